Background: an optimization exercise with open tools, aiming at small area, a short achievable clock period and few clock cycles. Do not read the settings as production practice.
Function was checked by simulation only, so behaviour that the tests miss may differ from the original.
Order is by start time. A run may have started before the one above it ended, and the first run may already hold edits.
Some runs may be left out. An edit can pass the tests and still lose a function that they never use.
Power is estimated from default activity; no workload was simulated.

### flow/design.v
package aee_pkg;
   localparam int unsigned FDIG_W      = 5;
   localparam int unsigned QUEUE_DEPTH = 4;
   localparam int unsigned PTR_W       = $clog2(QUEUE_DEPTH);
   localparam int unsigned CNT_W       = $clog2(QUEUE_DEPTH + 1);
   localparam logic [63:0] SIGN_BIT   = 64'h8000_0000_0000_0000;
   localparam logic [63:0] MAX_POS    = 64'h7FFF_FFFF_FFFF_FFFF;
   localparam logic [63:0] MANT_LIMIT = 64'd1844674407370955160;
   localparam logic [7:0] CHAR_0     = 8'h30;
   localparam logic [7:0] CHAR_9     = 8'h39;
   localparam logic [7:0] CHAR_DOT   = 8'h2E;
   localparam logic [7:0] CHAR_PLUS  = 8'h2B;
   localparam logic [7:0] CHAR_MINUS = 8'h2D;
   localparam logic [7:0] CHAR_STAR  = 8'h2A;
   localparam logic [7:0] CHAR_SLASH = 8'h2F;
   typedef enum logic [2:0] {
      STATUS_OK       = 3'd0,
      STATUS_BAD_CHAR = 3'd1,
      STATUS_TWO_DOTS = 3'd2,
      STATUS_DIV_ZERO = 3'd3,
      STATUS_OVERFLOW = 3'd4
   } status_type;
   typedef enum logic [2:0] {
      KIND_DIGIT,
      KIND_DOT,
      KIND_MULDIV,
      KIND_ADDSUB,
      KIND_BAD
   } kind_type;
   typedef enum logic [3:0] {
      S_IDLE,
      S_CONV_START,
      S_CONV_WAIT,
      S_FACTOR,
      S_MUL,
      S_MUL_DONE,
      S_DIV_START,
      S_DIV_WAIT,
      S_POST,
      S_OUT
   } back_state_type;
   typedef enum logic [1:0] {
      AFTER_MULDIV,
      AFTER_ADDSUB,
      AFTER_FINAL
   } after_type;
   typedef struct packed {
      kind_type   kind;
      logic [3:0] digit;
      logic       alt_op;
      logic       is_last;
   } entry_type;
   localparam int unsigned ENTRY_W = 9;   
   typedef struct packed {
      logic [7:0] char_code;
      logic       is_last;
   } req_payload_type;
   typedef struct packed {
      logic signed [63:0] value;
      logic [2:0]         status;
   } rsp_payload_type;
   typedef struct packed {
      logic busy;
      logic done;
   } div_flags_type;
   typedef struct packed {
      logic [63:0] value;
      logic        ovf;
   } sat_type;
   function automatic logic [63:0] magnitude(input logic [63:0] x);
      magnitude = x[63] ? (64'd0 - x) : x;
   endfunction
   function automatic logic [64:0] saturate(input logic neg, input logic hi_nz,
                                        input logic [63:0] mag);
      sat_type r;
      r.ovf = 1'b0;
      if (!neg) begin
         if (hi_nz || (mag > 64'h7FFF_FFFF_FFFF_FFFF)) begin
            r.value = 64'h7FFF_FFFF_FFFF_FFFF;
            r.ovf   = 1'b1;
         end else begin
            r.value = mag;
         end
      end else begin
         if (hi_nz || (mag > 64'h8000_0000_0000_0000)) begin
            r.value = 64'h8000_0000_0000_0000;
            r.ovf   = 1'b1;
         end else begin
            r.value = 64'd0 - mag;
         end
      end
      saturate = r;
   endfunction
   function automatic logic [64:0] fx_add(input logic [63:0] a, input logic [63:0] b,
                                      input logic subtract);
      sat_type     r;
      logic [63:0] same;
      r.value = subtract ? (a - b) : (a + b);
      same    = subtract ? (a ^ b) : ~(a ^ b);
      r.ovf   = ((same & (a ^ r.value) & 64'h8000_0000_0000_0000) != 64'd0);
      if (r.ovf) begin
         r.value = a[63] ? 64'h8000_0000_0000_0000 : 64'h7FFF_FFFF_FFFF_FFFF;
      end
      fx_add = r;
   endfunction
   function automatic logic [2:0] note(input logic [2:0] cur, input logic [2:0] code);
      note = ((cur == 3'd0) || (code < cur)) ? code : cur;
   endfunction
   function automatic logic [63:0] pow10(input logic [FDIG_W-1:0] n);
      logic [63:0] p;
      case (n)
         5'd0:    p = 64'd1;
         5'd1:    p = 64'd10;
         5'd2:    p = 64'd100;
         5'd3:    p = 64'd1000;
         5'd4:    p = 64'd10000;
         5'd5:    p = 64'd100000;
         5'd6:    p = 64'd1000000;
         5'd7:    p = 64'd10000000;
         5'd8:    p = 64'd100000000;
         5'd9:    p = 64'd1000000000;
         5'd10:   p = 64'd10000000000;
         5'd11:   p = 64'd100000000000;
         5'd12:   p = 64'd1000000000000;
         5'd13:   p = 64'd10000000000000;
         5'd14:   p = 64'd100000000000000;
         5'd15:   p = 64'd1000000000000000;
         5'd16:   p = 64'd10000000000000000;
         5'd17:   p = 64'd100000000000000000;
         default: p = 64'd1000000000000000000;
      endcase
      pow10 = p;
   endfunction
endpackage
module aee_front (
   input  logic               req_valid,
   input  logic [7:0]         req_char,
   input  logic               req_last,
   output logic               req_ready,
   input  logic               full,
   output logic               push,
   output aee_pkg::entry_type entry
);
   logic [7:0] c;
   assign c         = req_char;
   assign req_ready = !full;
   assign push      = req_valid && !full;
   always_comb begin
      entry.digit   = c[3:0];
      entry.is_last = req_last;
      entry.alt_op  = (c == aee_pkg::CHAR_SLASH) || (c == aee_pkg::CHAR_MINUS);
      if ((c >= aee_pkg::CHAR_0) && (c <= aee_pkg::CHAR_9)) begin
         entry.kind = aee_pkg::KIND_DIGIT;
      end else if (c == aee_pkg::CHAR_DOT) begin
         entry.kind = aee_pkg::KIND_DOT;
      end else if ((c == aee_pkg::CHAR_STAR) || (c == aee_pkg::CHAR_SLASH)) begin
         entry.kind = aee_pkg::KIND_MULDIV;
      end else if ((c == aee_pkg::CHAR_PLUS) || (c == aee_pkg::CHAR_MINUS)) begin
         entry.kind = aee_pkg::KIND_ADDSUB;
      end else begin
         entry.kind = aee_pkg::KIND_BAD;
      end
   end
endmodule
module aee_queue (
   input  logic               clock,
   input  logic               reset,
   input  logic               push,
   input  aee_pkg::entry_type push_entry,
   output logic               full,
   input  logic               pop,
   output aee_pkg::entry_type pop_entry,
   output logic               not_empty
);
   logic [aee_pkg::ENTRY_W-1:0]        slots_ff [0:aee_pkg::QUEUE_DEPTH-1];
   logic [aee_pkg::PTR_W-1:0]          wr_ptr_ff, wr_ptr_in;
   logic [aee_pkg::PTR_W-1:0]          rd_ptr_ff, rd_ptr_in;
   logic [aee_pkg::CNT_W-1:0]          count_ff, count_in;
   assign full      = (count_ff == aee_pkg::CNT_W'(aee_pkg::QUEUE_DEPTH));
   assign not_empty = (count_ff != '0);
   assign pop_entry = slots_ff[rd_ptr_ff];
   always_comb begin
      wr_ptr_in = push ? wr_ptr_ff + 1'b1 : wr_ptr_ff;
      rd_ptr_in = pop ? rd_ptr_ff + 1'b1 : rd_ptr_ff;
      count_in  = count_ff + aee_pkg::CNT_W'(push) - aee_pkg::CNT_W'(pop);
   end
   always_ff @(posedge clock) begin
      if (reset) begin
         wr_ptr_ff <= '0;
         rd_ptr_ff <= '0;
         count_ff  <= '0;
      end else begin
         wr_ptr_ff <= wr_ptr_in;
         rd_ptr_ff <= rd_ptr_in;
         count_ff  <= count_in;
      end
   end
   always_ff @(posedge clock) begin
      if (push) begin
         slots_ff[wr_ptr_ff] <= push_entry;
      end
   end
endmodule
module aee_divider (
   input  logic                   clock,
   input  logic                   reset,
   input  logic                   start,
   input  logic [127:0]           numer,
   input  logic [63:0]            denom,
   output aee_pkg::div_flags_type flags,
   output logic [127:0]           quot,
   output logic [63:0]            rem
);
   logic [127:0] numer_ff, numer_in;
   logic [127:0] quot_ff, quot_in;
   logic [63:0]  rem_ff, rem_in;
   logic [63:0]  denom_ff, denom_in;
   logic [6:0]   count_ff, count_in;
   logic         busy_ff, busy_in;
   logic         done_ff, done_in;
   logic [64:0]  trial;
   logic         fits;
   assign trial       = {rem_ff, numer_ff[127]};
   assign fits        = (trial >= {1'b0, denom_ff});
   assign flags.busy  = busy_ff;
   assign flags.done  = done_ff;
   assign quot        = quot_ff;
   assign rem         = rem_ff;
   always_comb begin
      numer_in = numer_ff;
      quot_in  = quot_ff;
      rem_in   = rem_ff;
      denom_in = denom_ff;
      count_in = count_ff;
      busy_in  = busy_ff;
      done_in  = 1'b0;
      if (start) begin
         numer_in = numer;
         denom_in = denom;
         quot_in  = '0;
         rem_in   = '0;
         count_in = 7'd127;
         busy_in  = 1'b1;
      end else if (busy_ff) begin
         rem_in   = fits ? 64'(trial - {1'b0, denom_ff}) : trial[63:0];
         quot_in  = {quot_ff[126:0], fits};
         numer_in = {numer_ff[126:0], 1'b0};
         count_in = count_ff - 1'b1;
         if (count_ff == '0) begin
            busy_in = 1'b0;
            done_in = 1'b1;
         end
      end
   end
   always_ff @(posedge clock) begin
      if (reset) begin
         busy_ff  <= 1'b0;
         done_ff  <= 1'b0;
         count_ff <= '0;
      end else begin
         busy_ff  <= busy_in;
         done_ff  <= done_in;
         count_ff <= count_in;
      end
   end
   always_ff @(posedge clock) begin
      numer_ff <= numer_in;
      quot_ff  <= quot_in;
      rem_ff   <= rem_in;
      denom_ff <= denom_in;
   end
endmodule
module aee_back #(
   parameter int FRAC_BITS  = 32,
   parameter int MAX_DIGITS = 18
) (
   input  logic               clock,
   input  logic               reset,
   input  logic               entry_valid,
   input  aee_pkg::entry_type entry,
   output logic               pop,
   output logic               rsp_valid,
   input  logic               rsp_ready,
   output logic [63:0]        rsp_value,
   output logic [2:0]         rsp_status
);
   localparam logic [aee_pkg::FDIG_W-1:0] MAX_FDIG = aee_pkg::FDIG_W'(MAX_DIGITS);
   localparam logic [63:0] ONE = 64'd1 << FRAC_BITS;
   aee_pkg::back_state_type state_ff, state_in;
   aee_pkg::after_type      after_ff, after_in;
   aee_pkg::entry_type      item_ff, item_in;
   logic [2:0]              err_ff, err_in;
   logic [63:0]             sum_ff, sum_in;
   logic [63:0]             prod_ff, prod_in;
   logic [63:0]             mant_ff, mant_in;
   logic [aee_pkg::FDIG_W-1:0] fdig_ff, fdig_in;
   logic                    dot_ff, dot_in;
   logic                    pdiv_ff, pdiv_in;
   logic                    neg_ff, neg_in;
   logic                    tstart_ff, tstart_in;
   logic [63:0]             q_ff, q_in;
   logic [127:0]            acc_ff, acc_in;
   logic [1:0]              mul_idx_ff, mul_idx_in;
   logic [63:0]             ma_ff, ma_in;
   logic [63:0]             mb_ff, mb_in;
   logic                    mneg_ff, mneg_in;
   logic [63:0]             out_value_ff, out_value_in;
   logic [2:0]              out_status_ff, out_status_in;
   logic                    div_start;
   logic [127:0]            div_numer;
   logic [63:0]             div_denom;
   aee_pkg::div_flags_type  div_flags;
   logic [127:0]            div_quot;
   logic [63:0]             div_rem;
   logic [63:0]             p10;
   logic [63:0]             mant_x10;
   logic [127:0]            qfull;
   logic                    round_up;
   logic [63:0]             qval;
   logic                    qovf;
   logic [31:0]             mul_a;
   logic [31:0]             mul_b;
   logic [63:0]             mul_pp;
   logic [6:0]              mul_sh;
   aee_pkg::sat_type        mul_sat;
   aee_pkg::sat_type        div_sat;
   aee_pkg::sat_type        add_sat;
   logic                    rsp_fire;
   aee_divider u_divider (
      .clock (clock),
      .reset (reset),
      .start (div_start),
      .numer (div_numer),
      .denom (div_denom),
      .flags (div_flags),
      .quot  (div_quot),
      .rem   (div_rem)
   );
   assign mant_x10 = (mant_ff << 3) + (mant_ff << 1) + {60'd0, entry.digit};
   assign round_up = ({div_rem, 1'b0} >= {1'b0, p10});
   assign qfull    = div_quot + {127'd0, round_up};
   assign qovf     = (qfull[127:63] != '0);
   assign qval     = qovf ? aee_pkg::MAX_POS : qfull[63:0];
   assign mul_a    = mul_idx_ff[0] ? ma_ff[63:32] : ma_ff[31:0];
   assign mul_b    = mul_idx_ff[1] ? mb_ff[63:32] : mb_ff[31:0];
   assign mul_pp   = mul_a * mul_b;
   assign mul_sh   = {({1'b0, mul_idx_ff[0]} + {1'b0, mul_idx_ff[1]}), 5'b0};
   assign mul_sat  = aee_pkg::saturate(mneg_ff, (acc_ff[127:64+FRAC_BITS] != '0),
                                       acc_ff[63+FRAC_BITS:FRAC_BITS]);
   assign div_sat  = aee_pkg::saturate(prod_ff[63] ^ q_ff[63], (div_quot[127:64] != '0),
                                       div_quot[63:0]);
   assign add_sat  = aee_pkg::fx_add(sum_ff, prod_ff, neg_ff);
   assign rsp_fire = rsp_valid && rsp_ready;
   assign rsp_valid          = (state_ff == aee_pkg::S_OUT);
   assign rsp_value          = out_value_ff;
   assign rsp_status         = out_status_ff;
   always_comb begin
      case (fdig_ff)
         5'd0:     p10 = 64'd1;
         5'd1:     p10 = 64'd10;
         5'd2:     p10 = 64'd100;
         5'd3:     p10 = 64'd1000;
         5'd4:     p10 = 64'd10000;
         5'd5:     p10 = 64'd100000;
         5'd6:     p10 = 64'd1000000;
         5'd7:     p10 = 64'd10000000;
         5'd8:     p10 = 64'd100000000;
         5'd9:     p10 = 64'd1000000000;
         5'd10:    p10 = 64'd10000000000;
         5'd11:    p10 = 64'd100000000000;
         5'd12:    p10 = 64'd1000000000000;
         5'd13:    p10 = 64'd10000000000000;
         5'd14:    p10 = 64'd100000000000000;
         5'd15:    p10 = 64'd1000000000000000;
         5'd16:    p10 = 64'd10000000000000000;
         5'd17:    p10 = 64'd100000000000000000;
         default: p10 = 64'd1000000000000000000;
      endcase
   end
   always_comb begin
      div_start = (state_ff == aee_pkg::S_CONV_START) || (state_ff == aee_pkg::S_DIV_START);
      if (state_ff == aee_pkg::S_DIV_START) begin
         div_numer = {64'd0, aee_pkg::magnitude(prod_ff)} << FRAC_BITS;
         div_denom = aee_pkg::magnitude(q_ff);
      end else begin
         div_numer = {64'd0, mant_ff} << FRAC_BITS;
         div_denom = p10;
      end
   end
   always_comb begin
      state_in = state_ff;
      case (state_ff)
         aee_pkg::S_IDLE: begin
            if (entry_valid) begin
               if ((entry.kind == aee_pkg::KIND_ADDSUB) || entry.is_last ||
                   ((entry.kind == aee_pkg::KIND_MULDIV) && !tstart_ff)) begin
                  state_in = aee_pkg::S_CONV_START;
               end
            end
         end
         aee_pkg::S_CONV_START: state_in = aee_pkg::S_CONV_WAIT;
         aee_pkg::S_CONV_WAIT: begin
            if (div_flags.done) begin
               state_in = aee_pkg::S_FACTOR;
            end
         end
         aee_pkg::S_FACTOR: begin
            if (!pdiv_ff) begin
               state_in = aee_pkg::S_MUL;
            end else if (qval == '0) begin
               state_in = aee_pkg::S_POST;
            end else begin
               state_in = aee_pkg::S_DIV_START;
            end
         end
         aee_pkg::S_MUL: begin
            if (mul_idx_ff == 2'd3) begin
               state_in = aee_pkg::S_MUL_DONE;
            end
         end
         aee_pkg::S_MUL_DONE:  state_in = aee_pkg::S_POST;
         aee_pkg::S_DIV_START: state_in = aee_pkg::S_DIV_WAIT;
         aee_pkg::S_DIV_WAIT: begin
            if (div_flags.done) begin
               state_in = aee_pkg::S_POST;
            end
         end
         aee_pkg::S_POST: begin
            if (after_ff == aee_pkg::AFTER_FINAL) begin
               state_in = aee_pkg::S_OUT;
            end else if (item_ff.is_last) begin
               state_in = aee_pkg::S_CONV_START;
            end else begin
               state_in = aee_pkg::S_IDLE;
            end
         end
         aee_pkg::S_OUT: begin
            if (rsp_fire) begin
               state_in = aee_pkg::S_IDLE;
            end
         end
         default: state_in = aee_pkg::S_IDLE;
      endcase
   end
   always_comb begin
      pop           = 1'b0;
      after_in      = after_ff;
      item_in       = item_ff;
      err_in        = err_ff;
      sum_in        = sum_ff;
      prod_in       = prod_ff;
      mant_in       = mant_ff;
      fdig_in       = fdig_ff;
      dot_in        = dot_ff;
      pdiv_in       = pdiv_ff;
      neg_in        = neg_ff;
      tstart_in     = tstart_ff;
      q_in          = q_ff;
      acc_in        = acc_ff;
      mul_idx_in    = mul_idx_ff;
      ma_in         = ma_ff;
      mb_in         = mb_ff;
      mneg_in       = mneg_ff;
      out_value_in  = out_value_ff;
      out_status_in = out_status_ff;
      case (state_ff)
         aee_pkg::S_IDLE: begin
            if (entry_valid) begin
               pop     = 1'b1;
               item_in = entry;
               if (entry.is_last) begin
                  after_in = aee_pkg::AFTER_FINAL;
               end
               case (entry.kind)
                  aee_pkg::KIND_DIGIT: begin
                     tstart_in = 1'b0;
                     if (dot_ff) begin
                        if ((fdig_ff < MAX_FDIG) && (mant_ff <= aee_pkg::MANT_LIMIT)) begin
                           mant_in = mant_x10;
                           fdig_in = fdig_ff + 1'b1;
                        end
                     end else if (mant_ff > aee_pkg::MANT_LIMIT) begin
                        mant_in = '1;
                     end else begin
                        mant_in = mant_x10;
                     end
                  end
                  aee_pkg::KIND_DOT: begin
                     tstart_in = 1'b0;
                     if (dot_ff) begin
                        err_in = aee_pkg::note(err_ff, aee_pkg::STATUS_TWO_DOTS);
                     end else begin
                        dot_in = 1'b1;
                     end
                  end
                  aee_pkg::KIND_MULDIV: begin
                     if (!tstart_ff) begin
                        after_in = aee_pkg::AFTER_MULDIV;
                     end else begin
                        tstart_in = 1'b0;
                        pdiv_in   = entry.alt_op;
                     end
                  end
                  aee_pkg::KIND_ADDSUB: after_in = aee_pkg::AFTER_ADDSUB;
                  default: err_in = aee_pkg::note(err_ff, aee_pkg::STATUS_BAD_CHAR);
               endcase
            end
         end
         aee_pkg::S_FACTOR: begin
            q_in = qval;
            if (qovf) begin
               err_in = aee_pkg::note(err_ff, aee_pkg::STATUS_OVERFLOW);
            end
            if (pdiv_ff && (qval == '0)) begin
               err_in  = aee_pkg::note(err_ff, aee_pkg::STATUS_DIV_ZERO);
               prod_in = '0;
            end
            ma_in      = aee_pkg::magnitude(prod_ff);
            mb_in      = aee_pkg::magnitude(qval);
            mneg_in    = prod_ff[63] ^ qval[63];
            acc_in     = '0;
            mul_idx_in = '0;
         end
         aee_pkg::S_MUL: begin
            acc_in     = acc_ff + ({64'd0, mul_pp} << mul_sh);
            mul_idx_in = mul_idx_ff + 1'b1;
         end
         aee_pkg::S_MUL_DONE: begin
            prod_in = mul_sat.value;
            if (mul_sat.ovf) begin
               err_in = aee_pkg::note(err_ff, aee_pkg::STATUS_OVERFLOW);
            end
         end
         aee_pkg::S_DIV_WAIT: begin
            if (div_flags.done) begin
               prod_in = div_sat.value;
               if (div_sat.ovf) begin
                  err_in = aee_pkg::note(err_ff, aee_pkg::STATUS_OVERFLOW);
               end
            end
         end
         aee_pkg::S_POST: begin
            mant_in = '0;
            fdig_in = '0;
            dot_in  = 1'b0;
            if (after_ff == aee_pkg::AFTER_MULDIV) begin
               pdiv_in   = item_ff.alt_op;
               tstart_in = 1'b0;
            end else begin
               sum_in    = add_sat.value;
               if (add_sat.ovf) begin
                  err_in = aee_pkg::note(err_ff, aee_pkg::STATUS_OVERFLOW);
               end
               prod_in   = ONE;
               pdiv_in   = 1'b0;
               tstart_in = 1'b1;
               if (after_ff == aee_pkg::AFTER_ADDSUB) begin
                  neg_in = item_ff.alt_op;
               end
            end
            if (after_ff == aee_pkg::AFTER_FINAL) begin
               out_status_in = err_in;
               out_value_in  = ((err_in == aee_pkg::STATUS_BAD_CHAR) ||
                                (err_in == aee_pkg::STATUS_TWO_DOTS) ||
                                (err_in == aee_pkg::STATUS_DIV_ZERO)) ? '0 : sum_in;
            end else if (item_ff.is_last) begin
               after_in = aee_pkg::AFTER_FINAL;
            end
         end
         aee_pkg::S_OUT: begin
            if (rsp_fire) begin
               sum_in    = '0;
               prod_in   = ONE;
               mant_in   = '0;
               fdig_in   = '0;
               dot_in    = 1'b0;
               pdiv_in   = 1'b0;
               neg_in    = 1'b0;
               tstart_in = 1'b1;
               err_in    = aee_pkg::STATUS_OK;
            end
         end
         default: begin
         end
      endcase
   end
   always_ff @(posedge clock) begin
      if (reset) begin
         state_ff  <= aee_pkg::S_IDLE;
         after_ff  <= aee_pkg::AFTER_MULDIV;
         err_ff    <= aee_pkg::STATUS_OK;
         sum_ff    <= '0;
         prod_ff   <= ONE;
         mant_ff   <= '0;
         fdig_ff   <= '0;
         dot_ff    <= 1'b0;
         pdiv_ff   <= 1'b0;
         neg_ff    <= 1'b0;
         tstart_ff <= 1'b1;
      end else begin
         state_ff  <= state_in;
         after_ff  <= after_in;
         err_ff    <= err_in;
         sum_ff    <= sum_in;
         prod_ff   <= prod_in;
         mant_ff   <= mant_in;
         fdig_ff   <= fdig_in;
         dot_ff    <= dot_in;
         pdiv_ff   <= pdiv_in;
         neg_ff    <= neg_in;
         tstart_ff <= tstart_in;
      end
   end
   always_ff @(posedge clock) begin
      item_ff       <= item_in;
      q_ff          <= q_in;
      acc_ff        <= acc_in;
      mul_idx_ff    <= mul_idx_in;
      ma_ff         <= ma_in;
      mb_ff         <= mb_in;
      mneg_ff       <= mneg_in;
      out_value_ff  <= out_value_in;
      out_status_ff <= out_status_in;
   end
endmodule
module arith_expression_evaluator_top #(
   parameter int FRAC_BITS  = 32,
   parameter int MAX_DIGITS = 18
) (
   input  logic        clock,
   input  logic        reset,
   input  logic        req_valid,
   output logic        req_ready,
   input  logic [7:0]  req_char,
   input  logic        req_last,
   output logic        rsp_valid,
   input  logic        rsp_ready,
   output logic [63:0] rsp_value,
   output logic [2:0]  rsp_status
);
   logic               push;
   logic               full;
   logic               pop;
   logic               not_empty;
   aee_pkg::entry_type push_entry;
   aee_pkg::entry_type pop_entry;
   aee_front u_front (
      .req_valid (req_valid),
      .req_char  (req_char),
      .req_last  (req_last),
      .req_ready (req_ready),
      .full  (full),
      .push  (push),
      .entry (push_entry)
   );
   aee_queue u_queue (
      .clock      (clock),
      .reset      (reset),
      .push       (push),
      .push_entry (push_entry),
      .full       (full),
      .pop        (pop),
      .pop_entry  (pop_entry),
      .not_empty  (not_empty)
   );
   aee_back #(
      .FRAC_BITS  (FRAC_BITS),
      .MAX_DIGITS (MAX_DIGITS)
   ) u_back (
      .clock       (clock),
      .reset       (reset),
      .entry_valid (not_empty),
      .entry       (pop_entry),
      .pop         (pop),
      .rsp_valid   (rsp_valid),
      .rsp_ready   (rsp_ready),
      .rsp_value   (rsp_value),
      .rsp_status  (rsp_status)
   );
endmodule
### flow/run.sh
#!/bin/bash
# synth_recipe.tcl (not shown) runs the flow's synth.tcl, then flattens the netlist and writes it again
# the make line also repeats each setting of config.mk as NAME=value (left out here)
make -C /OpenROAD-flow-scripts/flow DESIGN_CONFIG=/design/flow/config.mk WORK_HOME=/design/flow/orfs CLKGATE_MAP_FILE= SYNTH_SCRIPT=/design/flow/synth_recipe.tcl finish
### flow/config.mk
export PLATFORM = sky130hd
export DESIGN_NAME = arith_expression_evaluator_top
export DESIGN_NICKNAME = arith_expression_evaluator_top
export VERILOG_FILES = /design/flow/design.v
export SDC_FILE = /design/flow/constraint.sdc
export NUM_CORES = 4
export LEC_CHECK = 0
export CAP_MARGIN = 30
export CORE_MARGIN = 2
export CORE_UTILIZATION = 40
export SLEW_MARGIN = 30
### flow/constraint.sdc
create_clock -name core_clock -period 14.5 [get_ports {clock}]
set_input_delay 2.9000 -clock core_clock [delete_from_list [all_inputs] [get_ports {clock}]]
set_output_delay 2.9000 -clock core_clock [all_outputs]
set_load 0.01 [all_outputs]
==> results of run 1 <==
==> cells by family (layout without fill, tap and decap cells) <==
| group | Yosys count | in the layout | synth area share |
|---|---|---|---|
| xor gates and xnor gates | 662 | 662 | 0.0542 |
| and+or+nand+nor | 4463 | 4463 | 0.188 |
| DFF | 1058 | 1058 | 0.252 |
| AOI/OAI and AO/OA | 2559 | 2559 | 0.149 |
| buffers and inverters | 1901 | 1763 | 0.0669 |
| muxes | 378 | 378 | 0.0371 |
| adders and majority gates | 1622 | 1622 | 0.252 |
| other | 1 | 7 | 0.0000350 |
==> area by class of cell <==
type / count / share of cell area
Clock buffer: 147 / 0.0272
Tap cell: 3552 / 0.0380
Clock inverter: 79 / 0.00902
Timing Repair Buffer: 372 / 0.0267
Sequential cell: 1058 / 0.231
Multi-Input combinational cell: 9686 / 0.630
Antenna cell: 5 / 0.000107
Inverter: 1165 / 0.0375
==> cell usage after synthesis, drive strengths merged, types with 66 or more instances <==
master	count
nor3	254
o21ai	687
fa	902
a21o	258
dfxtp	471
edfxtp	587
a21oi	741
nor2	1582
o31ai	70
nor2b	66
o22ai	68
xor2	272
clkbuf	677
nand2	1406
a211oi	95
a31oi	88
nand3	213
nor4	116
o21a	70
nand2b	115
o211ai	92
or3	75
and2	127
mux2	70
nand4	185
and3	101
ha	720
xnor2	389
inv	1163
mux2i	299
==> layer usage <==
| metal | vias up | routed length (um) | share of wire | GRT usage |
|---|---|---|---|---|
| met2 | 4266 | 174000 | 0.43 | 0.443 |
| met4 | 26 | 20900 | 0.052 | 0.128 |
| met5 | - | 180 | 0.00044 | 0 |
| li1 | 42781 | - | - | - |
| met1 | 46076 | 170000 | 0.42 | 0.399 |
| met3 | 797 | 39700 | 0.098 | 0.0666 |
==> worst max path at each step <==
stage,end,slack (ps),cells past startpoint
after floorplan,u_back.acc_ff[119],2240,47
after global placement,u_back.acc_ff[119],160,45
after detailed placement,u_back.acc_ff[119],4,45
after CTS,u_back.acc_ff[119],190,46
after global routing,u_back.acc_ff[119],50,48
final,u_back.acc_ff[119],510,46
==> critical path, delay by kind of cell (launching register included) <==
kind / cells / cell delay (ps)
xor+xnor: 2 / 390
fa+ha+maj: 10 / 4820
flops: 1 / 540
simple gates: 12 / 2620
compound gates: 11 / 2990
mux: 2 / 680
buf+inv: 9 / 1640
==> timing repair <==
action	4_1_cts	5_1_grt
gates resized for setup	2	13
setup endpoints to repair	5	12
setup buffers	0	13
==> stage by stage <==
stage,utilization,cells,hold WS (ps)
5_1_grt,0.438,16060,485
3_3_place_gp,0.420,15819,456
3_5_place_dp,0.420,15819,457
2_1_floorplan,-,12645,440
6_report,0.438,16064,470
4_1_cts,0.436,16045,469
==> state kept, by name, summed over array words and instances (netlist names), 36 cells and up, named ones only <==
| signal | cells |
|---|---|
| u_back.acc_ff | 128 |
| u_back.ma_ff | 64 |
| u_back.mant_ff | 64 |
| u_back.mb_ff | 64 |
| u_back.out_value_ff | 64 |
| u_back.p10 | 51 |
| u_back.prod_ff | 64 |
| u_back.q_ff | 63 |
| u_back.sum_ff | 64 |
| u_back.u_divider.denom_ff | 64 |
| u_back.u_divider.numer_ff | 96 |
| u_back.u_divider.quot_ff | 128 |
| u_back.u_divider.rem_ff | 64 |
| u_queue.slots_ff | 36 |
==> results.txt, run 1 <==
pre-CTS WS=4.43 ps; first-pass GRT wire length=600000 um; hpwl dp=317000 um; Initial DRT Pass Iterations=9; Reg2Reg Launch Point=u_back.mul_idx_ff[0]; final setup TNS=0 ps; commonest non-fill, non-tap cell in the layout=nor2_1; type of the worst setup path=flip-flop to flip-flop; Async SR Flop Fraction=0; CTS Buffer Depth=3; status=timing/DRC/antenna clean; crit path DAT=14470 ps; footprint of the multi-input gates=73800 um^2; CP Launch Type=flip-flop; Largest stage delay, worst path=560 ps; row count=190; GRT Util Overall=0.293; Die X=522 um; clk slew on worst S/H paths=90 ps; clk sinks=1058; Post-CTS Hold Fix Bufs=0; sequential-to-total area share from yosys stat=0.252; ratio of cells with drive above 1 in the final layout=0.0623; num ports=82; Cell Area, Synth=107000 um^2; worst setup margin=507 ps; Max H-tree Level=3; Post-DRT Antenna Nets=0; MaxCap Viol Count=0; Fmax=71.5 MHz; Cells after Synth=12644; DR vias/cell=5.85; R2R Path End=u_back.acc_ff[119]; Die ar.=272000 um^2; Layout Cell Area excl Fill=117000 um^2; PortBufs=81; syn avg cell area=8.48 um^2; cell taking the most area after synthesis=fa_1; ranking of synthesized cells by area=fa_1, edfxtp_1, dfxtp_1; Main synth FF type=edfxtp_1; total CTS buffers=118; CP startpoint=u_back.mul_idx_ff[0]; insertion delay to the later sink of the worst-skew pair=800 ps; #FFs+latches synth=1058; commonest cells after routing, fill and taps aside=nor2_1, nand2_1, inv_1; initial antenna violation count=21; dpl cell area=112000 um^2; Register Area=27100 um^2; worst clock skew=79.7 ps; drt drc=0; Top cell by count, worst path=fa_1; Tcrit/Tclk final=0.965; nets=14036; slowest cell on the critical path=fa_1; DRT iter0 DRCs=10782; Wirelength per Cell=25.2 um; Worst Hold Class=flip-flop to flip-flop; Finish-stage setup viols=0; Area Growth Syn to Fin=9.11%; die height=522 um; final hold violation count=0; final wirelength=405000 um; CP required=14980 ps; maximum number of pins on one net before global-route repair=169; clk root buf=clkbuf_16; Worst Setup End Kind=flip-flop; Hold EP=u_back.sum_ff[44]; Reg2Reg Depth=46; hold wc startpoint=u_back.sum_ff[44]; worst slew pin tran=1230 ps; Post-synth EDFFs=587; Rel. slew slack=0.176; number of global-route vias before repair=90338; Initial Util=0.401; Yosys cell types=91; Synth warnings=4; Final Critical Period=13990 ps; CTS tree=done; Critical Path Fanout Max=31; Vias=93946; unrepaired setup endpoints after global routing=no; Slew Viols, Final=0; area share of the leading cell type in the synthesized netlist=0.168; GP Congestion=1.02; Congestion Overflow GR=0; R2R setup slack=510 ps; core region area=267000 um^2; hold depth=2; Filler Cell Count=26586
Testbench counts, summed over its fixed seeds: cycles 827,881.
Power of run 1 is not shown: default switching activity piles up to over one toggle a cycle in this logic, so the estimate is an artifact.
==> run 2: changes to the inputs <==
==> flow/design.v (replaced) <==
module arith_expression_evaluator_top #(
   parameter int FRAC_BITS  = 32,
   parameter int MAX_DIGITS = 18
) (
   input  logic        clock,
   input  logic        reset,
   input  logic        req_valid,
   output logic        req_ready,
   input  logic [7:0]  req_char,
   input  logic        req_last,
   output logic        rsp_valid,
   input  logic        rsp_ready,
   output logic [63:0] rsp_value,
   output logic [2:0]  rsp_status
);
   localparam logic [3:0] S_IDLE   = 4'd0;
   localparam logic [3:0] S_CONV   = 4'd1;
   localparam logic [3:0] S_RADD   = 4'd2;
   localparam logic [3:0] S_APPLY  = 4'd3;
   localparam logic [3:0] S_MUL    = 4'd4;
   localparam logic [3:0] S_DIVCHK = 4'd5;
   localparam logic [3:0] S_DIV    = 4'd6;
   localparam logic [3:0] S_WB     = 4'd7;
   localparam logic [3:0] S_TERM   = 4'd8;
   localparam logic [1:0] AF_NONE  = 2'd0;
   localparam logic [1:0] AF_TERM  = 2'd1;
   localparam logic [1:0] AF_FINAL = 2'd2;
   localparam logic [63:0] MAX_POS  = 64'h7FFF_FFFF_FFFF_FFFF;
   localparam logic [63:0] SIGN_BIT = 64'h8000_0000_0000_0000;
   localparam logic [63:0] ONE      = 64'h0000_0001_0000_0000;
   logic [3:0]  st_ff;
   logic        bv_ff, bl_ff, bdone_ff;
   logic [7:0]  bc_ff;
   logic [63:0] a_ff, b_ff;
   logic [4:0]  fcnt_ff;
   logic        dot_ff, big_ff;
   logic        ts_ff, pd_ff, neg_ff, nsign_ff, adiv_ff;
   logic [1:0]  after_ff;
   logic [1:0]  fe_ff;
   logic [2:0]  be_ff;
   logic [2:0]  status_ff;
   logic        rv_ff;
   logic [63:0] sum_ff, pm_ff;
   logic        ps_ff, one_ff;
   logic [6:0]  cnt_ff;
   logic        mint_ff, ovf_ff, rbit_ff;
   logic [3:0]  st_in;
   logic        bv_in, bl_in, bdone_in;
   logic [7:0]  bc_in;
   logic [63:0] a_in, b_in;
   logic [4:0]  fcnt_in;
   logic        dot_in, big_in;
   logic        ts_in, pd_in, neg_in, nsign_in, adiv_in;
   logic [1:0]  after_in;
   logic [1:0]  fe_in;
   logic [2:0]  be_in;
   logic [2:0]  status_in;
   logic        rv_in;
   logic [63:0] sum_in, pm_in;
   logic        ps_in, one_in;
   logic [6:0]  cnt_in;
   logic        mint_in, ovf_in, rbit_in;
   logic       is_dig, is_dot, is_md, is_as;
   logic [3:0] dig;
   assign dig    = bc_ff[3:0];
   assign is_dig = (bc_ff >= 8'h30) && (bc_ff <= 8'h39);
   assign is_dot = (bc_ff == 8'h2E);
   assign is_md  = (bc_ff == 8'h2A) || (bc_ff == 8'h2F);
   assign is_as  = (bc_ff == 8'h2B) || (bc_ff == 8'h2D);
   logic [59:0] src;
   logic [63:0] t10;
   assign src = dot_ff ? a_ff[59:0] : {29'd0, b_ff[62:32]};
   assign t10 = {1'b0, src, 3'd0} + {3'd0, src, 1'd0} + {60'd0, dig};
   logic [30:0] lim_i;
   logic [59:0] lim_f;
   always_comb begin
      case (fcnt_ff)
         5'd9:    begin lim_i = 31'd1844674407; lim_f = 60'd370955160;         end
         5'd10:   begin lim_i = 31'd184467440;  lim_f = 60'd7370955160;        end
         5'd11:   begin lim_i = 31'd18446744;   lim_f = 60'd7370955160;        end
         5'd12:   begin lim_i = 31'd1844674;    lim_f = 60'd407370955160;      end
         5'd13:   begin lim_i = 31'd184467;     lim_f = 60'd4407370955160;     end
         5'd14:   begin lim_i = 31'd18446;      lim_f = 60'd74407370955160;    end
         5'd15:   begin lim_i = 31'd1844;       lim_f = 60'd674407370955160;   end
         5'd16:   begin lim_i = 31'd184;        lim_f = 60'd4674407370955160;  end
         default: begin lim_i = 31'd18;         lim_f = 60'd44674407370955160; end
      endcase
   end
   logic take_frac;
   assign take_frac = !big_ff && (fcnt_ff < 5'd18) &&
                      ((fcnt_ff <= 5'd8) || (b_ff[62:32] < lim_i) ||
                       ((b_ff[62:32] == lim_i) && (a_ff[59:0] <= lim_f)));
   logic [59:0] p10;
   always_comb begin
      case (fcnt_ff)
         5'd1:    p10 = 60'd10;
         5'd2:    p10 = 60'd100;
         5'd3:    p10 = 60'd1000;
         5'd4:    p10 = 60'd10000;
         5'd5:    p10 = 60'd100000;
         5'd6:    p10 = 60'd1000000;
         5'd7:    p10 = 60'd10000000;
         5'd8:    p10 = 60'd100000000;
         5'd9:    p10 = 60'd1000000000;
         5'd10:   p10 = 60'd10000000000;
         5'd11:   p10 = 60'd100000000000;
         5'd12:   p10 = 60'd1000000000000;
         5'd13:   p10 = 60'd10000000000000;
         5'd14:   p10 = 60'd100000000000000;
         5'd15:   p10 = 60'd1000000000000000;
         5'd16:   p10 = 60'd10000000000000000;
         5'd17:   p10 = 60'd100000000000000000;
         default: p10 = 60'd1000000000000000000;
      endcase
   end
   logic        esub;
   logic [63:0] ax, ay;
   logic        acin;
   logic [64:0] as;
   assign esub = ps_ff ^ neg_ff;
   always_comb begin
      ax   = a_ff;
      ay   = ~b_ff;
      acin = 1'b1;
      case (st_ff)
         S_CONV: begin
            ax = {a_ff[62:0], 1'b0};
            ay = ~{4'd0, p10};
         end
         S_DIV:  ax = {a_ff[62:0], pm_ff[63]};
         S_MUL: begin
            ay   = b_ff[0] ? pm_ff : 64'd0;
            acin = 1'b0;
         end
         S_RADD: begin
            ax   = b_ff;
            ay   = 64'd0;
            acin = rbit_ff;
         end
         S_TERM: begin
            ax   = sum_ff;
            ay   = esub ? ~pm_ff : pm_ff;
            acin = esub;
         end
         default: begin
         end
      endcase
   end
   assign as = {1'b0, ax} + {1'b0, ay} + {64'd0, acin};
   logic r64, add_ovf;
   logic [63:0] add_val;
   assign r64     = sum_ff[63] ^ esub ^ as[64];
   assign add_ovf = (r64 != as[63]);
   assign add_val = add_ovf ? (r64 ? SIGN_BIT : MAX_POS) : as[63:0];
   logic        qsat;
   logic [63:0] qe;
   assign qsat = big_ff || b_ff[63];
   assign qe   = qsat ? MAX_POS : b_ff;
   logic [63:0] wval;
   logic        wclamp;
   assign wval   = adiv_ff ? pm_ff : a_ff;
   assign wclamp = ovf_ff || (ps_ff ? (wval > SIGN_BIT) : wval[63]);
   logic [2:0] fin_status;
   always_comb begin
      st_in     = st_ff;
      bv_in     = bv_ff;
      bl_in     = bl_ff;
      bdone_in  = bdone_ff;
      bc_in     = bc_ff;
      a_in      = a_ff;
      b_in      = b_ff;
      fcnt_in   = fcnt_ff;
      dot_in    = dot_ff;
      big_in    = big_ff;
      ts_in     = ts_ff;
      pd_in     = pd_ff;
      neg_in    = neg_ff;
      nsign_in  = nsign_ff;
      adiv_in   = adiv_ff;
      after_in  = after_ff;
      fe_in     = fe_ff;
      be_in     = be_ff;
      status_in = status_ff;
      rv_in     = rv_ff;
      sum_in    = sum_ff;
      pm_in     = pm_ff;
      ps_in     = ps_ff;
      one_in    = one_ff;
      cnt_in    = cnt_ff;
      mint_in   = mint_ff;
      ovf_in    = ovf_ff;
      rbit_in   = rbit_ff;
      fin_status = 3'd0;
      if (rv_ff && rsp_ready) begin
         rv_in  = 1'b0;
         sum_in = 64'd0;
      end
      case (st_ff)
         S_IDLE: begin
            if (bv_ff) begin
               if (bdone_ff) begin
                  bv_in    = 1'b0;
                  bdone_in = 1'b0;
                  adiv_in  = pd_ff;
                  after_in = AF_FINAL;
                  pd_in    = 1'b0;
                  ts_in    = 1'b1;
                  st_in    = ((fcnt_ff != 5'd0) && !big_ff) ? S_CONV : S_APPLY;
                  cnt_in   = 7'd32;
               end else begin
                  if (bl_ff) begin
                     bdone_in = 1'b1;
                  end else begin
                     bv_in = 1'b0;
                  end
                  if (is_dig) begin
                     ts_in = 1'b0;
                     if (!dot_ff) begin
                        b_in[62:32] = t10[30:0];
                        big_in      = big_ff || (t10[34:31] != 4'd0);
                     end else if (take_frac) begin
                        a_in    = {4'd0, t10[59:0]};
                        fcnt_in = fcnt_ff + 5'd1;
                     end
                  end else if (is_dot) begin
                     ts_in = 1'b0;
                     if (dot_ff) begin
                        if ((fe_ff == 2'd0) || (fe_ff > 2'd2)) fe_in = 2'd2;
                     end else begin
                        dot_in = 1'b1;
                     end
                  end else if (is_md) begin
                     pd_in = (bc_ff == 8'h2F);
                     if (ts_ff) begin
                        ts_in = 1'b0;
                     end else begin
                        adiv_in  = pd_ff;
                        after_in = AF_NONE;
                        st_in    = ((fcnt_ff != 5'd0) && !big_ff) ? S_CONV : S_APPLY;
                        cnt_in   = 7'd32;
                     end
                  end else if (is_as) begin
                     adiv_in  = pd_ff;
                     after_in = AF_TERM;
                     nsign_in = (bc_ff == 8'h2D);
                     pd_in    = 1'b0;
                     ts_in    = 1'b1;
                     st_in    = ((fcnt_ff != 5'd0) && !big_ff) ? S_CONV : S_APPLY;
                     cnt_in   = 7'd32;
                  end else begin
                     fe_in = 2'd1;
                  end
               end
            end
         end
         S_CONV: begin
            if (cnt_ff != 7'd0) begin
               a_in        = as[64] ? as[63:0] : ax;
               b_in[31:0]  = {b_ff[30:0], as[64]};
               cnt_in      = cnt_ff - 7'd1;
            end else begin
               rbit_in = as[64];
               st_in   = S_RADD;
            end
         end
         S_RADD: begin
            b_in  = as[63:0];
            st_in = S_APPLY;
         end
         S_APPLY: begin
            if (qsat) begin
               if ((be_ff == 3'd0) || (be_ff > 3'd4)) be_in = 3'd4;
            end
            one_in = 1'b0;
            if (!adiv_ff) begin
               if (one_ff) begin
                  pm_in = qe;
                  ps_in = 1'b0;
                  st_in = (after_ff == AF_NONE) ? S_IDLE : S_TERM;
               end else if ((pm_ff == 64'd0) || (qe == 64'd0)) begin
                  pm_in = 64'd0;
                  st_in = (after_ff == AF_NONE) ? S_IDLE : S_TERM;
               end else begin
                  a_in    = 64'd0;
                  ovf_in  = 1'b0;
                  cnt_in  = 7'd31;
                  if (qe[31:0] == 32'd0) begin
                     b_in    = {32'd0, qe[63:32]};
                     mint_in = 1'b1;
                  end else begin
                     b_in    = qe;
                     mint_in = 1'b0;
                  end
                  st_in = S_MUL;
               end
            end else begin
               if (qe == 64'd0) begin
                  be_in = 3'd3;
                  if ((be_ff != 3'd0) && (be_ff < 3'd3)) be_in = be_ff;
                  pm_in = 64'd0;
                  st_in = (after_ff == AF_NONE) ? S_IDLE : S_TERM;
               end else if (pm_ff == 64'd0) begin
                  st_in = (after_ff == AF_NONE) ? S_IDLE : S_TERM;
               end else begin
                  a_in  = {32'd0, pm_ff[63:32]};
                  pm_in = {pm_ff[31:0], 32'd0};
                  b_in  = qe;
                  st_in = S_DIVCHK;
               end
            end
         end
         S_MUL: begin
            b_in = {1'b0, b_ff[63:1]};
            if (!mint_ff) begin
               a_in   = as[64:1];
               cnt_in = cnt_ff - 7'd1;
               if (cnt_ff == 7'd0) begin
                  mint_in = 1'b1;
                  if (b_ff[63:1] == 63'd0) st_in = S_WB;
               end
            end else begin
               a_in   = as[63:0];
               ovf_in = ovf_ff || as[64] || (pm_ff[63] && (b_ff[63:1] != 63'd0));
               pm_in  = {pm_ff[62:0], 1'b0};
               if (b_ff[63:1] == 63'd0) st_in = S_WB;
            end
         end
         S_DIVCHK: begin
            ovf_in = as[64];
            cnt_in = 7'd63;
            st_in  = as[64] ? S_WB : S_DIV;
         end
         S_DIV: begin
            a_in   = as[64] ? as[63:0] : ax;
            pm_in  = {pm_ff[62:0], as[64]};
            cnt_in = cnt_ff - 7'd1;
            if (cnt_ff == 7'd0) st_in = S_WB;
         end
         S_WB: begin
            if (wclamp) begin
               pm_in = ps_ff ? SIGN_BIT : MAX_POS;
               if ((be_ff == 3'd0) || (be_ff > 3'd4)) be_in = 3'd4;
            end else begin
               pm_in = wval;
            end
            st_in = (after_ff == AF_NONE) ? S_IDLE : S_TERM;
         end
         S_TERM: begin
            if (!rv_ff) begin
               be_in = be_ff;
               if (add_ovf) begin
                  if ((be_ff == 3'd0) || (be_ff > 3'd4)) be_in = 3'd4;
               end
               sum_in = add_val;
               pm_in  = ONE;
               ps_in  = 1'b0;
               one_in = 1'b1;
               neg_in = nsign_ff;
               if (after_ff == AF_FINAL) begin
                  fin_status = (fe_ff != 2'd0) ? {1'b0, fe_ff} : be_in;
                  status_in  = fin_status;
                  if ((fin_status != 3'd0) && (fin_status != 3'd4)) sum_in = 64'd0;
                  rv_in  = 1'b1;
                  neg_in = 1'b0;
                  fe_in  = 2'd0;
                  be_in  = 3'd0;
               end
               st_in = S_IDLE;
            end
         end
         default: st_in = S_IDLE;
      endcase
      if ((st_ff != S_IDLE) && (st_in == S_IDLE)) begin
         a_in    = 64'd0;
         b_in    = 64'd0;
         fcnt_in = 5'd0;
         dot_in  = 1'b0;
         big_in  = 1'b0;
      end
      if (req_valid && req_ready) begin
         bv_in    = 1'b1;
         bc_in    = req_char;
         bl_in    = req_last;
         bdone_in = 1'b0;
      end
   end
   assign req_ready  = !bv_ff || ((st_ff == S_IDLE) && (!bl_ff || bdone_ff));
   assign rsp_valid  = rv_ff;
   assign rsp_value  = sum_ff;
   assign rsp_status = status_ff;
   always_ff @(posedge clock) begin
      if (reset) begin
         st_ff     <= S_IDLE;
         bv_ff     <= 1'b0;
         bdone_ff  <= 1'b0;
         a_ff      <= 64'd0;
         b_ff      <= 64'd0;
         fcnt_ff   <= 5'd0;
         dot_ff    <= 1'b0;
         big_ff    <= 1'b0;
         ts_ff     <= 1'b1;
         pd_ff     <= 1'b0;
         neg_ff    <= 1'b0;
         fe_ff     <= 2'd0;
         be_ff     <= 3'd0;
         rv_ff     <= 1'b0;
         sum_ff    <= 64'd0;
         pm_ff     <= ONE;
         ps_ff     <= 1'b0;
         one_ff    <= 1'b1;
      end else begin
         st_ff     <= st_in;
         bv_ff     <= bv_in;
         bdone_ff  <= bdone_in;
         a_ff      <= a_in;
         b_ff      <= b_in;
         fcnt_ff   <= fcnt_in;
         dot_ff    <= dot_in;
         big_ff    <= big_in;
         ts_ff     <= ts_in;
         pd_ff     <= pd_in;
         neg_ff    <= neg_in;
         fe_ff     <= fe_in;
         be_ff     <= be_in;
         rv_ff     <= rv_in;
         sum_ff    <= sum_in;
         pm_ff     <= pm_in;
         ps_ff     <= ps_in;
         one_ff    <= one_in;
      end
   end
   always_ff @(posedge clock) begin
      bl_ff     <= bl_in;
      bc_ff     <= bc_in;
      nsign_ff  <= nsign_in;
      adiv_ff   <= adiv_in;
      after_ff  <= after_in;
      status_ff <= status_in;
      cnt_ff    <= cnt_in;
      mint_ff   <= mint_in;
      ovf_ff    <= ovf_in;
      rbit_ff   <= rbit_in;
   end
endmodule
==> run 2 against run 1 <==
Net effect:
- sequential cell count is 650 lower
- core utilization is 1.4 points higher
- via count is 58% lower
- critical path type unchanged
- critical endpoint is now sum_ff[35]
- highest routed layer unchanged
==> results.txt, run 2 <==
Die ar.=85800 um^2 (-69%); syn avg cell area=7.37 um^2 (-13%); Die X=293 um (-44%); Async SR Flop Fraction=0 (unchanged); maximum number of pins on one net before global-route repair=88 (-48%); Post-DRT Antenna Nets=0 (unchanged); Wirelength per Cell=34.9 um (+38%); DRT iter0 DRCs=7225 (-33%); Most Crowded Layer GR=met2; num ports=82 (unchanged); row count=105 (-45%); worst clock skew=48.1 ps (-31.5 ps); met3 usage=0.175 (+0.109); R2R Path End=sum_ff[35]; Final Critical Period=10230 ps (-3760 ps); status=timing/DRC/antenna clean; PortBufs=81 (unchanged); Slew Viols, Final=0 (unchanged); CTS tree=done; slowest cell on the critical path=dfxtp_1; clk root buf=clkbuf_16; Worst Setup End Kind=flip-flop; CP required=15050 ps (+70 ps); Tcrit/Tclk final=0.705 (-0.260); Post-CTS Hold Fix Bufs=0 (unchanged); Psw=2.75 mW; met1 usage=0.548 (+0.150); final setup TNS=0 ps (unchanged); Filler Cell Count=8461 (-68%); MaxCap Viol Count=0 (unchanged); clk sinks=408 (-61%); GP Congestion=1.13 (+10%); Congestion Overflow GR=0 (unchanged); first-pass GRT wire length=268000 um (-55%); GRT Util Overall=0.431 (+0.138); clk slew on worst S/H paths=60 ps (-30 ps); Flop pwr share=0.233; Worst Hold Class=flip-flop to flip-flop; Fmax=97.8 MHz (+37%); core region area=82400 um^2 (-69%); Finish-stage setup viols=0 (unchanged); placed cell count=5418 (-66%); Max H-tree Level=2 (-1); Sw Share=0.502; sequential-to-total area share from yosys stat=0.253 (+0.000348); number of global-route vias before repair=35361 (-61%); most numerous cell in the Yosys netlist=a21oi_1; final wirelength=193000 um (-52%); Cells after Synth=4531 (-64%); insertion delay to the later sink of the worst-skew pair=660 ps (-140 ps); R2R setup slack=4270 ps (+3760 ps); CTS Buffer Depth=3 (unchanged); Main synth FF type=dfxtp_1; crit path DAT=10770 ps (-3700 ps); Largest stage delay, worst path=790 ps (+230 ps); Vias=39364 (-58%); Critical Path Fanout Max=65 (+110%); P_leak=14.6 nW; footprint of the multi-input gates=23200 um^2 (-69%); worst slew pin tran=1190 ps (-39.0 ps); worst vdd ir=0.241 mV; Initial Util=0.405 (+0.00401); Reg2Reg Launch Point=st_ff[3]; Synth warnings=1 (-3); CP Launch Type=flip-flop; Top cell by count, worst path=nand2_1; power density over cell area=147 nW/um^2; total CTS buffers=51 (-57%); setup bufs post-CTS=0 (unchanged); Post-synth EDFFs=26 (-96%); Yosys cell types=85 (-6.6%); commonest non-fill, non-tap cell in the layout=a21oi_1; hold depth=0 (-2); Reg2Reg Depth=28 (-39%); hold wc startpoint=pd_ff; Cell Area, Synth=33400 um^2 (-69%); unrepaired setup endpoints after global routing=no; Rel. slew slack=0.208 (+0.0319); Register Area=8430 um^2 (-69%); area share of the leading cell type in the synthesized netlist=0.229 (+0.0608); DR vias/cell=7.13 (+22%); Area Growth Syn to Fin=11.5%; cell taking the most area after synthesis=dfxtp_1; power share of the combinational group=0.501; commonest cells after routing, fill and taps aside=a21oi_1, nand2_1, dfxtp_1; initial antenna violation count=15 (-29%); met2 usage=0.591 (+0.148); type of the worst setup path=flip-flop to flip-flop; Commonest cells post-synth=a21oi_1, nand2_1, dfxtp_1; ranking of synthesized cells by area=dfxtp_1, ha_1, a21oi_1; Initial DRT Pass Iterations=11 (+2); die height=293 um (-44%); drt drc=0 (unchanged); Final Non-Filler Cells=5524 (-66%); ratio of cells with drive above 1 in the final layout=0.0743 (+0.0120); Clk pwr share=0.266; Hold EP=adiv_ff; hpwl dp=141000 um (-56%); #FFs+latches synth=408 (-61%); Cell Int Power=2.73 mW; CTS resizes=0 (-2); nets=4687 (-67%); final hold violation count=0 (unchanged)
run 2: cell type report:
cell class | instances | area share
multi-input cells | 3599 | 0.624
flip-flops and latches | 408 | 0.227
repair buffers | 214 | 0.0497
clock buffers | 66 | 0.0382
well taps | 1070 | 0.0360
inverters | 128 | 0.0129
clock inverters | 26 | 0.0117
diodes | 13 | 0.000875
run 2: logic make-up (layout without fill, tap and decap cells):
logic type | Yosys count | count (layout) | synth area share
AOI/OAI and AO/OA | 1814 | 1814 | 0.349
and+or+nand+nor | 1332 | 1332 | 0.185
buffers and inverters | 524 | 434 | 0.0597
DFF | 408 | 408 | 0.253
adders and majority gates | 272 | 272 | 0.103
xor gates and xnor gates | 131 | 131 | 0.0346
muxes | 50 | 50 | 0.0165
other | 0 | 13 | 0
run 2: power by group through the flow:
stage	combinational, mW	sequential (mW)	clock [mW]
after floorplan	1.52	1.22	0
final	2.74	1.28	1.46
after global placement	2.56	1.29	0
after CTS	2.55	1.26	1.45
after global routing	2.80	1.27	1.49
after detailed placement	2.54	1.29	0
run 2: stage by stage:
stage / hold WS, ps / area (um^2) / utilization / setup WS (ps) / power [mW]
global route: 462 / 37200 / 0.451 / 3920 / 5.57
CTS: 450 / 37100 / 0.451 / 3960 / 5.27
floorplan: 402 / 33400 / - / 7450 / 2.74
finish: 449 / 37200 / 0.452 / 4270 / 5.47
global placement: 429 / 35200 / 0.427 / 4260 / 3.85
detailed placement: 420 / 35300 / 0.428 / 4030 / 3.83
run 2: worst max-delay path: cells and delay by family (launching register included):
| family | cells | cell delay [ps] |
|---|---|---|
| flops | 1 | 790 |
| buf+inv | 3 | 1680 |
| compound gates | 13 | 4260 |
| fa+ha+maj | 2 | 950 |
| simple gates | 10 | 2370 |
run 2: how the worst max path moves through the flow:
stage	startpoint	to	cells past startpoint
after global placement	st_ff[3]	sum_ff[43]	28
after floorplan	st_ff[1]	sum_ff[27]	30
after global routing	st_ff[3]	sum_ff[56]	28
after detailed placement	st_ff[3]	sum_ff[40]	28
after CTS	st_ff[3]	sum_ff[40]	28
final	st_ff[3]	sum_ff[35]	28
run 2: layer usage:
layer | up-vias | wire, um
li1 | 16711 | -
met1 | 18598 | 73500
met2 | 3213 | 74100
met5 | - | 57
met3 | 834 | 28500
met4 | 8 | 16300
Testbench counts for the RTL of run 2, summed over its fixed seeds: cycles 131,383.
==> run 3: changes to the inputs <==
==> flow/design.v (replaced) <==
module arith_expression_evaluator_top #(
   parameter int FRAC_BITS  = 32,
   parameter int MAX_DIGITS = 18
) (
   input  logic        clock,
   input  logic        reset,
   input  logic        req_valid,
   output logic        req_ready,
   input  logic [7:0]  req_char,
   input  logic        req_last,
   output logic        rsp_valid,
   input  logic        rsp_ready,
   output logic [63:0] rsp_value,
   output logic [2:0]  rsp_status
);
   localparam logic [3:0] S_IDLE   = 4'd0;
   localparam logic [3:0] S_CONV   = 4'd1;
   localparam logic [3:0] S_RCONV  = 4'd2;
   localparam logic [3:0] S_RADD   = 4'd3;
   localparam logic [3:0] S_APPLY  = 4'd4;
   localparam logic [3:0] S_MUL    = 4'd5;
   localparam logic [3:0] S_DIVCHK = 4'd6;
   localparam logic [3:0] S_DIV    = 4'd7;
   localparam logic [3:0] S_WB     = 4'd8;
   localparam logic [3:0] S_TERM   = 4'd9;
   localparam logic [1:0] AF_NONE  = 2'd0;
   localparam logic [1:0] AF_TERM  = 2'd1;
   localparam logic [1:0] AF_FINAL = 2'd2;
   localparam logic [63:0] MAX_POS  = 64'h7FFF_FFFF_FFFF_FFFF;
   localparam logic [63:0] SIGN_BIT = 64'h8000_0000_0000_0000;
   localparam logic [63:0] ONE      = 64'h0000_0001_0000_0000;
   logic        bv_ff, bl_ff, bdone_ff;
   logic [7:0]  bc_ff;
   logic [30:0] fi_ff;
   logic [59:0] ff_ff;
   logic [4:0]  fcnt_ff;
   logic        fdot_ff, fbig_ff;
   logic        ts_ff, pd_ff, neg_ff;
   logic [1:0]  fe_ff;
   logic        bv_in, bl_in, bdone_in;
   logic [7:0]  bc_in;
   logic [30:0] fi_in;
   logic [59:0] ff_in;
   logic [4:0]  fcnt_in;
   logic        fdot_in, fbig_in;
   logic        ts_in, pd_in, neg_in;
   logic [1:0]  fe_in;
   logic [3:0]  st_ff, st_in;
   logic [63:0] a_ff, a_in;
   logic [63:0] b_ff, b_in;
   logic [4:0]  bf_ff, bf_in;
   logic        bbig_ff, bbig_in;
   logic        adiv_ff, adiv_in;
   logic [1:0]  after_ff, after_in;
   logic        tsign_ff, tsign_in;
   logic [1:0]  tfe_ff, tfe_in;
   logic [2:0]  be_ff, be_in;
   logic [2:0]  status_ff, status_in;
   logic        rv_ff, rv_in;
   logic [63:0] sum_ff, sum_in;
   logic [63:0] pm_ff, pm_in;
   logic        ps_ff, ps_in;
   logic        one_ff, one_in;
   logic [6:0]  cnt_ff, cnt_in;
   logic        mint_ff, mint_in;
   logic        ovf_ff, ovf_in;
   logic        skp_ff, skp_in;
   logic       is_dig, is_dot, is_md, is_as;
   logic [3:0] dig;
   assign dig    = bc_ff[3:0];
   assign is_dig = (bc_ff >= 8'h30) && (bc_ff <= 8'h39);
   assign is_dot = (bc_ff == 8'h2E);
   assign is_md  = (bc_ff == 8'h2A) || (bc_ff == 8'h2F);
   assign is_as  = (bc_ff == 8'h2B) || (bc_ff == 8'h2D);
   logic [59:0] src;
   logic [63:0] t10;
   assign src = fdot_ff ? ff_ff : {29'd0, fi_ff};
   assign t10 = {1'b0, src, 3'd0} + {3'd0, src, 1'd0} + {60'd0, dig};
   logic [30:0] lim_i;
   logic [59:0] lim_f;
   always_comb begin
      case (fcnt_ff)
         5'd9:    begin lim_i = 31'd1844674407; lim_f = 60'd370955160;         end
         5'd10:   begin lim_i = 31'd184467440;  lim_f = 60'd7370955160;        end
         5'd11:   begin lim_i = 31'd18446744;   lim_f = 60'd7370955160;        end
         5'd12:   begin lim_i = 31'd1844674;    lim_f = 60'd407370955160;      end
         5'd13:   begin lim_i = 31'd184467;     lim_f = 60'd4407370955160;     end
         5'd14:   begin lim_i = 31'd18446;      lim_f = 60'd74407370955160;    end
         5'd15:   begin lim_i = 31'd1844;       lim_f = 60'd674407370955160;   end
         5'd16:   begin lim_i = 31'd184;        lim_f = 60'd4674407370955160;  end
         default: begin lim_i = 31'd18;         lim_f = 60'd44674407370955160; end
      endcase
   end
   logic take_frac;
   assign take_frac = !fbig_ff && (fcnt_ff < 5'd18) &&
                      ((fcnt_ff <= 5'd8) || (fi_ff < lim_i) ||
                       ((fi_ff == lim_i) && (ff_ff <= lim_f)));
   logic [59:0] p10;
   always_comb begin
      case (bf_ff)
         5'd6:    p10 = 60'd1000000;
         5'd7:    p10 = 60'd10000000;
         5'd8:    p10 = 60'd100000000;
         5'd9:    p10 = 60'd1000000000;
         5'd10:   p10 = 60'd10000000000;
         5'd11:   p10 = 60'd100000000000;
         5'd12:   p10 = 60'd1000000000000;
         5'd13:   p10 = 60'd10000000000000;
         5'd14:   p10 = 60'd100000000000000;
         5'd15:   p10 = 60'd1000000000000000;
         5'd16:   p10 = 60'd10000000000000000;
         5'd17:   p10 = 60'd100000000000000000;
         default: p10 = 60'd1000000000000000000;
      endcase
   end
   logic [57:0] rcp;
   logic [6:0]  rsteps;
   always_comb begin
      case (fcnt_ff)
         5'd1:    rsteps = 7'd3;
         5'd2:    rsteps = 7'd6;
         5'd3:    rsteps = 7'd9;
         5'd4:    rsteps = 7'd13;
         default: rsteps = 7'd16;
      endcase
      case (bf_ff)
         5'd1:    rcp = 58'd230584300926402560;
         5'd2:    rcp = 58'd23058430092247040;
         5'd3:    rcp = 58'd2305843009214464;
         5'd4:    rcp = 58'd230584300921408;
         default: rcp = 58'd23058430092137;
      endcase
   end
   logic        esub;
   logic [63:0] ax, ay;
   logic        acin;
   logic [64:0] as;
   assign esub = ps_ff ^ tsign_ff;
   always_comb begin
      ax   = a_ff;
      ay   = ~b_ff;
      acin = 1'b1;
      case (st_ff)
         S_CONV: begin
            ax = {a_ff[62:0], 1'b0};
            ay = ~{4'd0, p10};
         end
         S_RCONV: begin
            ax   = {a_ff[62:0], 1'b0};
            ay   = b_ff[cnt_ff[4:0]] ? {6'd0, rcp} : 64'd0;
            acin = 1'b0;
         end
         S_DIV: begin
            if (skp_ff) ay = ~{8'd0, b_ff[63:8]};
            else        ax = {a_ff[62:0], pm_ff[63]};
         end
         S_MUL: begin
            ay   = b_ff[0] ? pm_ff : 64'd0;
            acin = 1'b0;
         end
         S_RADD: begin
            ax   = {b_ff[63:33], (bf_ff > 5'd5) ? b_ff[32:0] : a_ff[60:28]};
            ay   = 64'd0;
         end
         S_TERM: begin
            ax   = sum_ff;
            ay   = esub ? ~pm_ff : pm_ff;
            acin = esub;
         end
         default: begin
         end
      endcase
   end
   assign as = {1'b0, ax} + {1'b0, ay} + {64'd0, acin};
   logic        r64, add_ovf;
   logic [63:0] add_val;
   assign r64     = sum_ff[63] ^ esub ^ as[64];
   assign add_ovf = (r64 != as[63]);
   assign add_val = add_ovf ? (r64 ? SIGN_BIT : MAX_POS) : as[63:0];
   logic        qsat;
   logic [63:0] qe;
   assign qsat = bbig_ff || b_ff[63];
   assign qe   = qsat ? MAX_POS : b_ff;
   logic [63:0] wval;
   logic        wclamp;
   assign wval   = adiv_ff ? pm_ff : a_ff;
   assign wclamp = ovf_ff || (ps_ff ? (wval > SIGN_BIT) : wval[63]);
   logic bfree;
   assign bfree = (st_ff == S_IDLE) ||
                  ((st_ff == S_TERM) && !rv_ff) ||
                  ((st_ff == S_WB) && (after_ff == AF_NONE)) ||
                  ((st_ff == S_APPLY) && (after_ff == AF_NONE) && !adiv_ff && one_ff);
   logic tok_char, final_tok, want_tok, proc;
   assign final_tok = bl_ff && bdone_ff;
   assign tok_char  = (is_md && !ts_ff) || is_as;
   assign want_tok  = final_tok || tok_char;
   assign proc      = bv_ff && (!want_tok || bfree);
   logic       tok_go;
   logic       tok_div;
   logic [1:0] tok_after;
   logic [2:0] fin_status;
   always_comb begin
      bv_in     = bv_ff;
      bl_in     = bl_ff;
      bdone_in  = bdone_ff;
      bc_in     = bc_ff;
      fi_in     = fi_ff;
      ff_in     = ff_ff;
      fcnt_in   = fcnt_ff;
      fdot_in   = fdot_ff;
      fbig_in   = fbig_ff;
      ts_in     = ts_ff;
      pd_in     = pd_ff;
      neg_in    = neg_ff;
      fe_in     = fe_ff;
      st_in     = st_ff;
      a_in      = a_ff;
      b_in      = b_ff;
      bf_in     = bf_ff;
      bbig_in   = bbig_ff;
      adiv_in   = adiv_ff;
      after_in  = after_ff;
      tsign_in  = tsign_ff;
      tfe_in    = tfe_ff;
      be_in     = be_ff;
      status_in = status_ff;
      rv_in     = rv_ff;
      sum_in    = sum_ff;
      pm_in     = pm_ff;
      ps_in     = ps_ff;
      one_in    = one_ff;
      cnt_in    = cnt_ff;
      mint_in   = mint_ff;
      ovf_in    = ovf_ff;
      skp_in    = skp_ff;
      fin_status = 3'd0;
      tok_go    = 1'b0;
      tok_div   = pd_ff;
      tok_after = AF_NONE;
      if (rv_ff && rsp_ready) begin
         rv_in  = 1'b0;
         sum_in = 64'd0;
      end
      case (st_ff)
         S_CONV: begin
            a_in       = as[64] ? as[63:0] : ax;
            b_in[32:0] = {b_ff[31:0], as[64]};
            cnt_in     = cnt_ff - 7'd1;
            if (cnt_ff == 7'd0) st_in = S_RADD;
         end
         S_RCONV: begin
            a_in   = as[63:0];
            cnt_in = cnt_ff - 7'd1;
            if (cnt_ff == 7'd0) st_in = S_RADD;
         end
         S_RADD: begin
            b_in  = as[64:1];
            st_in = S_APPLY;
         end
         S_APPLY: begin
            if (qsat) begin
               if ((be_ff == 3'd0) || (be_ff > 3'd4)) be_in = 3'd4;
            end
            one_in = 1'b0;
            if (!adiv_ff) begin
               if (one_ff) begin
                  pm_in = qe;
                  ps_in = 1'b0;
                  st_in = (after_ff == AF_NONE) ? S_IDLE : S_TERM;
               end else if ((pm_ff == 64'd0) || (qe == 64'd0)) begin
                  pm_in = 64'd0;
                  st_in = (after_ff == AF_NONE) ? S_IDLE : S_TERM;
               end else begin
                  a_in   = 64'd0;
                  ovf_in = 1'b0;
                  cnt_in = 7'd31;
                  if (qe[31:0] == 32'd0) begin
                     b_in    = {32'd0, qe[63:32]};
                     mint_in = 1'b1;
                  end else begin
                     b_in    = qe;
                     mint_in = 1'b0;
                  end
                  st_in = S_MUL;
               end
            end else begin
               if (qe == 64'd0) begin
                  be_in = 3'd3;
                  if ((be_ff != 3'd0) && (be_ff < 3'd3)) be_in = be_ff;
                  pm_in = 64'd0;
                  st_in = (after_ff == AF_NONE) ? S_IDLE : S_TERM;
               end else if (pm_ff == 64'd0) begin
                  st_in = (after_ff == AF_NONE) ? S_IDLE : S_TERM;
               end else begin
                  a_in  = {32'd0, pm_ff[63:32]};
                  pm_in = {pm_ff[31:0], 32'd0};
                  b_in  = qe;
                  st_in = S_DIVCHK;
               end
            end
         end
         S_MUL: begin
            b_in = {1'b0, b_ff[63:1]};
            if (!mint_ff) begin
               a_in   = as[64:1];
               cnt_in = cnt_ff - 7'd1;
               if (cnt_ff == 7'd0) begin
                  mint_in = 1'b1;
                  if (b_ff[63:1] == 63'd0) st_in = S_WB;
               end
            end else begin
               a_in   = as[63:0];
               ovf_in = ovf_ff || as[64] || (pm_ff[63] && (b_ff[63:1] != 63'd0));
               pm_in  = {pm_ff[62:0], 1'b0};
               if (b_ff[63:1] == 63'd0) st_in = S_WB;
            end
         end
         S_DIVCHK: begin
            ovf_in = as[64];
            cnt_in = 7'd63;
            skp_in = 1'b1;
            st_in  = as[64] ? S_WB : S_DIV;
         end
         S_DIV: begin
            if (skp_ff) begin
               if (!as[64] && (cnt_ff >= 7'd8)) begin
                  a_in   = {a_ff[55:0], pm_ff[63:56]};
                  pm_in  = {pm_ff[55:0], 8'd0};
                  cnt_in = cnt_ff - 7'd8;
               end else begin
                  skp_in = 1'b0;
               end
            end else begin
               a_in   = as[64] ? as[63:0] : ax;
               pm_in  = {pm_ff[62:0], as[64]};
               cnt_in = cnt_ff - 7'd1;
               if (cnt_ff == 7'd0) st_in = S_WB;
            end
         end
         S_WB: begin
            if (wclamp) begin
               pm_in = ps_ff ? SIGN_BIT : MAX_POS;
               if ((be_ff == 3'd0) || (be_ff > 3'd4)) be_in = 3'd4;
            end else begin
               pm_in = wval;
            end
            st_in = (after_ff == AF_NONE) ? S_IDLE : S_TERM;
         end
         S_TERM: begin
            if (!rv_ff) begin
               if (add_ovf) begin
                  if ((be_ff == 3'd0) || (be_ff > 3'd4)) be_in = 3'd4;
               end
               sum_in = add_val;
               pm_in  = ONE;
               ps_in  = 1'b0;
               one_in = 1'b1;
               if (after_ff == AF_FINAL) begin
                  fin_status = (tfe_ff != 2'd0) ? {1'b0, tfe_ff} : be_in;
                  status_in  = fin_status;
                  if ((fin_status != 3'd0) && (fin_status != 3'd4)) sum_in = 64'd0;
                  rv_in = 1'b1;
                  be_in = 3'd0;
               end
               st_in = S_IDLE;
            end
         end
         default: st_in = S_IDLE;
      endcase
      if (proc) begin
         if (final_tok) begin
            bv_in     = 1'b0;
            bdone_in  = 1'b0;
            tok_go    = 1'b1;
            tok_after = AF_FINAL;
            pd_in     = 1'b0;
            ts_in     = 1'b1;
            neg_in    = 1'b0;
            fe_in     = 2'd0;
         end else begin
            if (bl_ff) bdone_in = 1'b1;
            else       bv_in    = 1'b0;
            if (is_dig) begin
               ts_in = 1'b0;
               if (!fdot_ff) begin
                  fi_in   = t10[30:0];
                  fbig_in = fbig_ff || (t10[34:31] != 4'd0);
               end else if (take_frac) begin
                  ff_in   = t10[59:0];
                  fcnt_in = fcnt_ff + 5'd1;
               end
            end else if (is_dot) begin
               ts_in = 1'b0;
               if (fdot_ff) begin
                  if (fe_ff == 2'd0) fe_in = 2'd2;
               end else begin
                  fdot_in = 1'b1;
               end
            end else if (is_md) begin
               pd_in = (bc_ff == 8'h2F);
               ts_in = 1'b0;
               if (!ts_ff) begin
                  tok_go    = 1'b1;
                  tok_after = AF_NONE;
               end
            end else if (is_as) begin
               tok_go    = 1'b1;
               tok_after = AF_TERM;
               neg_in    = (bc_ff == 8'h2D);
               pd_in     = 1'b0;
               ts_in     = 1'b1;
            end else begin
               fe_in = 2'd1;
            end
         end
      end
      if (tok_go) begin
         adiv_in  = tok_div;
         after_in = tok_after;
         tsign_in = neg_ff;
         tfe_in   = fe_ff;
         bf_in    = fcnt_ff;
         bbig_in  = fbig_ff;
         if ((fcnt_ff == 5'd0) || fbig_ff) begin
            a_in  = 64'd0;
            b_in  = {1'b0, fi_ff, 32'd0};
            st_in = S_APPLY;
         end else if (fcnt_ff <= 5'd5) begin
            a_in   = 64'd0;
            b_in   = {fi_ff, 16'd0, ff_ff[16:0]};
            cnt_in = rsteps;
            st_in  = S_RCONV;
         end else begin
            a_in   = {4'd0, ff_ff};
            b_in   = {fi_ff, 33'd0};
            cnt_in = 7'd32;
            st_in  = S_CONV;
         end
         fi_in   = 31'd0;
         ff_in   = 60'd0;
         fcnt_in = 5'd0;
         fdot_in = 1'b0;
         fbig_in = 1'b0;
      end
      if (req_valid && req_ready) begin
         bv_in    = 1'b1;
         bc_in    = req_char;
         bl_in    = req_last;
         bdone_in = 1'b0;
      end
   end
   assign req_ready  = !bv_ff || (proc && !(bl_ff && !bdone_ff));
   assign rsp_valid  = rv_ff;
   assign rsp_value  = sum_ff;
   assign rsp_status = status_ff;
   always_ff @(posedge clock) begin
      if (reset) begin
         bv_ff     <= 1'b0;
         bdone_ff  <= 1'b0;
         fi_ff     <= 31'd0;
         ff_ff     <= 60'd0;
         fcnt_ff   <= 5'd0;
         fdot_ff   <= 1'b0;
         fbig_ff   <= 1'b0;
         ts_ff     <= 1'b1;
         pd_ff     <= 1'b0;
         neg_ff    <= 1'b0;
         fe_ff     <= 2'd0;
         st_ff     <= S_IDLE;
         be_ff     <= 3'd0;
         rv_ff     <= 1'b0;
         sum_ff    <= 64'd0;
         pm_ff     <= ONE;
         ps_ff     <= 1'b0;
         one_ff    <= 1'b1;
      end else begin
         bv_ff     <= bv_in;
         bdone_ff  <= bdone_in;
         fi_ff     <= fi_in;
         ff_ff     <= ff_in;
         fcnt_ff   <= fcnt_in;
         fdot_ff   <= fdot_in;
         fbig_ff   <= fbig_in;
         ts_ff     <= ts_in;
         pd_ff     <= pd_in;
         neg_ff    <= neg_in;
         fe_ff     <= fe_in;
         st_ff     <= st_in;
         be_ff     <= be_in;
         rv_ff     <= rv_in;
         sum_ff    <= sum_in;
         pm_ff     <= pm_in;
         ps_ff     <= ps_in;
         one_ff    <= one_in;
      end
   end
   always_ff @(posedge clock) begin
      bl_ff     <= bl_in;
      bc_ff     <= bc_in;
      a_ff      <= a_in;
      b_ff      <= b_in;
      bf_ff     <= bf_in;
      bbig_ff   <= bbig_in;
      adiv_ff   <= adiv_in;
      after_ff  <= after_in;
      tsign_ff  <= tsign_in;
      tfe_ff    <= tfe_in;
      status_ff <= status_in;
      cnt_ff    <= cnt_in;
      mint_ff   <= mint_in;
      ovf_ff    <= ovf_in;
      skp_ff    <= skp_in;
   end
endmodule
==> run 3 against run 2 <==
Net effect:
- count of clock-buffer cells in the layout increased by 27
- critical endpoint is now a_ff[43]
- clock skew is 13 ps lower
- non-clock buffer count is 56 higher
- register-to-register slack gained 1000 ps
- via count up 22%
- worst setup slack improved by 1000 ps
- worst hold slack improved by 7.1 ps
- global-route usage grew 3.6 points
- routed wire length rose by 33%
- first-iteration DRC count up 5.2%
- still clean
- sequential share of layout area up 2.4 points
==> results.txt, run 3 <==
Final Critical Period=9200 ps (-1030 ps); Synth warnings=1 (unchanged); Wirelength per Cell=37.8 um (+8.5%); final wirelength=257000 um (+33%); commonest non-fill, non-tap cell in the layout=nand2_1; DRT iter0 DRCs=7603 (+5.2%); CTS tree=done; Post-DRT Antenna Nets=0 (unchanged); drt drc=0 (unchanged); area share of the leading cell type in the synthesized netlist=0.168 (-0.0611); slowest cell on the critical path=and3_2; clk slew on worst S/H paths=70 ps (about the same); met2 routed WL=102000 um (+38%); PortBufs=81 (unchanged); MaxCap Viol Count=0 (unchanged); Area Growth Syn to Fin=11.9%; Worst Hold Class=flip-flop to flip-flop; placed cell count=6635 (+22%); crit path DAT=9640 ps (-1130 ps); Worst Setup End Kind=flip-flop; Post-CTS Hold Fix Bufs=0 (unchanged); GRT Util Overall=0.467 (+0.0359); final setup TNS=0 ps (unchanged); #FFs+latches synth=503 (+23%); Largest stage delay, worst path=770 ps (-20 ps); DR vias/cell=7.10 (-0.40%); Congestion Overflow GR=0 (unchanged); cell taking the most area after synthesis=dfxtp_1; Commonest cells post-synth=nand2_1, a21oi_1, o21ai_0; syn avg cell area=7.62 um^2 (+3.4%); type of the worst setup path=flip-flop to flip-flop; commonest cells after routing, fill and taps aside=nand2_1, a21oi_1, o21ai_0; Fmax=109 MHz (+11%); Cells after Synth=5441 (+20%); Post-synth EDFFs=155 (+500%); ratio of cells with drive above 1 in the final layout=0.0924 (+0.0181); CP required=14940 ps (-110 ps); Max H-tree Level=3 (+1); Cell Area, Synth=41400 um^2 (+24%); Slew Viols, Final=0 (unchanged); CTS resizes=0 (unchanged); nets=5620 (+20%); Vias=48162 (+22%); Register Area=11600 um^2 (+38%); Critical Path Fanout Max=52 (-20%); Die ar.=106000 um^2 (+24%); Async SR Flop Fraction=0 (unchanged); Top cell by count, worst path=buf_4; worst path cell trace=nor2_1 > and3_2 > nand2_2 > buf_4 > o22ai_1 > a2111oi_0 > a21o_1 > fa_1 > fa_1 > nand2b_1 > a21oi_1 > o211a_1 > o2111a_1 > o2111ai_1 > a21oi_1 > buf_4 > or2_2 > buf_4 > mux2_2 > a222oi_1 > o21ai_0 > a22o_1; Tcrit/Tclk final=0.634 (-0.0709); Finish-stage setup viols=0 (unchanged); sequential-to-total area share from yosys stat=0.280 (+0.0278); top layer in use=met5; Initial Util=0.402 (-0.00352); Initial DRT Pass Iterations=16 (+5); num ports=82 (unchanged); first-pass GRT wire length=354000 um (+32%); row count=118 (+12%); Main synth FF type=dfxtp_1; met3 WL post-DR=34400 um (+21%); Die X=326 um (+11%); clk sinks=503 (+23%); most numerous cell in the Yosys netlist=nand2_1; setup bufs post-CTS=0 (unchanged); final hold violation count=0 (unchanged); unrepaired setup endpoints after global routing=no; insertion delay to the later sink of the worst-skew pair=690 ps (+30 ps); GP Congestion=1.11 (-1.7%); Rel. slew slack=0.246 (+0.0381); Yosys cell types=109 (+28%); number of global-route vias before repair=43984 (+24%); core region area=103000 um^2 (+25%); clk root buf=clkbuf_16; status=timing/DRC/antenna clean; die height=326 um (+11%); worst clock skew=35.1 ps (-13.1 ps); worst slew pin tran=1130 ps (-57.1 ps); ranking of synthesized cells by area=dfxtp_1, edfxtp_1, ha_1; met1 wire length=93900 um (+28%); CP Launch Type=flip-flop; Filler Cell Count=10450 (+24%); CTS Buffer Depth=3 (unchanged); hpwl dp=184000 um (+31%); Final Non-Filler Cells=6786 (+23%); footprint of the multi-input gates=27800 um^2 (+20%); total CTS buffers=67 (+31%); maximum number of pins on one net before global-route repair=78 (-11%); initial antenna violation count=25 (+10)
run 3: path summary, 6_finish.rpt:
kind	startpoint	end	slack [ps]	cells past startpoint
setup / recovery	st_ff[1]	a_ff[43]	5300	22
hold / removal	neg_ff	tsign_ff	460	0
setup reg to reg	st_ff[1]	a_ff[43]	5300	22
hold reg to reg	neg_ff	tsign_ff	460	0
run 3: cells by family (layout without fill, tap and decap cells):
kind of cell / count (synthesis) / in the layout / synth area share
AO/OA/AOI/OAI: 2072 / 2072 / 0.319
AND/OR/NAND/NOR: 1658 / 1658 / 0.181
buffers and inverters: 624 / 562 / 0.0587
flip-flops: 503 / 503 / 0.280
adder cells (fa/ha/maj): 281 / 281 / 0.0856
multiplexers: 171 / 171 / 0.0461
XOR/XNOR: 132 / 132 / 0.0284
other: 0 / 27 / 0
run 3: area by class of cell:
| cell class | instances | area share |
|---|---|---|
| inverter | 170 | 0.0138 |
| clock inverter | 29 | 0.00640 |
| multi-input combinational | 4314 | 0.599 |
| clock buffer | 93 | 0.0430 |
| sequential | 503 | 0.251 |
| antenna | 27 | 0.00146 |
| tap | 1380 | 0.0372 |
| timing repair buffer | 270 | 0.0481 |
run 3: layer usage:
| metal | GRT usage | vias up |
|---|---|---|
| li1 | - | 20040 |
| met1 | 0.550 | 23003 |
| met2 | 0.657 | 3871 |
| met3 | 0.204 | 1238 |
| met4 | 0.374 | 10 |
| met5 | 0 | - |
run 3: stage by stage:
stage,cell area [um^2],setup slack (ps),util,hold WS (ps)
after floorplan,41400,7590,-,406
after global placement,43800,5860,0.425,428
after detailed placement,44000,5790,0.426,440
after CTS,46200,5760,0.448,454
after global routing,46300,5230,0.449,465
final,46400,5300,0.449,456
run 3: critical path: cells and delay by family, from the launching register on:
family,cells,cell delay [ps]
compound gates,11,2950
simple gates,5,2470
buf+inv,3,1350
fa+ha+maj,2,1010
flops,1,620
mux,1,410
Testbench counts for the RTL of run 3, summed over its fixed seeds: cycles 74,785.
Power of run 3 is not shown: the default activity estimate is doubtful for this run.
==> run 4: changes to the inputs <==
==> flow/design.v (replaced) <==
module arith_expression_evaluator_top #(
   parameter int FRAC_BITS  = 32,
   parameter int MAX_DIGITS = 18
) (
   input  logic        clock,
   input  logic        reset,
   input  logic        req_valid,
   output logic        req_ready,
   input  logic [7:0]  req_char,
   input  logic        req_last,
   output logic        rsp_valid,
   input  logic        rsp_ready,
   output logic [63:0] rsp_value,
   output logic [2:0]  rsp_status
);
   localparam int K_IDLE   = 0;
   localparam int K_CONV   = 1;
   localparam int K_RCONV  = 2;
   localparam int K_RADD   = 3;
   localparam int K_APPLY  = 4;
   localparam int K_MUL    = 5;
   localparam int K_DIVCHK = 6;
   localparam int K_DIV    = 7;
   localparam int K_WB     = 8;
   localparam int K_TERM   = 9;
   localparam logic [1:0] AF_NONE  = 2'd0;
   localparam logic [1:0] AF_TERM  = 2'd1;
   localparam logic [1:0] AF_FINAL = 2'd2;
   localparam logic [1:0] CMP_EQ = 2'd0;
   localparam logic [1:0] CMP_LT = 2'd1;
   localparam logic [1:0] CMP_GT = 2'd2;
   localparam logic [63:0] MAX_POS  = 64'h7FFF_FFFF_FFFF_FFFF;
   localparam logic [63:0] SIGN_BIT = 64'h8000_0000_0000_0000;
   localparam logic [63:0] ONE      = 64'h0000_0001_0000_0000;
   logic        bv_ff, bl_ff, bdone_ff;
   logic [7:0]  bc_ff;
   logic [30:0] fi_ff;
   logic [59:0] ff_ff;
   logic [4:0]  fcnt_ff;
   logic        fdot_ff, fbig_ff;
   logic [4:0]  nd_ff;
   logic [1:0]  cmp_ff;
   logic        ts_ff, pd_ff, neg_ff;
   logic [1:0]  fe_ff;
   logic [4:0]  pcnt_ff;
   logic        phold_ff;
   logic        bv_in, bl_in, bdone_in;
   logic [7:0]  bc_in;
   logic [30:0] fi_in;
   logic [59:0] ff_in;
   logic [4:0]  fcnt_in;
   logic        fdot_in, fbig_in;
   logic [4:0]  nd_in;
   logic [1:0]  cmp_in;
   logic        ts_in, pd_in, neg_in;
   logic [1:0]  fe_in;
   logic [4:0]  pcnt_in;
   logic        phold_in;
   logic [9:0]  st_ff, st_in;
   logic [63:0] a_ff, a_in;
   logic [63:0] b_ff, b_in;
   logic [4:0]  bf_ff, bf_in;
   logic        qov_ff, qov_in;
   logic        adiv_ff, adiv_in;
   logic [1:0]  after_ff, after_in;
   logic        tsign_ff, tsign_in;
   logic [1:0]  tfe_ff, tfe_in;
   logic [2:0]  be_ff, be_in;
   logic [2:0]  status_ff, status_in;
   logic        rv_ff, rv_in;
   logic [63:0] sum_ff, sum_in;
   logic [63:0] pm_ff, pm_in;
   logic        ps_ff, ps_in;
   logic        one_ff, one_in;
   logic [6:0]  cnt_ff, cnt_in;
   logic        mint_ff, mint_in;
   logic        ovf_ff, ovf_in;
   logic        sfix_ff, sfix_in;
   logic        sfneg_ff, sfneg_in;
   logic        sfrv_ff, sfrv_in;
   logic        rbit_ff, rbit_in;
   logic sI, sCV, sRC, sRA, sAP, sMU, sDC, sDV, sWB, sTM;
   assign sI  = st_ff[K_IDLE];
   assign sCV = st_ff[K_CONV];
   assign sRC = st_ff[K_RCONV];
   assign sRA = st_ff[K_RADD];
   assign sAP = st_ff[K_APPLY];
   assign sMU = st_ff[K_MUL];
   assign sDC = st_ff[K_DIVCHK];
   assign sDV = st_ff[K_DIV];
   assign sWB = st_ff[K_WB];
   assign sTM = st_ff[K_TERM];
   logic       is_dig, is_dot, is_md, is_as;
   logic [3:0] dig;
   assign dig    = bc_ff[3:0];
   assign is_dig = (bc_ff >= 8'h30) && (bc_ff <= 8'h39);
   assign is_dot = (bc_ff == 8'h2E);
   assign is_md  = (bc_ff == 8'h2A) || (bc_ff == 8'h2F);
   assign is_as  = (bc_ff == 8'h2B) || (bc_ff == 8'h2D);
   logic [59:0] src;
   logic [61:0] t5;
   logic [63:0] t10;
   logic [2:0]  dh;
   logic       pgen;
   logic [3:0] dg;
   assign pgen = (pcnt_ff != 5'd0);
   assign dg   = pgen ? 4'd0 : dig;
   assign src = (fdot_ff || pgen) ? ff_ff : {29'd0, fi_ff};
   assign dh  = dg[3:1];
   assign t5  = {src, (dh[2] ? 2'b11 : dh[1:0])} + {2'd0, src} + {61'd0, dh[2]};
   assign t10 = {1'b0, t5, dg[0]};
   logic [3:0] ldig;
   always_comb begin
      case (nd_ff)
         5'd0:    ldig = 4'd1;
         5'd1:    ldig = 4'd8;
         5'd2:    ldig = 4'd4;
         5'd3:    ldig = 4'd4;
         5'd4:    ldig = 4'd6;
         5'd5:    ldig = 4'd7;
         5'd6:    ldig = 4'd4;
         5'd7:    ldig = 4'd4;
         5'd8:    ldig = 4'd0;
         5'd9:    ldig = 4'd7;
         5'd10:   ldig = 4'd3;
         5'd11:   ldig = 4'd7;
         5'd12:   ldig = 4'd0;
         5'd13:   ldig = 4'd9;
         5'd14:   ldig = 4'd5;
         5'd15:   ldig = 4'd5;
         5'd16:   ldig = 4'd1;
         5'd17:   ldig = 4'd6;
         default: ldig = 4'd0;
      endcase
   end
   logic take_frac;
   assign take_frac = !fbig_ff && (fcnt_ff < 5'd18) &&
                      ((nd_ff < 5'd19) || ((nd_ff == 5'd19) && (cmp_ff != CMP_GT)));
   logic [57:0] rcp;
   logic [6:0]  rsteps;
   always_comb begin
      case (fcnt_ff)
         5'd1:    rsteps = 7'd3;
         5'd2:    rsteps = 7'd6;
         5'd3:    rsteps = 7'd9;
         5'd4:    rsteps = 7'd13;
         default: rsteps = 7'd16;
      endcase
      case (bf_ff)
         5'd1:    rcp = 58'd230584300926402560;
         5'd2:    rcp = 58'd23058430092247040;
         5'd3:    rcp = 58'd2305843009214464;
         5'd4:    rcp = 58'd230584300921408;
         default: rcp = 58'd23058430092137;
      endcase
   end
   logic rc;
   assign rc = (bf_ff <= 5'd5);
   logic [16:0] falign;
   always_comb begin
      case (fcnt_ff)
         5'd1:    falign = {ff_ff[3:0], 13'd0};
         5'd2:    falign = {ff_ff[6:0], 10'd0};
         5'd3:    falign = {ff_ff[9:0], 7'd0};
         5'd4:    falign = {ff_ff[13:0], 3'd0};
         default: falign = ff_ff[16:0];
      endcase
   end
   logic [63:0] dsm;
   always_comb begin
      dsm = {9'd0, b_ff[63:9]};
      dsm = dsm | (dsm >> 1);
      dsm = dsm | (dsm >> 2);
      dsm = dsm | (dsm >> 4);
      dsm = dsm | (dsm >> 8);
      dsm = dsm | (dsm >> 16);
      dsm = dsm | (dsm >> 32);
   end
   logic dskip;
   assign dskip = ((a_ff & ~dsm) == 64'd0) && (b_ff[63:8] != 56'd0) && (cnt_ff >= 7'd8);
   logic        esub;
   logic [63:0] ax, ay;
   logic        acin;
   logic [64:0] as;
   assign esub = ps_ff ^ tsign_ff;
   always_comb begin
      ax = ({64{sCV}} & {a_ff[62:0], 1'b0}) |
           ({64{sRC}} & {a_ff[62:0], 1'b0}) |
           ({64{sDV}} & {a_ff[62:0], pm_ff[63]}) |
           ({64{sDC}} & a_ff) |
           ({64{sMU}} & a_ff) |
           ({64{sRA}} & {b_ff[63:32], rc ? a_ff[60:29] : b_ff[31:0]}) |
           ({64{sTM}} & sum_ff);
      ay = ({64{sCV}} & ({4'd0, ff_ff} ^ {64{!a_ff[63]}})) |
           ({64{sRC && b_ff[16]}} & {6'd0, rcp}) |
           ({64{sDV}} & (b_ff ^ {64{!a_ff[63]}})) |
           ({64{sDC}} & ~b_ff) |
           ({64{sMU && b_ff[0]}} & pm_ff) |
           ({64{sTM}} & (pm_ff ^ {64{esub}}));
      acin = ((sCV || sDV) && !a_ff[63]) || sDC || (sRA && (rc ? a_ff[28] : rbit_ff)) || (sTM && esub);
   end
   assign as = {1'b0, ax} + {1'b0, ay} + {64'd0, acin};
   logic        r64, add_ovf;
   logic [63:0] add_val;
   assign r64     = sum_ff[63] ^ esub ^ as[64];
   assign add_ovf = (r64 != as[63]);
   assign add_val = as[63:0];
   logic [63:0] wval;
   logic        wclamp;
   assign wval   = adiv_ff ? pm_ff : a_ff;
   assign wclamp = ovf_ff || (ps_ff ? (wval > SIGN_BIT) : wval[63]);
   logic qz, pz;
   assign qz = (b_ff == 64'd0);
   assign pz = (pm_ff == 64'd0);
   logic bfree;
   assign bfree = sI || (sTM && !rv_ff && !sfix_ff) || (sWB && (after_ff == AF_NONE)) ||
                  (sAP && (after_ff == AF_NONE) && !adiv_ff && one_ff && !b_ff[63]);
   logic tok_char, final_tok, want_tok, proc;
   assign final_tok = bl_ff && bdone_ff;
   assign tok_char  = (is_md && !ts_ff) || is_as;
   assign want_tok  = final_tok || tok_char;
   assign proc      = bv_ff && (!want_tok || bfree) &&
                      !(is_dig && !final_tok && (pgen || (fdot_ff && phold_ff)));
   logic       tok_go;
   logic [1:0] tok_after;
   logic aZ, aF, aS, aH, aP, aK;
   logic bL, bC, bR, bT, bO, bS, bH, bM;
   logic pB, pZ, pO, pT, pL, pE, pA, pC;
   logic sA, sZ, sF;
   logic done;
   logic [2:0] fin_status;
   always_comb begin
      bv_in     = bv_ff;
      bl_in     = bl_ff;
      bdone_in  = bdone_ff;
      bc_in     = bc_ff;
      fi_in     = fi_ff;
      ff_in     = ff_ff;
      fcnt_in   = fcnt_ff;
      pcnt_in   = pcnt_ff;
      phold_in  = phold_ff;
      fdot_in   = fdot_ff;
      fbig_in   = fbig_ff;
      nd_in     = nd_ff;
      cmp_in    = cmp_ff;
      ts_in     = ts_ff;
      pd_in     = pd_ff;
      neg_in    = neg_ff;
      fe_in     = fe_ff;
      st_in     = st_ff;
      bf_in     = bf_ff;
      qov_in    = qov_ff;
      adiv_in   = adiv_ff;
      after_in  = after_ff;
      tsign_in  = tsign_ff;
      tfe_in    = tfe_ff;
      be_in     = be_ff;
      status_in = status_ff;
      rv_in     = rv_ff;
      ps_in     = ps_ff;
      one_in    = one_ff;
      cnt_in    = cnt_ff;
      mint_in   = mint_ff;
      ovf_in    = ovf_ff;
      sfix_in   = sfix_ff;
      sfneg_in  = sfneg_ff;
      sfrv_in   = sfrv_ff;
      rbit_in   = rbit_ff;
      fin_status = 3'd0;
      aZ = 1'b0; aF = 1'b0; aS = 1'b0; aH = 1'b0; aP = 1'b0; aK = 1'b0;
      bL = 1'b0; bC = 1'b0; bR = 1'b0; bT = 1'b0; bO = 1'b0; bS = 1'b0; bH = 1'b0; bM = 1'b0;
      pB = 1'b0; pZ = 1'b0; pO = 1'b0; pT = 1'b0; pL = 1'b0; pE = 1'b0; pA = 1'b0; pC = 1'b0;
      sA = 1'b0; sZ = 1'b0; sF = 1'b0;
      done = 1'b0;
      tok_go    = 1'b0;
      tok_after = AF_NONE;
      if (rv_ff && rsp_ready) begin
         rv_in = 1'b0;
         sZ    = 1'b1;
      end
      if (sfix_ff) begin
         sfix_in = 1'b0;
         sF      = 1'b1;
         if (sfrv_ff) begin
            rv_in     = 1'b1;
            status_in = 3'd4;
         end
      end
      if (pgen) begin
         pcnt_in = pcnt_ff - 5'd1;
         ff_in   = t10[59:0];
      end
      if (sCV && !pgen) begin
         aS = 1'b1;
         if (cnt_ff != 7'd0) begin
            bC = 1'b1;
         end else begin
            rbit_in  = !as[63];
            st_in    = 10'd1 << K_RADD;
            phold_in = 1'b0;
            ff_in    = 60'd0;
         end
         cnt_in = cnt_ff - 7'd1;
      end
      if (sRC) begin
         aS     = 1'b1;
         bH     = 1'b1;
         cnt_in = cnt_ff - 7'd1;
         if (cnt_ff == 7'd0) st_in = 10'd1 << K_RADD;
      end
      if (sRA) begin
         bR     = 1'b1;
         qov_in = qov_ff || as[63];
         st_in  = 10'd1 << K_APPLY;
      end
      if (sAP) begin
         if (qov_ff) begin
            if (be_ff == 3'd0) be_in = 3'd4;
         end
         if (b_ff[63]) begin
            bM = 1'b1;
         end else if (!adiv_ff) begin
            if (one_ff) begin
               one_in = 1'b0;
               pB    = 1'b1;
               ps_in = 1'b0;
               done  = 1'b1;
            end else if (pz || qz) begin
               pZ   = 1'b1;
               done = 1'b1;
            end else begin
               one_in  = 1'b0;
               aZ      = 1'b1;
               ovf_in  = 1'b0;
               cnt_in  = 7'd31;
               mint_in = (b_ff[31:0] == 32'd0) || (pm_ff[31:0] == 32'd0);
               if (b_ff[31:0] == 32'd0) begin
                  bT = 1'b1;
               end else if (pm_ff[31:0] == 32'd0) begin
                  bS = 1'b1;
                  pB = 1'b1;
               end
               st_in   = 10'd1 << K_MUL;
            end
         end else begin
            one_in = 1'b0;
            if (qz) begin
               if ((be_ff == 3'd0) || (be_ff == 3'd4)) be_in = 3'd3;
               pZ   = 1'b1;
               done = 1'b1;
            end else if (pz) begin
               done = 1'b1;
            end else begin
               aP    = 1'b1;
               pT    = 1'b1;
               st_in = 10'd1 << K_DIVCHK;
            end
         end
      end
      if (sMU) begin
         bO = 1'b1;
         if (!mint_ff) begin
            aH     = 1'b1;
            cnt_in = cnt_ff - 7'd1;
            if (cnt_ff == 7'd0) begin
               mint_in = 1'b1;
               if (b_ff[63:1] == 63'd0) st_in = 10'd1 << K_WB;
            end
         end else begin
            aS     = 1'b1;
            pL     = 1'b1;
            ovf_in = ovf_ff || as[64] || (pm_ff[63] && (b_ff[63:1] != 63'd0));
            if (b_ff[63:1] == 63'd0) st_in = 10'd1 << K_WB;
         end
      end
      if (sDC) begin
         ovf_in = as[64];
         cnt_in = 7'd63;
         st_in  = as[64] ? (10'd1 << K_WB) : (10'd1 << K_DIV);
      end
      if (sDV) begin
         if (dskip) begin
            aK     = 1'b1;
            pE     = 1'b1;
            cnt_in = cnt_ff - 7'd8;
         end else begin
            aS     = 1'b1;
            pL     = 1'b1;
            cnt_in = cnt_ff - 7'd1;
            if (cnt_ff == 7'd0) st_in = 10'd1 << K_WB;
         end
      end
      if (sWB) begin
         if (wclamp) begin
            pC = 1'b1;
            if (be_ff == 3'd0) be_in = 3'd4;
         end else begin
            pA = !adiv_ff;
         end
         done = 1'b1;
      end
      if (sTM) begin
         if (!rv_ff && !sfix_ff) begin
            pO       = 1'b1;
            ps_in    = 1'b0;
            one_in   = 1'b1;
            sfneg_in = r64;
            if ((after_ff == AF_FINAL) && ((tfe_ff != 2'd0) || (be_ff == 3'd3))) begin
               sZ    = 1'b1;
               rv_in = 1'b1;
            end else begin
               sA      = 1'b1;
               sfix_in = add_ovf;
               sfrv_in = (after_ff == AF_FINAL);
               if (!add_ovf) rv_in = (after_ff == AF_FINAL);
            end
            if (after_ff == AF_FINAL) begin
               fin_status = (tfe_ff != 2'd0) ? {1'b0, tfe_ff} : be_ff;
               status_in  = fin_status;
               be_in      = 3'd0;
            end
            st_in = 10'd1 << K_IDLE;
         end
      end
      if (sfix_ff && !sfrv_ff && (be_in == 3'd0)) be_in = 3'd4;
      if (done) begin
         st_in = (after_ff == AF_NONE) ? (10'd1 << K_IDLE) : (10'd1 << K_TERM);
      end
      if (proc) begin
         if (final_tok) begin
            bv_in     = 1'b0;
            bdone_in  = 1'b0;
            tok_go    = 1'b1;
            tok_after = AF_FINAL;
            pd_in     = 1'b0;
            ts_in     = 1'b1;
            neg_in    = 1'b0;
            fe_in     = 2'd0;
         end else begin
            if (bl_ff) bdone_in = 1'b1;
            else       bv_in    = 1'b0;
            if (is_dig) begin
               ts_in = 1'b0;
               if (!fdot_ff || take_frac) begin
                  if ((nd_ff != 5'd0) || (dig != 4'd0)) begin
                     if (nd_ff != 5'd20) nd_in = nd_ff + 5'd1;
                     if ((nd_ff < 5'd19) && (cmp_ff == CMP_EQ)) begin
                        if (dig < ldig)      cmp_in = CMP_LT;
                        else if (dig > ldig) cmp_in = CMP_GT;
                     end
                  end
               end
               if (!fdot_ff) begin
                  fi_in   = t10[30:0];
                  fbig_in = fbig_ff || (t10[34:31] != 4'd0);
               end else if (take_frac) begin
                  ff_in   = t10[59:0];
                  fcnt_in = fcnt_ff + 5'd1;
               end
            end else if (is_dot) begin
               ts_in = 1'b0;
               if (fdot_ff) begin
                  if (fe_ff == 2'd0) fe_in = 2'd2;
               end else begin
                  fdot_in = 1'b1;
               end
            end else if (is_md) begin
               pd_in = (bc_ff == 8'h2F);
               ts_in = 1'b0;
               if (!ts_ff) begin
                  tok_go    = 1'b1;
                  tok_after = AF_NONE;
               end
            end else if (is_as) begin
               tok_go    = 1'b1;
               tok_after = AF_TERM;
               neg_in    = (bc_ff == 8'h2D);
               pd_in     = 1'b0;
               ts_in     = 1'b1;
            end else begin
               fe_in = 2'd1;
            end
         end
      end
      if (tok_go) begin
         adiv_in  = pd_ff;
         after_in = tok_after;
         tsign_in = neg_ff;
         tfe_in   = fe_ff;
         bf_in    = fcnt_ff;
         qov_in   = fbig_ff;
         bL       = 1'b1;
         if ((fcnt_ff == 5'd0) || fbig_ff) begin
            aZ    = 1'b1;
            st_in = 10'd1 << K_APPLY;
         end else if (fcnt_ff <= 5'd5) begin
            aZ     = 1'b1;
            cnt_in = rsteps;
            st_in  = 10'd1 << K_RCONV;
         end else begin
            aF     = 1'b1;
            cnt_in = 7'd32;
            st_in  = 10'd1 << K_CONV;
         end
         fi_in   = 31'd0;
         ff_in   = 60'd0;
         if ((fcnt_ff > 5'd5) && !fbig_ff) begin
            ff_in    = 60'd1;
            pcnt_in  = fcnt_ff;
            phold_in = 1'b1;
         end
         fcnt_in = 5'd0;
         fdot_in = 1'b0;
         fbig_in = 1'b0;
         nd_in   = 5'd0;
         cmp_in  = CMP_EQ;
      end
      if (req_valid && req_ready) begin
         bv_in    = 1'b1;
         bc_in    = req_char;
         bl_in    = req_last;
         bdone_in = 1'b0;
      end
   end
   logic aHold, bHold, pHold, sHold;
   assign aHold = !(aZ || aF || aS || aH || aP || aK);
   assign bHold = !(bL || bC || bR || bT || bO || bS || bH || bM);
   assign pHold = !(pB || pZ || pO || pT || pL || pE || pA || pC);
   assign sHold = !(sA || sZ || sF);
   always_comb begin
      a_in = ({64{aHold}} & a_ff) |
             ({64{aF}} & {4'd0, ff_ff}) |
             ({64{aS}} & as[63:0]) |
             ({64{aH}} & as[64:1]) |
             ({64{aP}} & {32'd0, pm_ff[63:32]}) |
             ({64{aK}} & {a_ff[55:0], pm_ff[63:56]});
      b_in = ({64{bHold}} & b_ff) |
             ({64{bL}} & (fbig_ff ? MAX_POS : {1'b0, fi_ff, 15'd0, falign})) |
             ({64{bC}} & {b_ff[63:32], b_ff[30:0], !as[63]}) |
             ({64{bR}} & as[63:0]) |
             ({64{bM}} & MAX_POS) |
             ({64{bH}} & {b_ff[63:17], b_ff[15:0], 1'b0}) |
             ({64{bT}} & {32'd0, b_ff[63:32]}) |
             ({64{bO}} & {1'b0, b_ff[63:1]}) |
             ({64{bS}} & {32'd0, pm_ff[63:32]});
      pm_in = ({64{pHold}} & pm_ff) |
              ({64{pB}} & b_ff) |
              ({64{pO}} & ONE) |
              ({64{pT}} & {pm_ff[31:0], 32'd0}) |
              ({64{pL}} & {pm_ff[62:0], sDV && !as[63]}) |
              ({64{pE}} & {pm_ff[55:0], 8'd0}) |
              ({64{pA}} & a_ff) |
              ({64{pC}} & (ps_ff ? SIGN_BIT : MAX_POS));
      sum_in = ({64{sHold}} & sum_ff) |
               ({64{sA}} & add_val) |
               ({64{sF}} & (sfneg_ff ? SIGN_BIT : MAX_POS));
   end
   assign req_ready  = !bv_ff || (proc && !(bl_ff && !bdone_ff));
   assign rsp_valid  = rv_ff;
   assign rsp_value  = sum_ff;
   assign rsp_status = status_ff;
   always_ff @(posedge clock) begin
      if (reset) begin
         bv_ff     <= 1'b0;
         bdone_ff  <= 1'b0;
         fi_ff     <= 31'd0;
         ff_ff     <= 60'd0;
         fcnt_ff   <= 5'd0;
         fdot_ff   <= 1'b0;
         fbig_ff   <= 1'b0;
         nd_ff     <= 5'd0;
         cmp_ff    <= CMP_EQ;
         ts_ff     <= 1'b1;
         pd_ff     <= 1'b0;
         neg_ff    <= 1'b0;
         fe_ff     <= 2'd0;
         pcnt_ff   <= 5'd0;
         phold_ff  <= 1'b0;
         st_ff     <= 10'd1 << K_IDLE;
         be_ff     <= 3'd0;
         rv_ff     <= 1'b0;
         sum_ff    <= 64'd0;
         pm_ff     <= ONE;
         ps_ff     <= 1'b0;
         one_ff    <= 1'b1;
         sfix_ff   <= 1'b0;
      end else begin
         bv_ff     <= bv_in;
         bdone_ff  <= bdone_in;
         fi_ff     <= fi_in;
         ff_ff     <= ff_in;
         fcnt_ff   <= fcnt_in;
         fdot_ff   <= fdot_in;
         fbig_ff   <= fbig_in;
         nd_ff     <= nd_in;
         cmp_ff    <= cmp_in;
         ts_ff     <= ts_in;
         pd_ff     <= pd_in;
         neg_ff    <= neg_in;
         fe_ff     <= fe_in;
         pcnt_ff   <= pcnt_in;
         phold_ff  <= phold_in;
         st_ff     <= st_in;
         be_ff     <= be_in;
         rv_ff     <= rv_in;
         sum_ff    <= sum_in;
         pm_ff     <= pm_in;
         ps_ff     <= ps_in;
         one_ff    <= one_in;
         sfix_ff   <= sfix_in;
      end
   end
   always_ff @(posedge clock) begin
      bl_ff     <= bl_in;
      bc_ff     <= bc_in;
      a_ff      <= a_in;
      b_ff      <= b_in;
      bf_ff     <= bf_in;
      qov_ff    <= qov_in;
      adiv_ff   <= adiv_in;
      after_ff  <= after_in;
      tsign_ff  <= tsign_in;
      tfe_ff    <= tfe_in;
      status_ff <= status_in;
      cnt_ff    <= cnt_in;
      mint_ff   <= mint_in;
      ovf_ff    <= ovf_in;
      sfneg_ff  <= sfneg_in;
      sfrv_ff   <= sfrv_in;
      rbit_ff   <= rbit_in;
   end
endmodule
--- a/flow/config.mk
+++ b/flow/config.mk
@@ -6,6 +6,6 @@
 export NUM_CORES = 4
 export LEC_CHECK = 0
-export CAP_MARGIN = 30
+export CAP_MARGIN = 20
 export CORE_MARGIN = 2
 export CORE_UTILIZATION = 40
-export SLEW_MARGIN = 30
+export SLEW_MARGIN = 20
==> run 4 against run 3 <==
Net effect:
- worst hold slack better by 13 ps
- worst setup slack better by 1500 ps
- via count is 19% lower
- first-iteration DRC count is 3.0% higher
- sequential cell count is 72 lower
- core utilization is 0.47 points lower
- register-to-register slack better by 1500 ps
- die area is 19% lower
- cell area is 20% lower
- critical path depth is 5 lower
- synthesized cell count is 18% lower
- sequential share of layout area is 1.1 points lower
- critical endpoint is now pm_ff[0]
==> results.txt, run 4 <==
Fmax=130 MHz (+19%); die height=294 um (-9.9%); CTS resizes=0 (unchanged); Hold EP=fi_ff[21]; Post-synth EDFFs=24 (-85%); Tcrit/Tclk final=0.532 (-0.103); row count=106 (-10%); status=timing/DRC/antenna clean; final hold violation count=0 (unchanged); Largest stage delay, worst path=890 ps (+120 ps); setup bufs post-CTS=0 (unchanged); worst vdd ir=0.104 mV; Yosys cell types=87 (-20%); ranking of synthesized cells by area=dfxtp_1, nand2_1, a222oi_1; Psw=1.50 mW; maximum number of pins on one net before global-route repair=77 (-1.3%); clk sinks=431 (-14%); clk slew on worst S/H paths=70 ps (about the same); Final Critical Period=7710 ps (-1490 ps); area share of the leading cell type in the synthesized netlist=0.243 (+0.0745); worst setup margin=6790 ps (+1490 ps); CP required=15090 ps (+150 ps); Area Growth Syn to Fin=10.4%; Max H-tree Level=2 (-1); Synth warnings=1 (unchanged); CTS tree=done; Main synth FF type=dfxtp_1; worst slew pin tran=1330 ps (+195 ps); Rel. slew slack=0.103 (-0.143); CP bufs+invs=2 (-1); syn avg cell area=7.54 um^2 (-1.0%); Die ar.=86300 um^2 (-19%); Filler Cell Count=8421 (-19%); type of the worst setup path=flip-flop to flip-flop; Reg2Reg Depth=17 (-23%); final hold slack=468 ps (+12.5 ps); delay-heaviest family, CP=compound AO/OA/AOI/OAI gates; Cells after Synth=4453 (-18%); Power Total=4.05 mW; Initial DRT Pass Iterations=14 (-2); Post-DRT Antenna Nets=0 (unchanged); Layout Cell Area excl Fill=37100 um^2 (-20%); hold wc startpoint=fi_ff[21]; drt drc=0 (unchanged); final setup TNS=0 ps (unchanged); num ports=82 (unchanged); Sw Share=0.372; GRT Util Overall=0.417 (-0.0497); Commonest cells post-synth=nand2_1, dfxtp_1, clkbuf_1; CP Launch Type=flip-flop; Slew Viols, Final=0 (unchanged); Flop pwr share=0.360; commonest cells after routing, fill and taps aside=nand2_1, dfxtp_1, a21oi_1; sequential-to-total area share from yosys stat=0.264 (-0.0163); P_leak=13.5 nW; dpl cell area=35000 um^2 (-20%); unrepaired setup endpoints after global routing=no; nets=4388 (-22%); Die X=294 um (-9.9%); number of global-route vias before repair=35632 (-19%); #FFs+latches synth=431 (-14%); crit path DAT=8300 ps (-1340 ps); worst clock skew=46.1 ps (+11.0 ps); Congestion Overflow GR=0 (unchanged); R2R setup slack=6790 ps (+1490 ps); ratio of cells with drive above 1 in the final layout=0.0759 (-0.0165); PortBufs=81 (unchanged); Finish-stage setup viols=0 (unchanged); Reg2Reg Launch Point=a_ff[63]; Initial Util=0.403 (+0.000956); worst path cell trace=buf_4 > buf_4 > xnor2_1 > a222oi_1 > nand4_1 > ha_1 > nand4_1 > nor4b_1 > nand2_1 > a211oi_1 > nor3_1 > a21oi_1 > a31oi_1 > mux2i_1 > and2_1 > nand3_1 > a31oi_1; Post-CTS Hold Fix Bufs=0 (unchanged); DRT iter0 DRCs=7829 (+3.0%); Cell Int Power=2.54 mW; DR vias/cell=7.23 (+1.9%); initial antenna violation count=17 (-32%); GP Congestion=1.14 (+2.8%); core region area=83400 um^2 (-19%); slowest cell on the critical path=dfxtp_4; Wirelength per Cell=34.6 um (-8.6%); insertion delay to the later sink of the worst-skew pair=680 ps (about the same); total CTS buffers=54 (-19%); most numerous cell in the Yosys netlist=nand2_1; Vias=38884 (-19%); commonest non-fill, non-tap cell in the layout=nand2_1; clk root buf=clkbuf_16; first-pass GRT wire length=264000 um (-25%); footprint of the multi-input gates=22500 um^2 (-19%); Worst Hold Class=flip-flop to flip-flop; hold depth=2 (+2); final wirelength=186000 um (-28%); power share of the combinational group=0.256; R2R Path End=pm_ff[0]; CTS Buffer Depth=3 (unchanged); Cell Area, Synth=33600 um^2 (-19%); Clk pwr share=0.384; Worst Setup End Kind=flip-flop; Critical Path Fanout Max=58 (+12%); cell taking the most area after synthesis=dfxtp_1; pre-CTS WS=7380 ps (+1590 ps); MaxCap Viol Count=0 (unchanged); power density over cell area=109 nW/um^2; hpwl dp=134000 um (-27%); Async SR Flop Fraction=0 (unchanged); Register Area=8880 um^2 (-24%)
## run 4: changes by cell type after synthesis, sizes merged, moves of 59 or more
cell,change
ha,-144
xnor2,+137
a222oi,+147
a221oi,+68
nor2,-102
dfxtp,+59
a211oi,-112
mux2i,-93
nand2,-86
edfxtp,-131
a21oi,-200
o21ai,-375
a221o,+138
## run 4: logic make-up after synthesis
kind of cell	after synthesis	share of synthesized area
compound gates	1568	0.344
xor+xnor	261	0.0681
fa+ha+maj	138	0.0522
buf+inv	623	0.0720
flops	431	0.264
mux	41	0.0134
simple gates	1391	0.186
## run 4: layer usage
metal / up-vias / track usage / share of wire
met2: 3120 / 0.585 / 0.40
li1: 16457 / - / -
met1: 18414 / 0.516 / 0.37
met4: 20 / 0.270 / 0.082
met5: - / 0.00170 / 0.00075
met3: 873 / 0.181 / 0.15
## run 4: power groups by stage
stage | logic [mW] | clock network, mW | registers (mW)
finish | 1.04 | 1.55 | 1.45
global placement | 0.990 | 0 | 1.46
floorplan | 0.690 | 0 | 1.34
detailed placement | 0.993 | 0 | 1.46
global route | 1.10 | 1.60 | 1.45
CTS | 0.994 | 1.55 | 1.43
## run 4: layout make-up
cell class / instances / share of cell area
antenna: 15 / 0.00101
inverter: 140 / 0.0142
timing repair buffer: 212 / 0.0486
tap: 1080 / 0.0364
sequential: 431 / 0.240
clock buffer: 72 / 0.0421
clock inverter: 27 / 0.0119
multi-input combinational: 3399 / 0.606
## run 4: worst register-to-register path, stage by stage (launching register included)
cell      delay, ps
dfxtp_4         890
buf_4           590
buf_4           860
xnor2_1         200
a222oi_1        320
nand4_1         180
ha_1            560
nand4_1         350
nor4b_1         680
nand2_1         200
a211oi_1        360
nor3_1          100
a21oi_1         850
a31oi_1         490
mux2i_1         350
and2_1          350
nand3_1         120
a31oi_1         180
## run 4: how the worst max path moves through the flow
stage | endpoint | slack, ps | cells past startpoint | from
after floorplan | ff_ff[31] | 9250 | 20 | pcnt_ff[0]
after global placement | sum_ff[63] | 7480 | 18 | a_ff[63]
after detailed placement | qov_ff | 7380 | 17 | a_ff[63]
after CTS | qov_ff | 7370 | 16 | a_ff[63]
after global routing | sum_ff[63] | 6640 | 17 | a_ff[63]
final | pm_ff[0] | 6790 | 17 | a_ff[63]
## run 4: metrics by stage
stage                     utilization  instances
after floorplan                     -       4453
after global placement          0.419       5260
after detailed placement        0.419       5260
after CTS                       0.444       5359
after global routing            0.444       5361
final                           0.445       5376
Testbench counts for the RTL of run 4, summed over its fixed seeds: cycles 68,777.
==> run 5: changes to the inputs <==
--- a/flow/design.v
+++ b/flow/design.v
@@ -35,4 +35,6 @@
    logic        bv_ff, bl_ff, bdone_ff;
    logic [7:0]  bc_ff;
+   logic        sv_ff, sl_ff;
+   logic [7:0]  sc_ff;
    logic [30:0] fi_ff;
    logic [59:0] ff_ff;
@@ -47,4 +49,6 @@
    logic        bv_in, bl_in, bdone_in;
    logic [7:0]  bc_in;
+   logic        sv_in, sl_in;
+   logic [7:0]  sc_in;
    logic [30:0] fi_in;
    logic [59:0] ff_in;
@@ -80,4 +84,7 @@
    logic        sfrv_ff, sfrv_in;
    logic        rbit_ff, rbit_in;
+   logic        sneg_ff, sneg_in;
+   logic        yinv_ff, yinv_in, yinv;
+   assign yinv = yinv_ff;
    logic sI, sCV, sRC, sRA, sAP, sMU, sDC, sDV, sWB, sTM;
    assign sI  = st_ff[K_IDLE];
@@ -147,14 +154,12 @@
          default: rsteps = 7'd16;
       endcase
-      case (bf_ff)
-         5'd1:    rcp = 58'd230584300926402560;
-         5'd2:    rcp = 58'd23058430092247040;
-         5'd3:    rcp = 58'd2305843009214464;
-         5'd4:    rcp = 58'd230584300921408;
-         default: rcp = 58'd23058430092137;
-      endcase
+      rcp = ({58{bf_ff[0]}} & 58'd230584300926402560) |
+            ({58{bf_ff[1]}} & 58'd23058430092247040) |
+            ({58{bf_ff[2]}} & 58'd2305843009214464) |
+            ({58{bf_ff[3]}} & 58'd230584300921408) |
+            ({58{bf_ff[4]}} & 58'd23058430092137);
    end
-   logic rc;
-   assign rc = (bf_ff <= 5'd5);
+   logic rc_ff, rc_in, rc;
+   assign rc = rc_ff;
    logic [16:0] falign;
    always_comb begin
@@ -192,11 +197,9 @@
            ({64{sRA}} & {b_ff[63:32], rc ? a_ff[60:29] : b_ff[31:0]}) |
            ({64{sTM}} & sum_ff);
-      ay = ({64{sCV}} & ({4'd0, ff_ff} ^ {64{!a_ff[63]}})) |
-           ({64{sRC && b_ff[16]}} & {6'd0, rcp}) |
-           ({64{sDV}} & (b_ff ^ {64{!a_ff[63]}})) |
-           ({64{sDC}} & ~b_ff) |
-           ({64{sMU && b_ff[0]}} & pm_ff) |
-           ({64{sTM}} & (pm_ff ^ {64{esub}}));
-      acin = ((sCV || sDV) && !a_ff[63]) || sDC || (sRA && (rc ? a_ff[28] : rbit_ff)) || (sTM && esub);
+      ay = (({64{sCV}} & {4'd0, ff_ff}) |
+            ({64{sRC && b_ff[16]}} & {6'd0, rcp}) |
+            ({64{sDV || sDC}} & b_ff) |
+            ({64{(sMU && b_ff[0]) || sTM}} & pm_ff)) ^ {64{yinv}};
+      acin = yinv || (sRA && (rc ? a_ff[28] : rbit_ff));
    end
    assign as = {1'b0, ax} + {1'b0, ay} + {64'd0, acin};
@@ -235,4 +238,7 @@
       bdone_in  = bdone_ff;
       bc_in     = bc_ff;
+      sv_in     = sv_ff;
+      sl_in     = sl_ff;
+      sc_in     = sc_ff;
       fi_in     = fi_ff;
       ff_in     = ff_ff;
@@ -249,4 +255,5 @@
       fe_in     = fe_ff;
       st_in     = st_ff;
+      rc_in     = rc_ff;
       bf_in     = bf_ff;
       qov_in    = qov_ff;
@@ -267,4 +274,5 @@
       sfrv_in   = sfrv_ff;
       rbit_in   = rbit_ff;
+      sneg_in   = 1'b0;
       fin_status = 3'd0;
       aZ = 1'b0; aF = 1'b0; aS = 1'b0; aH = 1'b0; aP = 1'b0; aK = 1'b0;
@@ -423,4 +431,6 @@
          end
       end
+      if (sCV) sneg_in = pgen ? sneg_ff : as[63];
+      if (sDV) sneg_in = dskip ? 1'b0 : as[63];
       if (sfix_ff && !sfrv_ff && (be_in == 3'd0)) be_in = 3'd4;
       if (done) begin
@@ -488,5 +498,7 @@
          tsign_in = neg_ff;
          tfe_in   = fe_ff;
-         bf_in    = fcnt_ff;
+         bf_in    = {fcnt_ff == 5'd5, fcnt_ff == 5'd4, fcnt_ff == 5'd3,
+                     fcnt_ff == 5'd2, fcnt_ff == 5'd1};
+         rc_in    = (fcnt_ff <= 5'd5);
          qov_in   = fbig_ff;
          bL       = 1'b1;
@@ -516,9 +528,24 @@
          cmp_in  = CMP_EQ;
       end
-      if (req_valid && req_ready) begin
+      yinv_in = ((st_in[K_CONV] || st_in[K_DIV]) && !sneg_in) || st_in[K_DIVCHK] ||
+                (st_in[K_TERM] && (ps_in ^ tsign_in));
+      if (!bv_in && sv_ff) begin
          bv_in    = 1'b1;
-         bc_in    = req_char;
-         bl_in    = req_last;
+         bc_in    = sc_ff;
+         bl_in    = sl_ff;
          bdone_in = 1'b0;
+         sv_in    = 1'b0;
+      end
+      if (req_valid && req_ready) begin
+         if (!bv_in) begin
+            bv_in    = 1'b1;
+            bc_in    = req_char;
+            bl_in    = req_last;
+            bdone_in = 1'b0;
+         end else begin
+            sv_in = 1'b1;
+            sc_in = req_char;
+            sl_in = req_last;
+         end
       end
    end
@@ -556,5 +583,5 @@
                ({64{sF}} & (sfneg_ff ? SIGN_BIT : MAX_POS));
    end
-   assign req_ready  = !bv_ff || (proc && !(bl_ff && !bdone_ff));
+   assign req_ready  = !sv_ff;
    assign rsp_valid  = rv_ff;
    assign rsp_value  = sum_ff;
@@ -564,4 +591,5 @@
          bv_ff     <= 1'b0;
          bdone_ff  <= 1'b0;
+         sv_ff     <= 1'b0;
          fi_ff     <= 31'd0;
          ff_ff     <= 60'd0;
@@ -588,4 +616,5 @@
          bv_ff     <= bv_in;
          bdone_ff  <= bdone_in;
+         sv_ff     <= sv_in;
          fi_ff     <= fi_in;
          ff_ff     <= ff_in;
@@ -614,7 +643,10 @@
       bl_ff     <= bl_in;
       bc_ff     <= bc_in;
+      sl_ff     <= sl_in;
+      sc_ff     <= sc_in;
       a_ff      <= a_in;
       b_ff      <= b_in;
       bf_ff     <= bf_in;
+      rc_ff     <= rc_in;
       qov_ff    <= qov_in;
       adiv_ff   <= adiv_in;
@@ -629,4 +661,6 @@
       sfrv_ff   <= sfrv_in;
       rbit_ff   <= rbit_in;
+      sneg_ff   <= sneg_in;
+      yinv_ff   <= yinv_in;
    end
 endmodule
==> run 5 against run 4 <==
Net effect:
- sequential power increased by 9%
- power grew 4.6%
- sequential cell count rose by 13
- combinational power up 9.6%
- critical endpoint is now b_ff[62]
- die area is 0.87% lower
- still clean
- synthesized cell count fell by 3.4%
- synthesized area down 0.88%
- largest power group is now registers
- largest cell class unchanged
- highest routed layer unchanged
- cell area shrank 0.45%
==> results.txt, run 5 <==
status=timing/DRC/antenna clean; Tcrit/Tclk final=0.506 (-0.0256); Initial DRT Pass Iterations=22 (+8); Fmax=136 MHz (+5.0%); worst setup margin=7160 ps (+371 ps); hold depth=0 (-2); Cells after Synth=4303 (-3.4%); XOR/XNOR Fraction of Synth Area=0.0489 (-0.0192); Worst Hold Class=flip-flop to flip-flop; #FFs+latches synth=444 (+3.0%); Post-CTS Hold Fix Bufs=0 (unchanged); GRT Util Overall=0.403 (-0.0142); Hold EP=adiv_ff; setup bufs post-CTS=0 (unchanged); core region area=82200 um^2 (-1.4%); Max H-tree Level=2 (unchanged); crit path DAT=7890 ps (-410 ps); clk root buf=clkbuf_16; MaxCap Viol Count=0 (unchanged); cell taking the most area after synthesis=dfxtp_1; Cell Area, Synth=33300 um^2 (-0.88%); Commonest cells post-synth=nand2_1, dfxtp_1, a21oi_1; DR vias/cell=7.25 (+0.25%); Main synth FF type=dfxtp_1; drt drc=0 (unchanged); initial antenna violation count=15 (-2); Congestion Overflow GR=0 (unchanged); Final Critical Period=7340 ps (-371 ps); insertion delay to the later sink of the worst-skew pair=700 ps (+20 ps); Register Area=9140 um^2 (+2.9%); final hold slack=460 ps (-8.64 ps); final hold violation count=0 (unchanged); Die ar.=85500 um^2 (-0.87%); footprint of the multi-input gates=22400 um^2 (-0.55%); Slew Viols, Final=0 (unchanged); Critical Path Fanout Max=73 (+26%); Wirelength per Cell=33.8 um (-2.3%); Filler Cell Count=8370 (-0.61%); clk slew on worst S/H paths=60 ps (about the same); adder-cell area share of the yosys netlist=0.0534 (+0.00122); Reg2Reg Launch Point=st_ff[5]; most numerous cell in the Yosys netlist=nand2_1; nets=4319 (-1.6%); unrepaired setup endpoints after global routing=no; Synth warnings=1 (unchanged); die height=292 um (-0.43%); worst path cell trace=buf_4 > a21o_2 > buf_4 > a221oi_1 > xor2_1 > fa_1 > fa_1 > nand2b_1 > a211oi_1 > o21ai_0 > a211oi_1 > o2111ai_1 > a21oi_1 > o21ai_0 > and2_0 > o31ai_1 > xor2_1 > a221o_1; area fraction in compound gates after synthesis=0.333 (-0.0106); num ports=82 (unchanged); Vias=38402 (-1.2%); first-pass GRT wire length=255000 um (-3.4%); Die X=292 um (-0.43%); Async SR Flop Fraction=0 (unchanged); Area Growth Syn to Fin=10.9%; final setup TNS=0 ps (unchanged); ranking of synthesized cells by area=dfxtp_1, nand2_1, a221o_1; CP Launch Type=flip-flop; hold wc startpoint=pd_ff; clk sinks=444 (+3.0%); final wirelength=179000 um (-3.7%); R2R Path End=b_ff[62]; slowest cell on the critical path=buf_4; PortBufs=81 (unchanged); CP required=15040 ps (-50 ps); total CTS buffers=56 (+3.7%); CTS resizes=0 (unchanged); Worst Setup End Kind=flip-flop; Initial Util=0.405 (+0.00219); CTS Buffer Depth=3 (unchanged); P_leak=14.8 nW (+9.3%); Rel. slew slack=0.127 (+0.0232); sequential-to-total area share from yosys stat=0.274 (+0.0102); number of global-route vias before repair=34893 (-2.1%); DRT iter0 DRCs=8333 (+6.4%); power density over cell area=115 nW/um^2 (+5.1%); simple-gate share of the synthesized area=0.201 (+0.0151); CTS tree=done; worst vdd ir=0.123 mV (+18%); mux cell area share after synthesis=0.0289 (+0.0155); row count=105 (-0.94%); Post-synth EDFFs=24 (unchanged); commonest cells after routing, fill and taps aside=nand2_1, dfxtp_1, a21oi_1; worst clock skew=51.8 ps (+5.75 ps); commonest non-fill, non-tap cell in the layout=nand2_1; ratio of cells with drive above 1 in the final layout=0.0871 (+0.0112); Yosys cell types=98 (+13%); area share of the leading cell type in the synthesized netlist=0.253 (+0.00997); type of the worst setup path=flip-flop to flip-flop; main combinational cell family by area after synthesis=compound AO/OA/AOI/OAI gates; syn avg cell area=7.74 um^2 (+2.6%); Finish-stage setup viols=0 (unchanged); Power Total=4.23 mW (+4.6%); GP Congestion=1.12 (-1.6%); R2R setup slack=7160 ps (+370 ps); Post-DRT Antenna Nets=0 (unchanged); Largest stage delay, worst path=700 ps (-190 ps); worst slew pin tran=1300 ps (-25.5 ps); Reg2Reg Depth=18 (+1); pre-CTS WS=7550 ps (+175 ps); hpwl dp=125000 um (-6.4%); maximum number of pins on one net before global-route repair=74 (-3.9%)
[run 5: cell count changes in the layout (fill, tap and decap cells not counted), moves of 30 or more]
cell,delta
a221oi_1,+37
a222oi_1,-67
a22oi_1,+39
a31oi_1,-30
inv_1,-48
mux2_2,+33
nand2_1,+31
o2111ai_1,-50
xnor2_1,-84
[run 5: layout make-up]
type / instances / share of cell area
Clock inverter: 31 / 0.0100
Inverter: 91 / 0.00925
Sequential cell: 444 / 0.248
Antenna cell: 11 / 0.000745
Tap cell: 1070 / 0.0363
Multi-Input combinational cell: 3363 / 0.606
Clock buffer: 75 / 0.0421
Timing Repair Buffer: 211 / 0.0485
[run 5: metrics by stage]
| step | area (um^2) | utilization | cells |
|---|---|---|---|
| after floorplan | 33300 | - | 4303 |
| after global placement | 34900 | 0.425 | 5177 |
| after detailed placement | 34900 | 0.425 | 5177 |
| after CTS | 36900 | 0.448 | 5283 |
| after global routing | 36900 | 0.449 | 5288 |
| final | 36900 | 0.449 | 5296 |
[run 5: worst max-delay path by stage]
stage	from	slack, ps	cells past startpoint	end
finish	st_ff[5]	7160	18	b_ff[62]
global route	st_ff[5]	7010	18	b_ff[62]
CTS	st_ff[5]	7470	18	b_ff[62]
detailed placement	st_ff[5]	7550	18	b_ff[62]
global placement	st_ff[5]	7580	18	b_ff[62]
floorplan	st_ff[7]	9560	19	b_ff[62]
[run 5: power by group]
| group | internal, mW | switching, mW |
|---|---|---|
| Sequential | 1.33 | 0.251 |
| Clock | 0.851 | 0.656 |
| Combinational | 0.381 | 0.760 |
| Total | 2.57 | 1.67 |
[run 5: cells by family (layout without fill, tap and decap cells)]
| family | after synthesis | after routing |
|---|---|---|
| xor gates and xnor gates | 184 | 184 |
| muxes | 88 | 88 |
| buffers and inverters | 496 | 408 |
| adders and majority gates | 140 | 140 |
| other | 0 | 11 |
| AOI/OAI and AO/OA | 1499 | 1499 |
| DFF | 444 | 444 |
| and+or+nand+nor | 1452 | 1452 |
[run 5: worst max-delay path, delay by kind of cell, from the launching register on]
| kind | cells | cell delay, ps |
|---|---|---|
| AO/OA/AOI/OAI | 10 | 3570 |
| buffers and inverters | 2 | 1320 |
| adder cells (fa/ha/maj) | 2 | 1010 |
| AND/OR/NAND/NOR | 2 | 530 |
| XOR/XNOR | 2 | 370 |
| flip-flops | 1 | 310 |
[run 5: layer usage]
metal	global-route usage	wire length, um
met5	0.0301	561
met4	0.260	15200
met2	0.558	69300
met3	0.179	26500
met1	0.501	67300
Testbench counts for the RTL of run 5, summed over its fixed seeds: cycles 68,777.

[static timing again, ports no longer ideal]
In the flow no input, the clock included, has a driving cell. The finished layouts below were timed again as built, in two steps.
Step 1 assumes that a clkbuf_16 drives the clock port and a buf_2 every other input.
Step 2, shift: input delay + t, output delay - t, t = (earliest + latest rising clock arrival at the registers) / 2. This alone moves slack from input paths to output paths.
Slacks: no drivers / after step 1 / after step 2; pairs: no drivers / after step 1.
run	t (ns)	slack for setup (ns)	pins driven straight from the clock port
run 1	0.861	0.507 / 0.507 / 0.507	1
run 2	0.716	4.272 / 4.272 / 4.272	1
run 3	0.746	5.300 / 5.300 / 5.300	1
run 4	0.728	6.789 / 6.789 / 6.789	1
run 5	0.744	7.160 / 7.160 / 7.160	1
After both steps setup and hold are still met in every run listed.
